Context: an optimization exercise on an open-source flow, tuned for small area and a short achievable clock period. The choices shown serve that exercise and are no tape-out recipe.
In this exercise RTL edits were held to simulation tests only and were not proved equivalent to the original.
Runs are listed by start time; runs that overlapped did not see each other's results, and the first one shown may already differ from the original design.
Some runs may be left out. An edit can pass the tests and still lose a function that they never use.
Power figures rest on the tool's default switching activity, not on a simulated workload.

**flow/design.v**
```verilog
package kgp_pkg;
	typedef logic [31:0] word_t;
	typedef logic [4:0]  reg_addr_t;
	typedef logic [4:0]  shamt_t;
	localparam reg_addr_t link_reg = 5'd31;
	localparam word_t     reset_pc = 32'h0000_0000;
	typedef enum logic [5:0] {
		op_rtype = 6'h00,
		op_addi  = 6'h01,
		op_compi = 6'h02,
		op_lw    = 6'h03,
		op_sw    = 6'h04,
		op_br    = 6'h05,
		op_b     = 6'h06,
		op_bl    = 6'h07,
		op_bltz  = 6'h08,
		op_bz    = 6'h09,
		op_bnz   = 6'h0a,
		op_bcy   = 6'h0b,
		op_bncy  = 6'h0c
	} opcode_t;
	typedef enum logic [5:0] {
		fn_add   = 6'h00,
		fn_comp  = 6'h01,
		fn_and   = 6'h02,
		fn_xor   = 6'h03,
		fn_shll  = 6'h04,
		fn_shrl  = 6'h05,
		fn_shra  = 6'h06,
		fn_shllv = 6'h07,
		fn_shrlv = 6'h08,
		fn_shrav = 6'h09
	} funct_t;
	typedef enum logic [2:0] {
		alu_add,
		alu_comp,
		alu_and,
		alu_xor,
		alu_shll,
		alu_shrl,
		alu_shra,
		alu_pass_b
	} alu_op_t;
	typedef struct packed {
		logic carry;
		logic zero;
		logic sign;
	} flags_t;
	typedef enum logic [1:0] {
		wb_alu,
		wb_mem,
		wb_link
	} wb_sel_t;
	typedef enum logic [1:0] {
		dest_rs,
		dest_rt,
		dest_r31
	} dest_sel_t;
	typedef enum logic [3:0] {
		br_none,
		br_b,
		br_br,
		br_bl,
		br_bltz,
		br_bz,
		br_bnz,
		br_bcy,
		br_bncy
	} br_kind_t;
	typedef struct packed {
		logic      reg_write;
		logic      mem_read;
		logic      mem_write;
		logic      use_imm;
		logic      shift_by_reg;
		logic      set_carry;
		dest_sel_t dest;
		wb_sel_t   wb;
		alu_op_t   alu_op;
		br_kind_t  br;
		logic      illegal;
	} ctrl_t;
endpackage
`timescale 1ns/100ps
module control_unit (
	input  kgp_pkg::word_t instr,
	output kgp_pkg::ctrl_t ctrl
);
	kgp_pkg::opcode_t opcode;
	kgp_pkg::funct_t  funct;
	assign opcode = kgp_pkg::opcode_t'(instr[31:26]);
	assign funct  = kgp_pkg::funct_t'(instr[5:0]);
	always_comb begin
		ctrl.reg_write    = 1'b0;
		ctrl.mem_read     = 1'b0;
		ctrl.mem_write    = 1'b0;
		ctrl.use_imm      = 1'b0;
		ctrl.shift_by_reg = 1'b0;
		ctrl.set_carry    = 1'b0;
		ctrl.dest         = kgp_pkg::dest_rs;
		ctrl.wb           = kgp_pkg::wb_alu;
		ctrl.alu_op       = kgp_pkg::alu_add;
		ctrl.br           = kgp_pkg::br_none;
		ctrl.illegal      = 1'b0;
		case (opcode)
			kgp_pkg::op_rtype: begin
				ctrl.reg_write = 1'b1;
				case (funct)
					kgp_pkg::fn_add: begin
						ctrl.alu_op    = kgp_pkg::alu_add;
						ctrl.set_carry = 1'b1;
					end
					kgp_pkg::fn_comp: begin
						ctrl.alu_op    = kgp_pkg::alu_comp;
						ctrl.set_carry = 1'b1;
					end
					kgp_pkg::fn_and:  ctrl.alu_op = kgp_pkg::alu_and;
					kgp_pkg::fn_xor:  ctrl.alu_op = kgp_pkg::alu_xor;
					kgp_pkg::fn_shll: ctrl.alu_op = kgp_pkg::alu_shll;
					kgp_pkg::fn_shrl: ctrl.alu_op = kgp_pkg::alu_shrl;
					kgp_pkg::fn_shra: ctrl.alu_op = kgp_pkg::alu_shra;
					kgp_pkg::fn_shllv: begin
						ctrl.alu_op       = kgp_pkg::alu_shll;
						ctrl.shift_by_reg = 1'b1;
					end
					kgp_pkg::fn_shrlv: begin
						ctrl.alu_op       = kgp_pkg::alu_shrl;
						ctrl.shift_by_reg = 1'b1;
					end
					kgp_pkg::fn_shrav: begin
						ctrl.alu_op       = kgp_pkg::alu_shra;
						ctrl.shift_by_reg = 1'b1;
					end
					default: begin
						ctrl.reg_write = 1'b0;
						ctrl.illegal   = 1'b1;
					end
				endcase
			end
			kgp_pkg::op_addi: begin
				ctrl.reg_write = 1'b1;
				ctrl.use_imm   = 1'b1;
				ctrl.set_carry = 1'b1;
			end
			kgp_pkg::op_compi: begin
				ctrl.reg_write = 1'b1;
				ctrl.use_imm   = 1'b1;
				ctrl.set_carry = 1'b1;
				ctrl.alu_op    = kgp_pkg::alu_comp;
			end
			kgp_pkg::op_lw: begin
				ctrl.reg_write = 1'b1;
				ctrl.mem_read  = 1'b1;
				ctrl.use_imm   = 1'b1;
				ctrl.dest      = kgp_pkg::dest_rt;
				ctrl.wb        = kgp_pkg::wb_mem;
			end
			kgp_pkg::op_sw: begin
				ctrl.mem_write = 1'b1;
				ctrl.use_imm   = 1'b1;
			end
			kgp_pkg::op_br: ctrl.br = kgp_pkg::br_br;
			kgp_pkg::op_b:  ctrl.br = kgp_pkg::br_b;
			kgp_pkg::op_bl: begin
				ctrl.br        = kgp_pkg::br_bl;
				ctrl.reg_write = 1'b1;
				ctrl.dest      = kgp_pkg::dest_r31;
				ctrl.wb        = kgp_pkg::wb_link;
			end
			kgp_pkg::op_bltz: begin
				ctrl.br     = kgp_pkg::br_bltz;
				ctrl.alu_op = kgp_pkg::alu_pass_b;
			end
			kgp_pkg::op_bz: begin
				ctrl.br     = kgp_pkg::br_bz;
				ctrl.alu_op = kgp_pkg::alu_pass_b;
			end
			kgp_pkg::op_bnz: begin
				ctrl.br     = kgp_pkg::br_bnz;
				ctrl.alu_op = kgp_pkg::alu_pass_b;
			end
			kgp_pkg::op_bcy:  ctrl.br = kgp_pkg::br_bcy;
			kgp_pkg::op_bncy: ctrl.br = kgp_pkg::br_bncy;
			default: ctrl.illegal = 1'b1;
		endcase
	end
endmodule
`timescale 1ns/100ps
module alu (
	input  kgp_pkg::word_t  a,
	input  kgp_pkg::word_t  b,
	input  kgp_pkg::shamt_t shamt,
	input  kgp_pkg::alu_op_t op,
	output kgp_pkg::word_t  result,
	output kgp_pkg::flags_t flags
);
	logic           is_comp;
	logic           uses_adder;
	kgp_pkg::word_t add_a;
	kgp_pkg::word_t add_b;
	logic [32:0]    sum;
	assign is_comp    = (op == kgp_pkg::alu_comp);
	assign uses_adder = (op == kgp_pkg::alu_add) || is_comp;
	assign add_a      = is_comp ? 32'd0 : a;
	assign add_b      = is_comp ? ~b : b;
	assign sum        = {1'b0, add_a} + {1'b0, add_b} + 33'(is_comp);
	always_comb begin
		case (op)
			kgp_pkg::alu_add,
			kgp_pkg::alu_comp:   result = sum[31:0];
			kgp_pkg::alu_and:    result = a & b;
			kgp_pkg::alu_xor:    result = a ^ b;
			kgp_pkg::alu_shll:   result = a << shamt;
			kgp_pkg::alu_shrl:   result = a >> shamt;
			kgp_pkg::alu_shra:   result = kgp_pkg::word_t'($signed(a) >>> shamt);
			kgp_pkg::alu_pass_b: result = b;
			default:             result = '0;
		endcase
	end
	assign flags.carry = uses_adder ? sum[32] : 1'b0;
	assign flags.zero  = (result == '0);
	assign flags.sign  = result[31];
endmodule
`timescale 1ns/100ps
module register_file (
	input  logic               clk,
	input  logic               arst_n,
	input  kgp_pkg::reg_addr_t rs_addr,
	input  kgp_pkg::reg_addr_t rt_addr,
	input  logic               wr_en,
	input  kgp_pkg::reg_addr_t wr_addr,
	input  kgp_pkg::word_t     wr_data,
	output kgp_pkg::word_t     rs_data,
	output kgp_pkg::word_t     rt_data
);
	kgp_pkg::word_t regs [32];
	always_ff @(posedge clk or negedge arst_n) begin
		if (!arst_n) begin
			for (int i = 0; i < 32; i++) begin
				regs[i] <= '0;
			end
		end else if (wr_en) begin
			regs[wr_addr] <= wr_data;
		end
	end
	assign rs_data = regs[rs_addr];
	assign rt_data = regs[rt_addr];
endmodule
`timescale 1ns/100ps
module branch_unit (
	input  logic                clk,
	input  logic                arst_n,
	input  kgp_pkg::br_kind_t   br,
	input  logic                set_carry,
	input  logic [25:0]         target,
	input  kgp_pkg::word_t      rs_data,
	input  kgp_pkg::flags_t     alu_flags,
	output kgp_pkg::word_t      pc,
	output kgp_pkg::word_t      pc_plus4
);
	logic           carry_q;
	logic           taken;
	kgp_pkg::word_t jump_addr;
	kgp_pkg::word_t next_pc;
	assign pc_plus4 = pc + 32'd4;
	always_comb begin
		taken     = 1'b0;
		jump_addr = {4'b0000, target, 2'b00};
		case (br)
			kgp_pkg::br_b,
			kgp_pkg::br_bl: taken = 1'b1;
			kgp_pkg::br_br: begin
				taken     = 1'b1;
				jump_addr = rs_data;
			end
			kgp_pkg::br_bltz: begin
				taken     = alu_flags.sign;
				jump_addr = {9'd0, target[20:0], 2'b00};
			end
			kgp_pkg::br_bz: begin
				taken     = alu_flags.zero;
				jump_addr = {9'd0, target[20:0], 2'b00};
			end
			kgp_pkg::br_bnz: begin
				taken     = !alu_flags.zero;
				jump_addr = {9'd0, target[20:0], 2'b00};
			end
			kgp_pkg::br_bcy:  taken = carry_q;
			kgp_pkg::br_bncy: taken = !carry_q;
			default:          taken = 1'b0;
		endcase
	end
	assign next_pc = taken ? jump_addr : pc_plus4;
	always_ff @(posedge clk or negedge arst_n) begin
		if (!arst_n) begin
			pc      <= kgp_pkg::reset_pc;
			carry_q <= 1'b0;
		end else begin
			pc <= next_pc;
			if (set_carry) begin
				carry_q <= alu_flags.carry;
			end
		end
	end
endmodule
`timescale 1ns/100ps
module kgp_core (
	input  logic           clk,
	input  logic           arst_n,
	output kgp_pkg::word_t instr_addr,
	input  kgp_pkg::word_t instr,
	output kgp_pkg::word_t mem_addr,
	output kgp_pkg::word_t mem_wdata,
	input  kgp_pkg::word_t mem_rdata,
	output logic           mem_read,
	output logic           mem_write
);
	kgp_pkg::ctrl_t     ctrl;
	kgp_pkg::reg_addr_t rs_addr;
	kgp_pkg::reg_addr_t rt_addr;
	kgp_pkg::reg_addr_t wr_addr;
	kgp_pkg::word_t     rs_data;
	kgp_pkg::word_t     rt_data;
	kgp_pkg::word_t     imm_ext;
	kgp_pkg::word_t     alu_b;
	kgp_pkg::word_t     alu_result;
	kgp_pkg::word_t     wr_data;
	kgp_pkg::word_t     pc;
	kgp_pkg::word_t     pc_plus4;
	kgp_pkg::shamt_t    shamt;
	kgp_pkg::flags_t    alu_flags;
	assign rs_addr = instr[25:21];
	assign rt_addr = instr[20:16];
	assign imm_ext = {{16{instr[15]}}, instr[15:0]};
	always_comb begin
		if (ctrl.use_imm) begin
			alu_b = imm_ext;
		end else if (ctrl.alu_op == kgp_pkg::alu_pass_b) begin
			alu_b = rs_data;
		end else begin
			alu_b = rt_data;
		end
	end
	assign shamt = ctrl.shift_by_reg ? rt_data[4:0] : instr[10:6];
	always_comb begin
		case (ctrl.dest)
			kgp_pkg::dest_rt:  wr_addr = rt_addr;
			kgp_pkg::dest_r31: wr_addr = kgp_pkg::link_reg;
			default:           wr_addr = rs_addr;
		endcase
		case (ctrl.wb)
			kgp_pkg::wb_mem:  wr_data = mem_rdata;
			kgp_pkg::wb_link: wr_data = pc_plus4;
			default:          wr_data = alu_result;
		endcase
	end
	assign instr_addr = pc;
	assign mem_addr   = alu_result;
	assign mem_wdata  = rt_data;
	assign mem_read   = ctrl.mem_read;
	assign mem_write  = ctrl.mem_write && arst_n;
	control_unit u_control (
		.instr (instr),
		.ctrl  (ctrl)
	);
	alu u_alu (
		.a      (rs_data),
		.b      (alu_b),
		.shamt  (shamt),
		.op     (ctrl.alu_op),
		.result (alu_result),
		.flags  (alu_flags)
	);
	register_file u_regs (
		.clk     (clk),
		.arst_n  (arst_n),
		.rs_addr (rs_addr),
		.rt_addr (rt_addr),
		.wr_en   (ctrl.reg_write),
		.wr_addr (wr_addr),
		.wr_data (wr_data),
		.rs_data (rs_data),
		.rt_data (rt_data)
	);
	branch_unit u_branch (
		.clk       (clk),
		.arst_n    (arst_n),
		.br        (ctrl.br),
		.set_carry (ctrl.set_carry),
		.target    (instr[25:0]),
		.rs_data   (rs_data),
		.alu_flags (alu_flags),
		.pc        (pc),
		.pc_plus4  (pc_plus4)
	);
endmodule
```
**flow/run.sh**
```bash
#!/bin/bash
# synth_recipe.tcl (not shown) runs the flow's synth.tcl, then flattens the netlist and writes it again
# the make line also repeats each setting of config.mk as NAME=value (left out here)
make -C /OpenROAD-flow-scripts/flow DESIGN_CONFIG=/design/flow/config.mk WORK_HOME=/design/flow/orfs CLKGATE_MAP_FILE= SYNTH_SCRIPT=/design/flow/synth_recipe.tcl finish
```
**flow/config.mk**
```make
export PLATFORM = sky130hd
export DESIGN_NAME = kgp_core
export DESIGN_NICKNAME = kgp_core
export VERILOG_FILES = /design/flow/design.v
export SDC_FILE = /design/flow/constraint.sdc
export NUM_CORES = 4
export LEC_CHECK = 0
export CAP_MARGIN = 20
export CORE_MARGIN = 2
export CORE_UTILIZATION = 40
export SETUP_SLACK_MARGIN = 0.5
export SLEW_MARGIN = 20
```
**flow/constraint.sdc**
```tcl
create_clock -name core_clock -period 12.0 [get_ports {clk}]
set_input_delay 2.4000 -clock core_clock [delete_from_list [all_inputs] [get_ports {clk}]]
set_output_delay 2.4000 -clock core_clock [all_outputs]
set_load 0.01 [all_outputs]
```
==> results of run 1 <==
==> routing by layer <==
metal	up-vias	part of all wire (%)	wire, um
met3	1997	15	62900
met5	-	0.073	308
met1	34700	37	153000
met4	36	9.2	38400
met2	6708	39	164000
li1	28200	-	-
==> how the worst max path moves through the flow <==
stage,from,to
after floorplan,instr[20],mem_addr[30]
after global placement,instr[19],mem_addr[30]
after detailed placement,instr[19],mem_addr[30]
after CTS,instr[19],mem_addr[30]
after global routing,instr[18],mem_addr[27]
final,instr[24],mem_addr[19]
==> critical path, stage by stage <==
cell             delay [ps]
buf_4                   370
buf_4                   390
nor3b_1                 790
buf_4                   290
o21ai_0                 150
nand4_1                 130
or4_1                   130
o32a_1                  530
and2_1                  230
a21oi_1                  50
a21oi_1                 240
xnor2_1                 150
ha_1                    500
nand4_1                 160
or4_1                   510
o311ai_0                230
mux2i_1                 180
a21oi_1                 210
buf_4                   160
o21ai_0                 130
nor4_1                  320
buf_4                   210
inv_1                    50
clkdlybuf4s50_1         460
==> synthesized netlist by cell type (all sizes together) (18+ instances only) <==
library cell	instances	share of area (%)
nand3	527	4.2
buf	219	1.7
a21o	20	0.24
a22oi	547	6.6
a2111oi	39	0.55
ha	66	1.3
and2	46	0.46
nor3b	18	0.23
nor2	303	1.8
nand2b	22	0.22
o211ai	53	0.64
nor2b	23	0.23
o21ai	1172	9.4
mux2	46	0.83
xnor2	60	0.84
nand2	1475	8.9
nor4	54	0.60
nand4	162	1.6
inv	45	0.27
a22o	55	0.77
and3b	20	0.28
o221ai	20	0.28
xor2	22	0.31
dfrtp	1057	42
clkbuf	492	3.0
a21oi	149	1.2
and3	112	1.1
a211oi	35	0.42
o22ai	32	0.32
nor3	82	0.68
a32oi	20	0.28
a31oi	87	0.88
or4	21	0.26
a221oi	34	0.48
mux2i	206	3.3
==> flip-flops by register name, indices dropped and copies added (netlist names) <==
| name | flops |
|---|---|
| u_regs.regs | 1024 |
| u_branch.carry_q | 1 |
| u_branch.pc | 32 |
==> cells in the final DEF (no fill, tap or decap), types with 21 or more instances in the layout <==
cell,netlist,routed
nand2_1,1474,1437
clkbuf_16,0,119
xnor2_1,60,60
buf_12,0,46
mux2i_1,205,185
a22oi_1,547,547
clkinv_2,0,23
clkdlybuf4s50_1,0,155
and2_1,43,39
a21oi_1,148,136
o211ai_1,53,53
a31oi_1,86,75
o22ai_1,32,31
nor2_4,1,34
and3_1,112,110
a2111oi_0,39,31
clkbuf_8,0,30
o21ai_0,1158,1151
nor4_1,51,46
ha_1,66,65
a221oi_1,34,33
a22o_1,55,55
nand3_1,527,525
nand2_4,0,32
buf_4,16,554
diode_2,0,47
nor2_1,299,256
dfrtp_1,1057,1057
nand4_1,162,162
inv_1,44,44
clkbuf_1,492,21
a211oi_1,35,33
nor3_1,79,68
xor2_1,22,22
mux2_2,44,44
==> stage by stage <==
stage / TNS, ps / worst slack, ps / cell area (sq um) / instances / hold WS [ps]
after detailed placement: -323 / -323 / 69700 / 9679 / 487
after floorplan: 0 / 1930 / 62600 / 7591 / 458
final: 0 / 546 / 74600 / 9988 / 508
after global routing: 0 / 497 / 74500 / 9945 / 530
after global placement: -365 / -365 / 69600 / 9677 / 483
after CTS: 0 / 489 / 73900 / 9911 / 502
==> power by group through the flow <==
stage / combinational, mW / sequential, mW / clock, mW
global route: 1.79 / 3.96 / 3.95
detailed placement: 1.64 / 4.00 / 0
CTS: 1.65 / 3.93 / 3.80
finish: 1.75 / 3.95 / 3.81
floorplan: 0.696 / 3.93 / 0
global placement: 1.63 / 4.00 / 0
==> area by class of cell <==
class                           count  area (sq um)  area share [%]
Clock buffer                      166          3380            4.53
Timing Repair Buffer              784          7060            9.45
Tap cell                         2058          2570            3.45
Sequential cell                  1057         26500            35.4
Antenna cell                       47           118           0.158
Multi-Input combinational cell   5778         34200            45.9
Inverter                           45           169           0.226
Clock inverter                     53           643           0.862
==> logic make-up (layout without fill, tap and decap cells) <==
logic type / Yosys count / in the layout / share of synthesized area [%]
AND/OR/NAND/NOR: 2929 / 2929 / 21.4
other: 0 / 47 / 0
multiplexers: 253 / 253 / 4.17
buffers and inverters: 756 / 1048 / 4.93
AO/OA/AOI/OAI: 2446 / 2446 / 24.7
XOR/XNOR: 82 / 82 / 1.15
adder cells (fa/ha/maj): 68 / 68 / 1.37
flip-flops: 1057 / 1057 / 42.3
==> what timing repair did <==
item	in CTS	in global routing
hold buffers	0	0
setup endpoints to repair	9	14
setup buffers	12	23
resized for setup	26	48
pin swaps	6	16
cloned	1	3
==> results.toml, run 1 <==
[run_status]
status = "no timing/DRC/antenna violations"

[logic_synthesis]
ys_ff_latch = 1057
yosysWarningCount = 6
syn_area_per_cell_sq_um = 8.24
synth_edf_count = 0
syn_nets = 7724
async_flop_share_pct = 100
syn_inst = 7591
yosysSeqAreaShare_pct = 42.3
synth_area_sq_um = 62600
synthFlopType = "dfrtp_1"
ys_types = 104

[pwr]
p_switching_mw = 3.10
clkPwrFrac_pct = 40.0
swShare_pct = 32.6
power_frac_comb_pct = 18.4
leakage_nw = 32.3
vdd_drop_max_mv = 0.130
total_power_mw = 9.51
cellPowerDensity_nw_per_um2 = 127
p_int_mw = 6.41
seqPwrFrac_pct = 41.5

[worst_setup_path]
required_ps = 9600
crit_fanout = 29
cp_data_arrival_time_ps = 9050
worstSetupStartpointType = "primary input"
path_class = "primary input to output pin"
cp-end-kind = "output pin"
reg2regPathDepth = 29
r2r-end = "u_branch.pc[13]"
r2r_slack_ps = 4450
worstReg2RegStart = "u_regs.regs[19][1]"

[grt]
track_usage_pct = 51.0
grt_overflow = 0
busiest_layer = "met2"
grt_max_degree = 166
use_met3_pct = 22.1
use_met1_pct = 63.7
grt_util_met2_pct = 69.8
grt_pass1_wl_um = 561000
antenna_found_initial = 51
grt_pass1_vias = 65200

[die]
core_sq_um = 156000
die_area_sq_um = 160000
dieWidth_um = 399
die_height_um = 399
row_count = 145
start_util_pct = 40.1
num_io_pins = 164

[drt]
via_per_inst = 7.17
routed_wl_um = 419000
drt_iter0_drc = 13500
drtAntennaViolNets = 0
wl_per_cell_um = 42.0
vias = 71600
drc = 0
drt_first_pass_iters = 10

[timing]
fin_worst_skew_ps = 101
fin_crit_ps = 11450
setup_viol = 0
max_clock_freq_ghz = 0.0873
slew_violations = 0
slew_headroom_pct = 14.7
grt_setup_unrepaired = "true"
hold_viol = 0
post-route-period-util_pct = 95.5
worstMarginPinSlew_ps = 1280

[cts]
cts.clk_slew.worst_paths_ps = 60
cts_tree = "built"
cts_sinks = 1057
clockBufferDepth = 3
cts-root-buf = "clkbuf_16"
clock_latency_ps = 820
cts_buffers = 116
h-tree-depth = 3

[cells_and_area]
syn_to_final_growth_pct = 19.3
fill_cells = 15100
drive_gt1_share_pct = 13.9
nets = 7915
utilization_pct = 47.9

[min_path]
min_to = "u_regs.regs[17][18]"
hp-start = "u_regs.regs[17][18]"
hold_path_class = "flip-flop to flip-flop"
hold_depth = 2

[job]
maxCapViolCount = 0

[placed_design]
gp_congestion = 1.10
hpwl_um = 283000
portBuffers = 163
==> inputs of run 2 (changes only) <==
==> flow/design.v (replaced) <==
package kgp_pkg;
	typedef logic [31:0] word_t;
	typedef logic [4:0]  reg_addr_t;
	typedef logic [4:0]  shamt_t;
	localparam reg_addr_t link_reg = 5'd31;
	localparam word_t     reset_pc = 32'h0000_0000;
	localparam logic [5:0] op_rtype = 6'h00;
	localparam logic [5:0] op_addi  = 6'h01;
	localparam logic [5:0] op_compi = 6'h02;
	localparam logic [5:0] op_lw    = 6'h03;
	localparam logic [5:0] op_sw    = 6'h04;
	localparam logic [5:0] op_br    = 6'h05;
	localparam logic [5:0] op_b     = 6'h06;
	localparam logic [5:0] op_bl    = 6'h07;
	localparam logic [5:0] op_bltz  = 6'h08;
	localparam logic [5:0] op_bz    = 6'h09;
	localparam logic [5:0] op_bnz   = 6'h0a;
	localparam logic [5:0] op_bcy   = 6'h0b;
	localparam logic [5:0] op_bncy  = 6'h0c;
	localparam logic [5:0] fn_add   = 6'h00;
	localparam logic [5:0] fn_comp  = 6'h01;
	localparam logic [5:0] fn_and   = 6'h02;
	localparam logic [5:0] fn_xor   = 6'h03;
	localparam logic [5:0] fn_shll  = 6'h04;
	localparam logic [5:0] fn_shrl  = 6'h05;
	localparam logic [5:0] fn_shra  = 6'h06;
	localparam logic [5:0] fn_shllv = 6'h07;
	localparam logic [5:0] fn_shrlv = 6'h08;
	localparam logic [5:0] fn_shrav = 6'h09;
endpackage
`timescale 1ns/100ps
module control_unit (
	input  kgp_pkg::word_t instr,
	output logic           reg_write,
	output logic           wr_rt,       
	output logic           wr_link,     
	output logic           mem_read,
	output logic           mem_write,
	output logic           use_imm,
	output logic           is_comp,
	output logic           set_carry,
	output logic           res_add,
	output logic           res_and,
	output logic           res_xor,
	output logic           res_shift,
	output logic           shift_left,
	output logic           shift_arith,
	output logic           shift_by_reg,
	output logic           br_br,
	output logic           br_long,     
	output logic           br_short,    
	output logic           br_bl,
	output logic           br_bltz,
	output logic           br_bz,
	output logic           br_bnz,
	output logic           br_bcy,
	output logic           br_bncy
);
	logic [5:0] op;
	logic [5:0] fn;
	logic       rtype;
	logic       f_add, f_comp, f_and, f_xor;
	logic       f_shll, f_shrl, f_shra, f_shllv, f_shrlv, f_shrav;
	logic       o_addi, o_compi, o_lw, o_sw, o_b;
	assign op = instr[31:26];
	assign fn = instr[5:0];
	assign rtype   = (op == kgp_pkg::op_rtype);
	assign f_add   = rtype && (fn == kgp_pkg::fn_add);
	assign f_comp  = rtype && (fn == kgp_pkg::fn_comp);
	assign f_and   = rtype && (fn == kgp_pkg::fn_and);
	assign f_xor   = rtype && (fn == kgp_pkg::fn_xor);
	assign f_shll  = rtype && (fn == kgp_pkg::fn_shll);
	assign f_shrl  = rtype && (fn == kgp_pkg::fn_shrl);
	assign f_shra  = rtype && (fn == kgp_pkg::fn_shra);
	assign f_shllv = rtype && (fn == kgp_pkg::fn_shllv);
	assign f_shrlv = rtype && (fn == kgp_pkg::fn_shrlv);
	assign f_shrav = rtype && (fn == kgp_pkg::fn_shrav);
	assign o_addi  = (op == kgp_pkg::op_addi);
	assign o_compi = (op == kgp_pkg::op_compi);
	assign o_lw    = (op == kgp_pkg::op_lw);
	assign o_sw    = (op == kgp_pkg::op_sw);
	assign o_b     = (op == kgp_pkg::op_b);
	assign br_br   = (op == kgp_pkg::op_br);
	assign br_bl   = (op == kgp_pkg::op_bl);
	assign br_bltz = (op == kgp_pkg::op_bltz);
	assign br_bz   = (op == kgp_pkg::op_bz);
	assign br_bnz  = (op == kgp_pkg::op_bnz);
	assign br_bcy  = (op == kgp_pkg::op_bcy);
	assign br_bncy = (op == kgp_pkg::op_bncy);
	assign res_add      = f_add || f_comp || o_addi || o_compi;
	assign res_and      = f_and;
	assign res_xor      = f_xor;
	assign res_shift    = f_shll || f_shrl || f_shra || f_shllv || f_shrlv || f_shrav;
	assign shift_left   = f_shll || f_shllv;
	assign shift_arith  = f_shra || f_shrav;
	assign shift_by_reg = f_shllv || f_shrlv || f_shrav;
	assign is_comp   = f_comp || o_compi;
	assign use_imm   = o_addi || o_compi || o_lw || o_sw;
	assign set_carry = res_add;
	assign mem_read  = o_lw;
	assign mem_write = o_sw;
	assign wr_rt     = o_lw;
	assign wr_link   = br_bl;
	assign reg_write = res_add || res_and || res_xor || res_shift || o_lw || br_bl;
	assign br_long  = o_b || br_bl || br_bcy || br_bncy;
	assign br_short = br_bltz || br_bz || br_bnz;
endmodule
`timescale 1ns/100ps
module alu (
	input  kgp_pkg::word_t  a,
	input  kgp_pkg::word_t  b,
	input  logic            is_comp,
	input  kgp_pkg::shamt_t shamt,
	input  logic            shift_left,
	input  logic            shift_arith,
	input  logic            res_add,
	input  logic            res_and,
	input  logic            res_xor,
	input  logic            res_shift,
	output logic            carry,
	output kgp_pkg::word_t  result
);
	kgp_pkg::word_t sum;
	kgp_pkg::word_t add_a;
	kgp_pkg::word_t add_b;
	kgp_pkg::word_t sh_in;
	kgp_pkg::word_t sh_out;
	kgp_pkg::word_t shifted;
	logic           fill;
	logic [32:0]    sh_wide;
	assign add_a          = is_comp ? 32'd0 : a;
	assign add_b          = is_comp ? ~b : b;
	assign {carry, sum}   = {1'b0, add_a} + {1'b0, add_b} + 33'(is_comp);
	always_comb begin
		for (int i = 0; i < 32; i++) begin
			sh_in[i] = shift_left ? a[31 - i] : a[i];
		end
	end
	assign fill    = shift_arith & a[31];
	assign sh_wide = $signed({fill, sh_in}) >>> shamt;
	assign sh_out  = sh_wide[31:0];
	always_comb begin
		for (int i = 0; i < 32; i++) begin
			shifted[i] = shift_left ? sh_out[31 - i] : sh_out[i];
		end
	end
	assign result = ({32{res_add}}   & sum)
	              | ({32{res_and}}   & (a & b))
	              | ({32{res_xor}}   & (a ^ b))
	              | ({32{res_shift}} & shifted);
endmodule
module addr_adder (
	input  kgp_pkg::word_t a,
	input  logic [15:0]    imm,
	output kgp_pkg::word_t sum
);
	assign sum = a + {{16{imm[15]}}, imm};
endmodule
`timescale 1ns/100ps
module read_port (
	input  logic [31:0]           sel,
	input  logic [32 * 32 - 1:0]  regs,
	output kgp_pkg::word_t        data
);
	always_comb begin
		data = '0;
		for (int i = 0; i < 32; i++) begin
			data = data | ({32{sel[i]}} & regs[i * 32 +: 32]);
		end
	end
endmodule
`timescale 1ns/100ps
module branch_unit (
	input  logic [25:0]    target,
	input  kgp_pkg::word_t rs_data,
	input  kgp_pkg::word_t pc_plus4,
	input  logic           carry_q,
	input  logic           br_br,
	input  logic           br_long,
	input  logic           br_bcy,
	input  logic           br_bncy,
	input  logic           br_bltz,
	input  logic           br_bz,
	input  logic           br_bnz,
	output kgp_pkg::word_t next_pc
);
	logic rs_zero;
	logic take_long;
	logic take_short;
	assign rs_zero    = (rs_data == '0);
	assign take_long  = (br_long && !br_bcy && !br_bncy) || (br_bcy && carry_q) || (br_bncy && !carry_q);
	assign take_short = (br_bltz && rs_data[31]) || (br_bz && rs_zero) || (br_bnz && !rs_zero);
	always_comb begin
		if (br_br) begin
			next_pc = rs_data;
		end else if (take_long) begin
			next_pc = {4'b0000, target, 2'b00};
		end else if (take_short) begin
			next_pc = {9'd0, target[20:0], 2'b00};
		end else begin
			next_pc = pc_plus4;
		end
	end
endmodule
`timescale 1ns/100ps
module kgp_core (
	input  logic           clk,
	input  logic           arst_n,
	output kgp_pkg::word_t instr_addr,
	input  kgp_pkg::word_t instr,
	output kgp_pkg::word_t mem_addr,
	output kgp_pkg::word_t mem_wdata,
	input  kgp_pkg::word_t mem_rdata,
	output logic           mem_read,
	output logic           mem_write
);
	logic reg_write, wr_rt, wr_link, c_mem_read, c_mem_write, use_imm, is_comp;
	logic set_carry, res_add, res_and, res_xor, res_shift;
	logic shift_left, shift_arith, shift_by_reg;
	logic br_br, br_long, br_short, br_bl, br_bltz, br_bz, br_bnz, br_bcy, br_bncy;
	kgp_pkg::reg_addr_t rs_addr;
	kgp_pkg::reg_addr_t rt_addr;
	kgp_pkg::reg_addr_t wr_addr;
	kgp_pkg::word_t     rs_data;
	kgp_pkg::word_t     rt_data;
	kgp_pkg::word_t     imm_ext;
	kgp_pkg::word_t     alu_b;
	kgp_pkg::word_t     addr;
	kgp_pkg::word_t     alu_result;
	kgp_pkg::word_t     wr_data;
	kgp_pkg::word_t     pc;
	kgp_pkg::word_t     pc_plus4;
	kgp_pkg::word_t     next_pc;
	kgp_pkg::shamt_t    shamt;
	logic               carry;
	logic               carry_q;
	logic [32 * 32 - 1:0] regs;
	logic [31:0]          valid;
	logic [31:0]          we;
	logic [31:0]          rs_sel;
	logic [31:0]          rt_sel;
	assign rs_addr = instr[25:21];
	assign rt_addr = instr[20:16];
	assign imm_ext = {{16{instr[15]}}, instr[15:0]};
	assign alu_b   = use_imm ? imm_ext : rt_data;
	assign shamt   = shift_by_reg ? rt_data[4:0] : instr[10:6];
	assign wr_addr = wr_link ? kgp_pkg::link_reg : (wr_rt ? rt_addr : rs_addr);
	assign wr_data = wr_link ? pc_plus4 : (wr_rt ? mem_rdata : alu_result);
	assign pc_plus4 = pc + 32'd4;
	assign instr_addr = pc;
	assign mem_addr   = addr;
	assign mem_wdata  = rt_data;
	assign mem_read   = c_mem_read;
	assign mem_write  = c_mem_write && arst_n;
	always_comb begin
		for (int i = 0; i < 32; i++) begin
			we[i]     = reg_write && (wr_addr == 5'(i));
			rs_sel[i] = valid[i] && (rs_addr == 5'(i));
			rt_sel[i] = valid[i] && (rt_addr == 5'(i));
		end
	end
	always_ff @(posedge clk or negedge arst_n) begin
		if (!arst_n) begin
			valid <= '0;
		end else begin
			valid <= valid | we;
		end
	end
	for (genvar i = 0; i < 32; i++) begin : g_reg
		always_ff @(posedge clk) begin
			if (we[i]) begin
				regs[i * 32 +: 32] <= wr_data;
			end
		end
	end
	read_port u_rs (
		.sel  (rs_sel),
		.regs (regs),
		.data (rs_data)
	);
	read_port u_rt (
		.sel  (rt_sel),
		.regs (regs),
		.data (rt_data)
	);
	always_ff @(posedge clk or negedge arst_n) begin
		if (!arst_n) begin
			pc      <= kgp_pkg::reset_pc;
			carry_q <= 1'b0;
		end else begin
			pc <= next_pc;
			if (set_carry) begin
				carry_q <= carry;
			end
		end
	end
	control_unit u_control (
		.instr        (instr),
		.reg_write    (reg_write),
		.wr_rt        (wr_rt),
		.wr_link      (wr_link),
		.mem_read     (c_mem_read),
		.mem_write    (c_mem_write),
		.use_imm      (use_imm),
		.is_comp      (is_comp),
		.set_carry    (set_carry),
		.res_add      (res_add),
		.res_and      (res_and),
		.res_xor      (res_xor),
		.res_shift    (res_shift),
		.shift_left   (shift_left),
		.shift_arith  (shift_arith),
		.shift_by_reg (shift_by_reg),
		.br_br        (br_br),
		.br_long      (br_long),
		.br_short     (br_short),
		.br_bl        (br_bl),
		.br_bltz      (br_bltz),
		.br_bz        (br_bz),
		.br_bnz       (br_bnz),
		.br_bcy       (br_bcy),
		.br_bncy      (br_bncy)
	);
	alu u_alu (
		.a           (rs_data),
		.b           (alu_b),
		.is_comp     (is_comp),
		.shamt       (shamt),
		.shift_left  (shift_left),
		.shift_arith (shift_arith),
		.res_add     (res_add),
		.res_and     (res_and),
		.res_xor     (res_xor),
		.res_shift   (res_shift),
		.carry       (carry),
		.result      (alu_result)
	);
	addr_adder u_addr (
		.a   (rs_data),
		.imm (instr[15:0]),
		.sum (addr)
	);
	branch_unit u_branch (
		.target   (instr[25:0]),
		.rs_data  (rs_data),
		.pc_plus4 (pc_plus4),
		.carry_q  (carry_q),
		.br_br    (br_br),
		.br_long  (br_long),
		.br_bcy   (br_bcy),
		.br_bncy  (br_bncy),
		.br_bltz  (br_bltz),
		.br_bz    (br_bz),
		.br_bnz   (br_bnz),
		.next_pc  (next_pc)
	);
endmodule
--- a/flow/config.mk
+++ b/flow/config.mk
@@ -7,6 +7,10 @@
 export LEC_CHECK = 0
 export CAP_MARGIN = 20
 export CORE_MARGIN = 2
-export CORE_UTILIZATION = 40
-export SETUP_SLACK_MARGIN = 0.5
+export CORE_UTILIZATION = 50
+export CTS_BUF_LIST = sky130_fd_sc_hd__clkbuf_8
+export CTS_CLUSTER_SIZE = 30
+export SETUP_SLACK_MARGIN = 3.5
 export SLEW_MARGIN = 20
+export SYNTH_HIERARCHICAL = 1
+export SYNTH_MINIMUM_KEEP_SIZE = 1000
==> run 2 against run 1 <==
Against the previous run:
- critical endpoint is now mem_addr[30]
- total power is 13% lower
- still clean on timing, DRC and antenna
- register-to-register slack better by 790 ps
- clock skew is 44 ps lower
- worst hold slack worse by 5.6 ps
- critical path type unchanged
- sequential share of layout area is 14 points higher
- synthesized cell count is 43% lower
- worst setup slack better by 2400 ps
- core utilization is 12 points higher
- clock power is 16% lower
- via count is 33% lower
==> results.toml, run 2 <==
[pwr]
leakage_nw = 23.5
seqPwrFrac_pct = 51.3
clkPwrFrac_pct = 38.4
vdd_drop_max_mv = 0.0917
swShare_pct = 26.7
total_power_mw = 8.32
p_switching_mw = 2.22
cellPowerDensity_nw_per_um2 = 128
power_frac_comb_pct = 10.3
p_int_mw = 6.10

[cts]
hold_buffers = 0
cts_sinks = 1089
h-tree-depth = 4
clock_latency_ps = 900
cts_buffers = 177
cts.clk_slew.worst_paths_ps = 60
clockBufferDepth = 3
cts_tree = "built"
cts-root-buf = "clkbuf_8"

[worst_setup_path]
crit_family = "compound AO/OA/AOI/OAI gates"
crit_buf_inv = 4
path_cells = "buf_16, and3b_2, buf_4, buf_12, and3_4, a22oi_1, nand4_1, or4_4, ha_4, a211oi_2, nand2_1, a311o_1, o21ai_2, o22ai_4, a221oi_4, o211a_1, o21ai_2, a31oi_1, xnor2_1, buf_2"
r2r-end = "regs[267]"
crit_fanout = 13
worst_path_most_repeated_cell = "o21ai_2"
required_ps = 9600
crit_path_max_incr_delay_ps = 690
reg2regPathDepth = 14
r2r_slack_ps = 5240
cp-end-kind = "output pin"
cp_data_arrival_time_ps = 6690
worstReg2RegStart = "valid[20]"
path_class = "primary input to output pin"
slowest_stage = "or4_4"
worstSetupStartpointType = "primary input"

[min_path]
hold_path_class = "flip-flop to flip-flop"
hp-start = "valid[7]"
hold_depth = 1
min_to = "valid[7]"

[logic_synthesis]
syn_inst = 4323
syn_area_per_cell_sq_um = 12.6
yosysTopAreaCell = "edfxtp_1"
synth_top_area_share_pct = 56.4
async_flop_share_pct = 5.97
synth_edf_count = 1024
yosysSeqAreaShare_pct = 59.4
syn_nets = 4486
ys_types = 81
synth.area.top_cells = "edfxtp_1, a22oi_1, nand4_1"
ys_ff_latch = 1089
synthFlopType = "edfxtp_1"
yosysWarningCount = 10
post-synth-top-count-cell = "a22oi_1"
synth_common_cells = "a22oi_1, edfxtp_1, nand4_1"
synth_area_sq_um = 54500

[timing]
post-route-period-util_pct = 75.8
max_clock_freq_ghz = 0.110
slew_violations = 0
grt_setup_unrepaired = "true"
holdWs_ps = 503
worstMarginPinSlew_ps = 1200
worst_slack_ps = 2910
setup_viol = 0
fin_crit_ps = 9090
hold_viol = 0
slew_headroom_pct = 19.5
fin_setup_tns_ps = 0
fin_worst_skew_ps = 57.1

[cells_and_area]
fin_area_sq_um = 64900
largest_reg_flops = 1024
drive_gt1_share_pct = 20.2
layout_common_cells = "edfxtp_1, a22oi_1, buf_4"
reg.largest.list = "regs (1024), pc (32), valid (32)"
nets = 4909
syn_to_final_growth_pct = 19.0
final_common_cell = "edfxtp_1"
top_register = "regs"

[die]
dieWidth_um = 334
num_io_pins = 164
die_area_sq_um = 112000
row_count = 121
start_util_pct = 50.2
die_height_um = 334
core_sq_um = 109000

[drt]
vias = 47900
routed_wl_um = 259000
wl_per_cell_um = 40.9
drt_iter0_drc = 9185
drc = 0
drtAntennaViolNets = 0
drt_first_pass_iters = 7
via_per_inst = 7.58

[placed_design]
gp_congestion = 1.03
dp_slack_ps = 1200
portBuffers = 163
hpwl_um = 167000
place_area_sq_um = 58500

[grt]
grt_overflow = 0
grt_max_degree = 57
antenna_found_initial = 26
grt_pass1_vias = 43900
grt_pass1_wl_um = 349000
track_usage_pct = 45.1

[job]
maxCapViolCount = 0

[run_status]
status = "no timing/DRC/antenna violations"
==> run 2: cell count changes after synthesis, sizes merged, moves of 54 or more <==
cell and delta:
edfxtp +1024, nor3 -54, dfrtp -992, nor2 -165
a22oi +485, nand3 -484, a22o -55, buf -86
nand4 +113, o21ai -1035, a31oi -64, nand2 -1305
clkbuf -319, mux2i -54
==> run 2: through the flow <==
step	util, %	cells
2_1_floorplan	-	4323
3_3_place_gp	53.9	5777
3_5_place_dp	53.9	5777
4_1_cts	59.2	6262
5_1_grt	59.7	6303
6_report	59.8	6318
==> run 2: logic make-up after synthesis <==
kind of cell             synth area share, %
AO/OA/AOI/OAI                           20.4
flip-flops                              59.4
AND/OR/NAND/NOR                         9.73
buffers and inverters                   2.97
multiplexers                            3.43
XOR/XNOR                                1.86
adder cells (fa/ha/maj)                 2.25
==> run 2: timing repair <==
item	CTS	global route
pin swaps	126	69
setup buffers	137	37
endpoints found under the setup margin	751	384
gates cloned	28	1
gates resized for setup	327	70
endpoints found under the hold margin	0	0
==> run 2: cell type report <==
class | count | area, sq um
diodes | 17 | 42.5
well taps | 1414 | 1770
flip-flops and latches | 1089 | 32400
clock inverters | 137 | 907
inverters | 32 | 120
clock buffers | 183 | 2520
fillers | 8675 | 43700
repair buffers | 524 | 4850
multi-input cells | 2922 | 22300
==> run 2: worst max path at each step <==
| stage | from | endpoint | slack (ps) | cells past startpoint |
|---|---|---|---|---|
| after detailed placement | instr[23] | mem_addr[30] | 1200 | 19 |
| after global placement | instr[23] | mem_addr[30] | 1210 | 19 |
| final | instr[25] | mem_addr[30] | 2910 | 20 |
| after global routing | instr[23] | mem_addr[30] | 2830 | 20 |
| after CTS | instr[23] | mem_addr[30] | 3050 | 19 |
| after floorplan | instr[25] | mem_addr[30] | 3470 | 18 |
==> run 2: power groups by stage <==
| stage | clock network, mW | logic, mW | registers (mW) |
|---|---|---|---|
| finish | 3.19 | 0.857 | 4.27 |
| global route | 3.35 | 0.887 | 4.27 |
| CTS | 3.21 | 0.811 | 4.26 |
| detailed placement | 0 | 0.760 | 4.32 |
| global placement | 0 | 0.756 | 4.32 |
| floorplan | 0 | 0.367 | 4.31 |
==> run 2: metal layers <==
layer	routed length (um)	GRT usage (%)
met3	40900	18.7
met1	93100	58.5
met5	481	2.82
met4	19700	28.0
met2	104000	62.1
==> run 2: per-module statistics from Yosys, one instance, submodules excluded <==
module / copies in the design / area (sq um) / flip-flops and latches / cells
kgp_core: 1 / 43800 / 1089 / 2787
read_port: 2 / 5380 / 0 / 768
==> inputs of run 3 (changes only) <==
--- a/flow/design.v
+++ b/flow/design.v
@@ -106,56 +106,6 @@
 	assign br_short = br_bltz || br_bz || br_bnz;
 endmodule
 `timescale 1ns/100ps
-module alu (
-	input  kgp_pkg::word_t  a,
-	input  kgp_pkg::word_t  b,
-	input  logic            is_comp,
-	input  kgp_pkg::shamt_t shamt,
-	input  logic            shift_left,
-	input  logic            shift_arith,
-	input  logic            res_add,
-	input  logic            res_and,
-	input  logic            res_xor,
-	input  logic            res_shift,
-	output logic            carry,
-	output kgp_pkg::word_t  result
-);
-	kgp_pkg::word_t sum;
-	kgp_pkg::word_t add_a;
-	kgp_pkg::word_t add_b;
-	kgp_pkg::word_t sh_in;
-	kgp_pkg::word_t sh_out;
-	kgp_pkg::word_t shifted;
-	logic           fill;
-	logic [32:0]    sh_wide;
-	assign add_a          = is_comp ? 32'd0 : a;
-	assign add_b          = is_comp ? ~b : b;
-	assign {carry, sum}   = {1'b0, add_a} + {1'b0, add_b} + 33'(is_comp);
-	always_comb begin
-		for (int i = 0; i < 32; i++) begin
-			sh_in[i] = shift_left ? a[31 - i] : a[i];
-		end
-	end
-	assign fill    = shift_arith & a[31];
-	assign sh_wide = $signed({fill, sh_in}) >>> shamt;
-	assign sh_out  = sh_wide[31:0];
-	always_comb begin
-		for (int i = 0; i < 32; i++) begin
-			shifted[i] = shift_left ? sh_out[31 - i] : sh_out[i];
-		end
-	end
-	assign result = ({32{res_add}}   & sum)
-	              | ({32{res_and}}   & (a & b))
-	              | ({32{res_xor}}   & (a ^ b))
-	              | ({32{res_shift}} & shifted);
-endmodule
-module addr_adder (
-	input  kgp_pkg::word_t a,
-	input  logic [15:0]    imm,
-	output kgp_pkg::word_t sum
-);
-	assign sum = a + {{16{imm[15]}}, imm};
-endmodule
 `timescale 1ns/100ps
 module read_port (
 	input  logic [31:0]           sel,
@@ -169,40 +119,19 @@
 		end
 	end
 endmodule
-`timescale 1ns/100ps
-module branch_unit (
-	input  logic [25:0]    target,
-	input  kgp_pkg::word_t rs_data,
-	input  kgp_pkg::word_t pc_plus4,
-	input  logic           carry_q,
-	input  logic           br_br,
-	input  logic           br_long,
-	input  logic           br_bcy,
-	input  logic           br_bncy,
-	input  logic           br_bltz,
-	input  logic           br_bz,
-	input  logic           br_bnz,
-	output kgp_pkg::word_t next_pc
+module read_decode (
+	input  kgp_pkg::reg_addr_t addr,
+	input  logic [31:0]        valid,
+	output logic [31:0]        sel
 );
-	logic rs_zero;
-	logic take_long;
-	logic take_short;
-	assign rs_zero    = (rs_data == '0);
-	assign take_long  = (br_long && !br_bcy && !br_bncy) || (br_bcy && carry_q) || (br_bncy && !carry_q);
-	assign take_short = (br_bltz && rs_data[31]) || (br_bz && rs_zero) || (br_bnz && !rs_zero);
 	always_comb begin
-		if (br_br) begin
-			next_pc = rs_data;
-		end else if (take_long) begin
-			next_pc = {4'b0000, target, 2'b00};
-		end else if (take_short) begin
-			next_pc = {9'd0, target[20:0], 2'b00};
-		end else begin
-			next_pc = pc_plus4;
+		for (int i = 0; i < 32; i++) begin
+			sel[i] = valid[i] && (addr == 5'(i));
 		end
 	end
 endmodule
 `timescale 1ns/100ps
+`timescale 1ns/100ps
 module kgp_core (
 	input  logic           clk,
 	input  logic           arst_n,
@@ -255,8 +184,6 @@
 	always_comb begin
 		for (int i = 0; i < 32; i++) begin
 			we[i]     = reg_write && (wr_addr == 5'(i));
-			rs_sel[i] = valid[i] && (rs_addr == 5'(i));
-			rt_sel[i] = valid[i] && (rt_addr == 5'(i));
 		end
 	end
 	always_ff @(posedge clk or negedge arst_n) begin
@@ -273,16 +200,10 @@
 			end
 		end
 	end
-	read_port u_rs (
-		.sel  (rs_sel),
-		.regs (regs),
-		.data (rs_data)
-	);
-	read_port u_rt (
-		.sel  (rt_sel),
-		.regs (regs),
-		.data (rt_data)
-	);
+	read_decode u_rs_dec (.addr (rs_addr), .valid (valid), .sel (rs_sel));
+	read_decode u_rt_dec (.addr (rt_addr), .valid (valid), .sel (rt_sel));
+	read_port u_rs (.sel (rs_sel), .regs (regs), .data (rs_data));
+	read_port u_rt (.sel (rt_sel), .regs (regs), .data (rt_data));
 	always_ff @(posedge clk or negedge arst_n) begin
 		if (!arst_n) begin
 			pc      <= kgp_pkg::reset_pc;
@@ -321,37 +242,50 @@
 		.br_bcy       (br_bcy),
 		.br_bncy      (br_bncy)
 	);
-	alu u_alu (
-		.a           (rs_data),
-		.b           (alu_b),
-		.is_comp     (is_comp),
-		.shamt       (shamt),
-		.shift_left  (shift_left),
-		.shift_arith (shift_arith),
-		.res_add     (res_add),
-		.res_and     (res_and),
-		.res_xor     (res_xor),
-		.res_shift   (res_shift),
-		.carry       (carry),
-		.result      (alu_result)
-	);
-	addr_adder u_addr (
-		.a   (rs_data),
-		.imm (instr[15:0]),
-		.sum (addr)
-	);
-	branch_unit u_branch (
-		.target   (instr[25:0]),
-		.rs_data  (rs_data),
-		.pc_plus4 (pc_plus4),
-		.carry_q  (carry_q),
-		.br_br    (br_br),
-		.br_long  (br_long),
-		.br_bcy   (br_bcy),
-		.br_bncy  (br_bncy),
-		.br_bltz  (br_bltz),
-		.br_bz    (br_bz),
-		.br_bnz   (br_bnz),
-		.next_pc  (next_pc)
-	);
+	kgp_pkg::word_t add_a;
+	kgp_pkg::word_t add_b;
+	kgp_pkg::word_t sum;
+	kgp_pkg::word_t sh_in;
+	kgp_pkg::word_t sh_out;
+	kgp_pkg::word_t shifted;
+	logic           fill;
+	logic [32:0]    sh_wide;
+	assign add_a        = is_comp ? 32'd0 : rs_data;
+	assign add_b        = is_comp ? ~alu_b : alu_b;
+	assign {carry, sum} = {1'b0, add_a} + {1'b0, add_b} + 33'(is_comp);
+	always_comb begin
+		for (int i = 0; i < 32; i++) begin
+			sh_in[i] = shift_left ? rs_data[31 - i] : rs_data[i];
+		end
+	end
+	assign fill    = shift_arith & rs_data[31];
+	assign sh_wide = $signed({fill, sh_in}) >>> shamt;
+	assign sh_out  = sh_wide[31:0];
+	always_comb begin
+		for (int i = 0; i < 32; i++) begin
+			shifted[i] = shift_left ? sh_out[31 - i] : sh_out[i];
+		end
+	end
+	assign alu_result = ({32{res_add}}   & sum)
+	                  | ({32{res_and}}   & (rs_data & alu_b))
+	                  | ({32{res_xor}}   & (rs_data ^ alu_b))
+	                  | ({32{res_shift}} & shifted);
+	assign addr = rs_data + imm_ext;
+	logic rs_zero;
+	logic take_long;
+	logic take_short;
+	assign rs_zero    = (rs_data == '0);
+	assign take_long  = (br_long && !br_bcy && !br_bncy) || (br_bcy && carry_q) || (br_bncy && !carry_q);
+	assign take_short = (br_bltz && rs_data[31]) || (br_bz && rs_zero) || (br_bnz && !rs_zero);
+	always_comb begin
+		if (br_br) begin
+			next_pc = rs_data;
+		end else if (take_long) begin
+			next_pc = {4'b0000, instr[25:0], 2'b00};
+		end else if (take_short) begin
+			next_pc = {9'd0, instr[20:0], 2'b00};
+		end else begin
+			next_pc = pc_plus4;
+		end
+	end
 endmodule
--- a/flow/config.mk
+++ b/flow/config.mk
@@ -7,10 +7,10 @@
 export LEC_CHECK = 0
 export CAP_MARGIN = 20
 export CORE_MARGIN = 2
-export CORE_UTILIZATION = 50
+export CORE_UTILIZATION = 55
 export CTS_BUF_LIST = sky130_fd_sc_hd__clkbuf_8
 export CTS_CLUSTER_SIZE = 30
 export SETUP_SLACK_MARGIN = 3.5
 export SLEW_MARGIN = 20
 export SYNTH_HIERARCHICAL = 1
-export SYNTH_MINIMUM_KEEP_SIZE = 1000
+export SYNTH_MINIMUM_KEEP_SIZE = 150
==> run 3 against run 2 <==
Against the previous run:
- clock skew about the same
- sequential cell count unchanged
- critical path depth decreased by 1
- synthesized area decreased by 1.2%
- cell count decreased by 4.2%
- fmax increased by 1.0%
- critical endpoint is now mem_addr[31]
- global-route usage increased by 4.1 points
- largest power group unchanged
- synthesized cell count decreased by 3.7%
==> results.toml, run 3 <==
[worst_setup_path]
worst_path_most_repeated_cell = "a21oi_2"
crit_path_max_incr_delay_ps = 600
required_ps = 9600
crit_buf_inv = 5
slowest_stage = "nor3b_4"
worstReg2RegStart = "valid[2]"
path_class = "primary input to output pin"
worstSetupStartpointType = "primary input"
crit_fanout = 9
r2r-end = "regs[208]"
path_cells = "buf_12, buf_4, nor3b_4, and3_4, buf_4, a22oi_1, nand4_1, or4_4, ha_4, inv_1, o21bai_1, a21oi_2, o21ai_2, a211oi_4, a21oi_2, a211o_1, a21oi_2, xnor2_1, buf_2"
r2r_slack_ps = 5400
crit_family = "simple AND/OR/NAND/NOR gates"
cp_data_arrival_time_ps = 6600
reg2regPathDepth = 20
cp-end-kind = "output pin"

[cells_and_area]
finalNonFillerCells = 6051
top_register = "regs"
largest_reg_flops = 1024
layout_common_cells = "edfxtp_1, a22oi_1, buf_4"
drive_gt1_share_pct = 22.2
nets = 4783
final_common_cell = "edfxtp_1"
syn_to_final_growth_pct = 19.4
reg.largest.list = "regs (1024), pc (32), valid (32)"

[timing]
slew_violations = 0
worstMarginPinSlew_ps = 1170
grt_setup_unrepaired = "true"
holdWs_ps = 506
post-route-period-util_pct = 75.0
fin_setup_tns_ps = 0
slew_headroom_pct = 22.0
fin_crit_ps = 9000
fin_worst_skew_ps = 57.1
setup_viol = 0
hold_viol = 0
max_clock_freq_ghz = 0.111

[grt]
grt_overflow = 0
antenna_found_initial = 25
grt_max_degree = 61
track_usage_pct = 49.2
grt_pass1_wl_um = 341000
grt_pass1_vias = 44100

[die]
die_height_um = 317
core_sq_um = 96900
num_io_pins = 164
row_count = 114
die_area_sq_um = 100000
dieWidth_um = 317
start_util_pct = 55.6

[pwr]
total_power_mw = 8.28
p_switching_mw = 2.22
seqPwrFrac_pct = 51.7
swShare_pct = 26.7
p_int_mw = 6.07
leakage_nw = 22.4
power_frac_comb_pct = 11.7
clkPwrFrac_pct = 36.6
cellPowerDensity_nw_per_um2 = 129
vdd_drop_max_mv = 0.127

[drt]
routed_wl_um = 254000
drt_iter0_drc = 10300
via_per_inst = 7.92
wl_per_cell_um = 41.9
drtAntennaViolNets = 0
vias = 48000
drt_first_pass_iters = 8
drc = 0

[min_path]
hold_path_class = "flip-flop to flip-flop"
min_to = "valid[1]"
hp-start = "valid[1]"
hold_depth = 1

[placed_design]
portBuffers = 163
dp.cells = 5512
hpwl_um = 152000
gp_congestion = 1.04

[cts]
cts.clk_slew.worst_paths_ps = 70
h-tree-depth = 4
cts_buffers = 171
hold_buffers = 0
cts_sinks = 1089
cts-root-buf = "clkbuf_8"
clockBufferDepth = 3
cts_tree = "built"
clock_latency_ps = 900

[logic_synthesis]
yosysWarningCount = 9
synth_area_sq_um = 53900
syn_nets = 4328
syn_inst = 4165
syn_area_per_cell_sq_um = 12.9

[run_status]
status = "no timing/DRC/antenna violations"

[job]
maxCapViolCount = 0
run 3: through the flow:
step	area, sq um	worst slack (ps)	util (%)
2_1_floorplan	53900	3550	-
3_3_place_gp	57800	1170	59.7
3_5_place_dp	57800	1120	59.7
4_1_cts	63700	3220	65.7
5_1_grt	64300	3010	66.4
6_report	64300	3000	66.4
run 3: worst max-delay path by stage:
stage / start / depth (start not counted) / end
2_1_floorplan: instr[22] / 18 / mem_addr[18]
3_3_place_gp: instr[24] / 18 / mem_addr[18]
3_5_place_dp: instr[23] / 18 / mem_addr[18]
4_1_cts: instr[21] / 21 / mem_addr[18]
5_1_grt: instr[21] / 22 / mem_addr[29]
6_report: instr[22] / 19 / mem_addr[31]
run 3: power groups by stage:
| stage | Sequential (mW) | Clock, mW | Combinational, mW |
|---|---|---|---|
| 5_1_grt | 4.28 | 3.18 | 0.997 |
| 3_3_place_gp | 4.34 | 0 | 0.845 |
| 4_1_cts | 4.27 | 3.02 | 0.910 |
| 3_5_place_dp | 4.34 | 0 | 0.848 |
| 6_report | 4.29 | 3.03 | 0.967 |
| 2_1_floorplan | 4.32 | 0 | 0.411 |
run 3: metal layers:
metal  vias to the layer above  part of all wire [%]  track usage (%)
met1                     23100                    34             62.3
met2                      5316                    39             65.8
met4                        23                   8.9             34.8
li1                      18300                     -                -
met5                         -                  0.11                0
met3                      1209                    18             23.8
run 3: area by class of cell:
class | count | area [sq um]
Multi-Input combinational cell | 2778 | 21900
Clock buffer | 178 | 2450
Tap cell | 1276 | 1600
Antenna cell | 20 | 50.0
Sequential cell | 1089 | 32400
Clock inverter | 130 | 739
Fill cell | 7205 | 32500
Timing Repair Buffer | 537 | 5020
Inverter | 43 | 164
run 3: what timing repair did:
action                     4_1_cts  5_1_grt
pin swaps                      156       57
setup buffers                  154       35
gates cloned                    18        4
setup endpoints to repair      374      386
resized for setup              382       73
run 3: worst register-to-register path, cell delays in order, from the launching register on:
cell and delay [ps]:
dfrtp_1 550, and3_2 420, buf_4 310, a22oi_1 250, nand4_1 220, or4_1 750
mux2i_1 320, inv_1 120, and3_1 210, a21oi_1 160, fa_1 270, nor2b_1 100
o31a_1 310, o32a_1 460, a31o_2 310, a21boi_0 310, o21ai_0 150, xor2_1 140
nand2_1 120, a211oi_4 410, buf_4 420
==> inputs of run 4 (changes only) <==
--- a/flow/config.mk
+++ b/flow/config.mk
@@ -7,7 +7,7 @@
 export LEC_CHECK = 0
 export CAP_MARGIN = 20
 export CORE_MARGIN = 2
-export CORE_UTILIZATION = 55
+export CORE_UTILIZATION = 50
 export CTS_BUF_LIST = sky130_fd_sc_hd__clkbuf_8
 export CTS_CLUSTER_SIZE = 30
 export SETUP_SLACK_MARGIN = 3.5
==> run 4 against run 3 <==
Against the previous run:
- routed wire length is 1.0% lower
- register-to-register slack worse by 370 ps
- critical path depth is 1 higher
- combinational power is 5% higher
- synthesized cell count stayed put
- sequential cell count stayed put
- clock power is 1% higher
- critical path type unchanged
- largest cell class unchanged
- largest power group unchanged
- highest routed layer unchanged
==> results.toml, run 4 <==
[run_status]
status = "no timing/DRC/antenna violations"

[cells_and_area]
top_register = "regs"
fill_cells = 8462
syn_to_final_growth_pct = 19.6
final_common_cell = "edfxtp_1"
layout_common_cells = "edfxtp_1, a22oi_1, nand4_1"
finalNonFillerCells = 6148
nets = 4759
reg.largest.list = "regs (1024), pc (32), valid (32)"
drive_gt1_share_pct = 21.7
utilization_pct = 60.3
largest_reg_flops = 1024

[timing]
fin_crit_ps = 9110
fin_worst_skew_ps = 41.2
setup_viol = 0
worst_slack_ps = 2890
slew_violations = 0
slew_headroom_pct = 15.4
post-route-period-util_pct = 75.9
max_clock_freq_ghz = 0.110
fin_setup_tns_ps = 0
worstMarginPinSlew_ps = 1260
hold_viol = 0
grt_setup_unrepaired = "true"

[die]
row_count = 120
dieWidth_um = 332
core_sq_um = 107000
num_io_pins = 164
die_height_um = 332
die_area_sq_um = 110000
start_util_pct = 50.4

[drt]
wl_per_cell_um = 40.8
vias = 46900
drc = 0
drt_first_pass_iters = 7
drtAntennaViolNets = 0
drt_iter0_drc = 8588
via_per_inst = 7.64
routed_wl_um = 251000

[pwr]
swShare_pct = 27.4
seqPwrFrac_pct = 51.2
p_int_mw = 6.08
p_switching_mw = 2.29
total_power_mw = 8.37
power_frac_comb_pct = 12.2
leakage_nw = 22.3
vdd_drop_max_mv = 0.104
clkPwrFrac_pct = 36.7
cellPowerDensity_nw_per_um2 = 130

[cts]
cts_tree = "built"
clockBufferDepth = 3
clock_latency_ps = 900
cts_sinks = 1089
cts-root-buf = "clkbuf_8"
cts_buffers = 175
cts.clk_slew.worst_paths_ps = 60
h-tree-depth = 4

[logic_synthesis]
syn_nets = 4328
synth_area_sq_um = 53900
syn_inst = 4165
yosysWarningCount = 9
syn_area_per_cell_sq_um = 12.9

[placed_design]
dp.cells = 5597
portBuffers = 163
gp_congestion = 1.09
dp_slack_ps = 1230
hpwl_um = 149000

[grt]
track_usage_pct = 43.9
grt_pass1_vias = 42600
grt_max_degree = 61
grt_overflow = 0
antenna_found_initial = 34
grt_pass1_wl_um = 338000

[min_path]
hold_path_class = "flip-flop to flip-flop"

[worst_setup_path]
worstSetupStartpointType = "primary input"
required_ps = 9600
slowest_stage = "or4_4"
crit_buf_inv = 4
path_cells = "buf_12, nor3b_4, buf_12, and3_4, a22oi_2, nand4_1, or4_4, ha_4, inv_2, fa_2, nor2b_2, o21ai_2, a211oi_2, or2_4, a21o_1, a21o_1, a221o_1, a21oi_2, xnor2_2, buf_2"
cp_data_arrival_time_ps = 6710
path_class = "primary input to output pin"
crit_path_max_incr_delay_ps = 730
crit_family = "simple AND/OR/NAND/NOR gates"
crit_fanout = 6
cp-end-kind = "output pin"

[job]
maxCapViolCount = 0
==> run 4: cell count changes in the layout (fill, tap and decap cells not counted), moves of 7 or more <==
cell,delta
clkinv_2,-8
buf_4,-34
a22oi_1,+7
buf_6,-10
and3_4,+26
a22oi_2,-7
==> run 4: through the flow <==
step | area, sq um | hold slack, ps
floorplan | 53900 | 444
detailed placement | 57600 | 467
finish | 64400 | 507
CTS | 63500 | 494
global placement | 57600 | 472
global route | 64400 | 519
==> run 4: timing repair <==
action,4_1_cts,5_1_grt
cloned,38,6
hold buffers,0,0
setup buffers,136,44
pin swaps,125,71
setup endpoints to repair,641,301
resized for setup,378,99
==> run 4: layer usage <==
| layer | vias up | GRT usage [%] | part of all wire (%) |
|---|---|---|---|
| met4 | 34 | 28.6 | 8.2 |
| met3 | 958 | 19.4 | 17 |
| li1 | 18300 | - | - |
| met2 | 4541 | 59.7 | 40 |
| met1 | 23100 | 56.6 | 35 |
| met5 | - | 0 | 0.14 |
==> run 4: final timing paths <==
path	startpoint	end	slack, ps	depth (start not counted)
worst min-delay path	valid[10]	valid[10]	510	1
worst max-delay path	instr[25]	mem_addr[18]	2890	20
worst min register to register	valid[10]	valid[10]	510	1
min in group asynchronous	arst_n	valid[4]	1460	1
max in group asynchronous	arst_n	pc[21]	9500	2
worst max register to register	valid[7]	regs[920]	5030	17
==> run 4: layout make-up <==
type / instances / area (sq um) / area share (%)
Antenna cell: 25 / 62.6 / 0.0971
Clock buffer: 175 / 2410 / 3.74
Clock inverter: 126 / 826 / 1.28
Inverter: 43 / 163 / 0.252
Multi-Input combinational cell: 2797 / 22200 / 34.5
Sequential cell: 1089 / 32400 / 50.2
Tap cell: 1403 / 1760 / 2.72
Timing Repair Buffer: 490 / 4640 / 7.19
==> run 4: power by group through the flow <==
stage,Sequential (mW),Clock (mW),Combinational (mW)
after detailed placement,4.32,0,0.876
after global routing,4.28,3.23,1.05
final,4.28,3.07,1.02
after CTS,4.27,3.07,0.948
after floorplan,4.32,0,0.411
after global placement,4.32,0,0.877
==> inputs of run 5 (changes only) <==
--- a/flow/config.mk
+++ b/flow/config.mk
@@ -7,10 +7,10 @@
 export LEC_CHECK = 0
 export CAP_MARGIN = 20
 export CORE_MARGIN = 2
-export CORE_UTILIZATION = 50
+export CORE_UTILIZATION = 55
 export CTS_BUF_LIST = sky130_fd_sc_hd__clkbuf_8
 export CTS_CLUSTER_SIZE = 30
-export SETUP_SLACK_MARGIN = 3.5
+export SETUP_SLACK_MARGIN = 3.25
 export SLEW_MARGIN = 20
 export SYNTH_HIERARCHICAL = 1
 export SYNTH_MINIMUM_KEEP_SIZE = 150
==> run 5 against run 4 <==
Against the previous run:
- still clean
- via count up 2.1%
- register-to-register slack gained 90 ps
- global-route usage rose by 5.3 points
- largest cell class unchanged
- highest routed layer unchanged
==> results.toml, run 5 <==
[placed_design]
gp_congestion = 1.04
portBuffers = 163
place_area_sq_um = 57800
hpwl_um = 152000

[pwr]
clkPwrFrac_pct = 36.7
vdd_drop_max_mv = 0.128
swShare_pct = 26.7
power_frac_comb_pct = 11.5
total_power_mw = 8.27
leakage_nw = 22.2
cellPowerDensity_nw_per_um2 = 129
p_int_mw = 6.06
seqPwrFrac_pct = 51.8
p_switching_mw = 2.21

[worst_setup_path]
worstReg2RegStart = "valid[22]"
worstSetupStartpointType = "primary input"
worst_path_most_repeated_cell = "a21oi_2"
slowest_stage = "or4_4"
cp-startpoint = "instr[22]"
required_ps = 9600
cp-end-kind = "output pin"
endpoint = "mem_addr[31]"
r2r-end = "regs[889]"
path_class = "primary input to output pin"
reg2regPathDepth = 18
r2r_slack_ps = 5120
cp_data_arrival_time_ps = 6630
crit_fanout = 16
crit_path_max_incr_delay_ps = 740
path_cells = "buf_12, and3b_2, and3_4, buf_12, buf_4, a22oi_1, nand4_1, or4_4, ha_4, inv_1, o21bai_1, a21oi_2, o21ai_2, a211oi_4, a21oi_2, a211o_1, a21oi_2, xnor2_1, buf_2"

[timing]
hold_viol = 0
slew_headroom_pct = 24.9
slew_violations = 0
max_clock_freq_ghz = 0.111
fin_crit_ps = 9030
post-route-period-util_pct = 75.3
fin_setup_tns_ps = 0
fin_worst_skew_ps = 72.3
grt_setup_unrepaired = "true"
worstMarginPinSlew_ps = 1130
setup_viol = 0

[die]
start_util_pct = 55.6
die_height_um = 317
dieWidth_um = 317
die_area_sq_um = 100000
core_sq_um = 96900
num_io_pins = 164
row_count = 114

[drt]
via_per_inst = 7.96
routed_wl_um = 251000
wl_per_cell_um = 41.7
drt_iter0_drc = 10600
drc = 0
vias = 47900
drtAntennaViolNets = 0
drt_first_pass_iters = 10

[cells_and_area]
syn_to_final_growth_pct = 18.5
largest_reg_flops = 1024
reg.largest.list = "regs (1024), pc (32), valid (32)"
final_common_cell = "edfxtp_1"
drive_gt1_share_pct = 21.0
top_register = "regs"
fin_area_sq_um = 63900
nets = 4752
layout_common_cells = "edfxtp_1, a22oi_1, buf_4"

[cts]
cts_tree = "built"
h-tree-depth = 4
cts.clk_slew.worst_paths_ps = 70
clock_latency_ps = 910
cts_buffers = 171
hold_buffers = 0
cts-root-buf = "clkbuf_8"
clockBufferDepth = 3
cts_sinks = 1089

[grt]
antenna_found_initial = 30
track_usage_pct = 49.2
grt_pass1_wl_um = 341000
grt_max_degree = 61
grt_pass1_vias = 44000
grt_overflow = 0

[logic_synthesis]
syn_nets = 4328
synth_area_sq_um = 53900
syn_area_per_cell_sq_um = 12.9
syn_inst = 4165
yosysWarningCount = 9

[min_path]
hold_path_class = "flip-flop to flip-flop"

[job]
maxCapViolCount = 0

[run_status]
status = "no timing/DRC/antenna violations"
-- run 5: worst min-delay path by stage --
stage	startpoint	endpoint	slack, ps	depth (start not counted)
after floorplan	valid[11]	valid[11]	440	1
after global placement	valid[1]	valid[1]	470	1
after detailed placement	valid[1]	valid[1]	480	1
after CTS	valid[1]	valid[1]	500	1
after global routing	valid[12]	valid[12]	530	1
final	valid[12]	valid[12]	520	1
-- run 5: power by group through the flow --
stage / clock network, mW / registers (mW) / logic, mW
5_1_grt: 3.18 / 4.28 / 0.982
6_report: 3.03 / 4.29 / 0.951
3_5_place_dp: 0 / 4.34 / 0.848
2_1_floorplan: 0 / 4.32 / 0.411
4_1_cts: 3.02 / 4.27 / 0.899
3_3_place_gp: 0 / 4.34 / 0.845
-- run 5: layout make-up --
| cell class | count | area [sq um] |
|---|---|---|
| Tap cell | 1276 | 1600 |
| Sequential cell | 1089 | 32400 |
| Fill cell | 7241 | 33000 |
| Inverter | 43 | 164 |
| Multi-Input combinational cell | 2777 | 21700 |
| Antenna cell | 24 | 60.1 |
| Clock inverter | 130 | 739 |
| Timing Repair Buffer | 507 | 4740 |
| Clock buffer | 178 | 2450 |
-- run 5: critical path, delay by kind of cell --
kind | cells | cell delay, ps
buf+inv | 5 | 740
compound gates | 8 | 1380
xor+xnor | 1 | 140
simple gates | 4 | 1600
fa+ha+maj | 1 | 310
-- run 5: repair_timing --
item                                    4_1_cts  5_1_grt
gates cloned                                 21        0
endpoints found under the setup margin       99      181
pin swaps                                   118       79
setup buffers                               124       35
gates resized for setup                     278       92
-- run 5: metal layers --
metal	global-route usage [%]	share of wire, %
met5	0	0.094
met4	33.9	8.7
met3	23.7	18
met2	66.1	40
met1	62.3	34
-- run 5: stage by stage --
step	utilization, %	worst slack [ps]	hold WS, ps	std cells
2_1_floorplan	-	3550	444	4165
3_3_place_gp	59.7	1170	470	5512
4_1_cts	65.3	3090	501	5965
5_1_grt	65.9	2890	535	6009
3_5_place_dp	59.7	1120	477	5512
6_report	65.9	2970	521	6024
==> inputs of run 6 (changes only) <==
--- a/flow/design.v
+++ b/flow/design.v
@@ -106,6 +106,13 @@
 	assign br_short = br_bltz || br_bz || br_bnz;
 endmodule
 `timescale 1ns/100ps
+module addr_adder (
+	input  kgp_pkg::word_t a,
+	input  logic [15:0]    imm,
+	output kgp_pkg::word_t sum
+);
+	assign sum = a + {{16{imm[15]}}, imm};
+endmodule
 `timescale 1ns/100ps
 module read_port (
 	input  logic [31:0]           sel,
@@ -270,7 +277,11 @@
 	                  | ({32{res_and}}   & (rs_data & alu_b))
 	                  | ({32{res_xor}}   & (rs_data ^ alu_b))
 	                  | ({32{res_shift}} & shifted);
-	assign addr = rs_data + imm_ext;
+	addr_adder u_addr (
+		.a   (rs_data),
+		.imm (instr[15:0]),
+		.sum (addr)
+	);
 	logic rs_zero;
 	logic take_long;
 	logic take_short;
--- a/flow/config.mk
+++ b/flow/config.mk
@@ -10,7 +10,7 @@
 export CORE_UTILIZATION = 55
 export CTS_BUF_LIST = sky130_fd_sc_hd__clkbuf_8
 export CTS_CLUSTER_SIZE = 30
-export SETUP_SLACK_MARGIN = 3.25
+export SETUP_SLACK_MARGIN = 3.5
 export SLEW_MARGIN = 20
 export SYNTH_HIERARCHICAL = 1
 export SYNTH_MINIMUM_KEEP_SIZE = 150
==> run 6 against run 5 <==
Against the previous run:
- die area increased by 1.7%
- combinational power is 7% higher
- fmax increased by 1.5%
- via count grew 2.3%
- critical path depth fell by 2
- worst setup slack better by 130 ps
- non-clock buffer count shrank 18
- largest power group unchanged
- still clean
- synthesized cell count grew 3.6%
- register-to-register slack better by 80 ps
- synthesized area increased by 1.7%
==> results.toml, run 6 <==
[cells_and_area]
layout_common_cells = "edfxtp_1, a22oi_1, nand4_1"
largest_reg_flops = 1024
reg.largest.list = "regs (1024), pc (32), valid (32)"
nets = 4860
finalNonFillerCells = 6136
drive_gt1_share_pct = 20.7
fin_area_sq_um = 64800
syn_to_final_growth_pct = 18.4
utilization_pct = 65.8
top_register = "regs"
final_common_cell = "edfxtp_1"

[worst_setup_path]
worstReg2RegStart = "valid[27]"
crit_family = "simple AND/OR/NAND/NOR gates"
slowest_stage = "or4_4"
crit_buf_inv = 5
worstSetupStartpointType = "primary input"
r2r-end = "regs[536]"
crit_fanout = 16
reg2regPathDepth = 17
cp_data_arrival_time_ps = 6500
required_ps = 9600
crit_path_max_incr_delay_ps = 730
r2r_slack_ps = 5200
path_class = "primary input to output pin"
path_cells = "buf_12, and3_4, and3_4, buf_12, bufbuf_16, a22oi_2, nand4_1, or4_4, ha_4, nand2_1, a21o_1, a22oi_4, a311oi_4, buf_4, o311a_1, or3_1, buf_2"
cp-end-kind = "output pin"

[pwr]
vdd_drop_max_mv = 0.144
seqPwrFrac_pct = 51.3
power_frac_comb_pct = 12.3
p_int_mw = 6.06
swShare_pct = 27.2
cellPowerDensity_nw_per_um2 = 128
p_switching_mw = 2.26
leakage_nw = 22.5
clkPwrFrac_pct = 36.4

[die]
dieWidth_um = 320
core_sq_um = 98600
row_count = 115
die_height_um = 320
start_util_pct = 55.6
die_area_sq_um = 102000
num_io_pins = 164

[run_status]
status = "no timing/DRC/antenna violations"

[min_path]
hold_depth = 1
hp-start = "valid[6]"
min_to = "valid[6]"
hold_path_class = "flip-flop to flip-flop"

[drt]
drt_first_pass_iters = 14
drt_iter0_drc = 10600
drtAntennaViolNets = 0
via_per_inst = 7.99
wl_per_cell_um = 41.6
vias = 49000
drc = 0
routed_wl_um = 255000

[job]
maxCapViolCount = 0

[cts]
cts-root-buf = "clkbuf_8"
cts_tree = "built"
hold_buffers = 0
clock_latency_ps = 920
cts_buffers = 176
cts.clk_slew.worst_paths_ps = 50
clockBufferDepth = 3
cts_sinks = 1089
h-tree-depth = 4

[logic_synthesis]
yosysWarningCount = 9
synth_area_sq_um = 54800
syn_nets = 4476
syn_inst = 4313
syn_area_per_cell_sq_um = 12.7

[placed_design]
dp.cells = 5648
place_area_sq_um = 58600
portBuffers = 163
hpwl_um = 155000
gp_congestion = 1.04

[grt]
grt_pass1_vias = 44600
grt_max_degree = 63
grt_overflow = 0
antenna_found_initial = 27
grt_pass1_wl_um = 345000
track_usage_pct = 48.6

[timing]
max_clock_freq_ghz = 0.112
worstMarginPinSlew_ps = 1230
grt_setup_unrepaired = "true"
post-route-period-util_pct = 74.1
slew_headroom_pct = 16.9
slew_violations = 0
fin_setup_tns_ps = 0
holdWs_ps = 506
hold_viol = 0
setup_viol = 0
fin_worst_skew_ps = 51.4
fin_crit_ps = 8900
-- run 6: cell types whose count changed in the layout (fill, tap and decap cells not counted), moves of 11 or more --
cell,delta
nand3_1,+15
buf_2,+11
nand2_1,+12
a21oi_1,+14
buf_4,-19
o211ai_1,+11
nand4_1,+12
xor2_1,+31
o21ai_0,+27
xnor2_1,-40
-- run 6: worst max path at each step --
stage / from / depth (start not counted) / slack [ps] / end
2_1_floorplan: instr[22] / 15 / 3720 / mem_addr[26]
3_3_place_gp: instr[23] / 16 / 1450 / mem_addr[18]
3_5_place_dp: instr[21] / 17 / 1410 / mem_addr[10]
4_1_cts: instr[23] / 18 / 3240 / mem_addr[31]
5_1_grt: instr[23] / 16 / 3080 / mem_addr[31]
6_report: instr[22] / 17 / 3100 / mem_addr[31]
-- run 6: cell type report --
type / count / area (sq um)
Antenna cell: 17 / 42.5
Clock buffer: 183 / 2520
Clock inverter: 130 / 689
Fill cell: 7266 / 33700
Inverter: 39 / 146
Multi-Input combinational cell: 2902 / 22700
Sequential cell: 1089 / 32400
Tap cell: 1287 / 1610
Timing Repair Buffer: 489 / 4740
-- run 6: timing repair --
action | CTS | global route
setup endpoints to repair | 390 | 419
gates cloned | 26 | 1
pin swaps | 114 | 87
setup buffers | 84 | 47
resized for setup | 334 | 107
-- run 6: power by group through the flow --
stage,Combinational [mW],Sequential (mW),Clock [mW]
after CTS,0.946,4.26,3.03
after detailed placement,0.891,4.33,0
after global placement,0.891,4.33,0
final,1.02,4.27,3.03
after global routing,1.05,4.27,3.20
after floorplan,0.444,4.32,0
-- run 6: per-stage QoR --
step | worst slack [ps] | power [mW]
2_1_floorplan | 3720 | 4.76
3_3_place_gp | 1450 | 5.22
3_5_place_dp | 1410 | 5.22
4_1_cts | 3240 | 8.23
5_1_grt | 3080 | 8.51
6_report | 3100 | 8.32
-- run 6: worst reg2reg max path: cells and delay by family, from the launching register on --
family	cells	cell delay [ps]
AND/OR/NAND/NOR	4	1690
adder cells (fa/ha/maj)	1	410
buffers and inverters	2	780
AO/OA/AOI/OAI	7	2100
flip-flops	1	540
XOR/XNOR	1	150
multiplexers	2	830
-- run 6: per-layer routing --
metal	vias up	wire, um	track usage, %
li1	18800	-	-
met1	23800	86800	61.1
met2	5181	101000	65.3
met3	1251	44400	23.7
met4	44	21500	33.2
met5	-	1100	3.64
==> inputs of run 7 (changes only) <==
--- a/flow/design.v
+++ b/flow/design.v
@@ -106,13 +106,6 @@
 	assign br_short = br_bltz || br_bz || br_bnz;
 endmodule
 `timescale 1ns/100ps
-module addr_adder (
-	input  kgp_pkg::word_t a,
-	input  logic [15:0]    imm,
-	output kgp_pkg::word_t sum
-);
-	assign sum = a + {{16{imm[15]}}, imm};
-endmodule
 `timescale 1ns/100ps
 module read_port (
 	input  logic [31:0]           sel,
@@ -277,11 +270,7 @@
 	                  | ({32{res_and}}   & (rs_data & alu_b))
 	                  | ({32{res_xor}}   & (rs_data ^ alu_b))
 	                  | ({32{res_shift}} & shifted);
-	addr_adder u_addr (
-		.a   (rs_data),
-		.imm (instr[15:0]),
-		.sum (addr)
-	);
+	assign addr = rs_data + imm_ext;
 	logic rs_zero;
 	logic take_long;
 	logic take_short;
--- a/flow/config.mk
+++ b/flow/config.mk
@@ -10,7 +10,7 @@
 export CORE_UTILIZATION = 55
 export CTS_BUF_LIST = sky130_fd_sc_hd__clkbuf_8
 export CTS_CLUSTER_SIZE = 30
-export SETUP_SLACK_MARGIN = 3.5
+export SETUP_SLACK_MARGIN = 3.0
 export SLEW_MARGIN = 20
 export SYNTH_HIERARCHICAL = 1
 export SYNTH_MINIMUM_KEEP_SIZE = 150
==> run 7 against run 6 <==
Against the previous run:
- critical endpoint unchanged
- sequential cell count unchanged
- clock skew increased by 1.2 ps
- clock-buffer cell count decreased by 5
- critical path depth increased by 2
- global-route usage decreased by 0.15 points
- combinational power decreased by 9%
- die area decreased by 1.6%
- sequential share of layout area increased by 1.3 points
- still clean on timing, DRC and antenna
==> results.toml, run 7 <==
[run_status]
status = "no timing/DRC/antenna violations"

[cts]
h-tree-depth = 4
cts_buffers = 171
cts_tree = "built"
clockBufferDepth = 3
cts-root-buf = "clkbuf_8"
clock_latency_ps = 910
cts.clk_slew.worst_paths_ps = 70
cts_sinks = 1089

[drt]
drc = 0
drt_first_pass_iters = 10
drt_iter0_drc = 10100
via_per_inst = 7.91
vias = 47400
drtAntennaViolNets = 0
wl_per_cell_um = 41.5
routed_wl_um = 249000

[worst_setup_path]
reg2regPathDepth = 18
crit_fanout = 14
required_ps = 9600
worstSetupStartpointType = "primary input"
cp_data_arrival_time_ps = 6660
path_class = "primary input to output pin"
cp-end-kind = "output pin"

[die]
start_util_pct = 55.6
dieWidth_um = 317
die_area_sq_um = 100000
num_io_pins = 164
core_sq_um = 96900
row_count = 114
die_height_um = 317

[timing]
worst_slack_ps = 2940
worstMarginPinSlew_ps = 1100
fin_crit_ps = 9060
fin_setup_tns_ps = 0
post-route-period-util_pct = 75.5
hold_viol = 0
slew_headroom_pct = 26.7
max_clock_freq_ghz = 0.110
slew_violations = 0
grt_setup_unrepaired = "true"
setup_viol = 0
fin_worst_skew_ps = 52.7

[grt]
busiest_layer = "met2"
antenna_found_initial = 26
use_met3_pct = 21.8
use_met1_pct = 62.1
grt_pass1_vias = 43500
grt_pass1_wl_um = 336000
grt_overflow = 0
grt_util_met2_pct = 65.3
track_usage_pct = 48.5
grt_max_degree = 61

[cells_and_area]
nets = 4717
drive_gt1_share_pct = 19.2
largest_reg_flops = 1024
layout_common_cells = "edfxtp_1, a22oi_1, buf_4"
reg.largest.list = "regs (1024), pc (32), valid (32)"
fill_cells = 7330
syn_to_final_growth_pct = 17.4
final_common_cell = "edfxtp_1"
utilization_pct = 65.3
finalNonFillerCells = 5993
top_register = "regs"

[pwr]
cellPowerDensity_nw_per_um2 = 130
vdd_drop_max_mv = 0.127
leakage_nw = 22.0

[logic_synthesis]
syn_area_per_cell_sq_um = 12.9
yosysWarningCount = 9
synth_area_sq_um = 53900
syn_nets = 4328
syn_inst = 4165

[job]
maxCapViolCount = 0

[placed_design]
gp_congestion = 1.04
dp_slack_ps = 1120
hpwl_um = 152000
portBuffers = 163
dp.cells = 5512

[min_path]
hold_depth = 1
hold_path_class = "flip-flop to flip-flop"
==> run 7: where the power goes <==
group	switching, mW	internal, mW
sequential	0.107	4.18
clock	1.52	1.51
combinational	0.568	0.366
==> run 7: layout make-up <==
cell class                      instances  area, sq um  share of cell area [%]
Multi-Input combinational cell       2776        21500                    33.9
Timing Repair Buffer                  473         4370                    6.91
Tap cell                             1276         1600                    2.52
Clock buffer                          178         2450                    3.87
Sequential cell                      1089        32400                    51.2
Inverter                               43          161                   0.255
Antenna cell                           28         70.1                   0.111
Clock inverter                        130          739                    1.17
==> run 7: metal layers <==
layer / up-vias / share of wire [%] / wire [um]
met5: - / 0.12 / 300
met4: 26 / 8.7 / 21500
met3: 1191 / 18 / 44400
met2: 5033 / 40 / 98600
met1: 22900 / 34 / 84100
li1: 18200 / - / -
==> run 7: timing repair <==
item                                    in CTS  in global routing
setup buffers                               91                 34
gates cloned                                16                  4
gates resized for setup                    179                 81
endpoints found under the setup margin      63                345
hold buffers                                 0                  0
pin swaps                                   72                 47
==> run 7: stage by stage <==
| step | instance area (sq um) | hold WS (ps) | power [mW] |
|---|---|---|---|
| 6_report | 63200 | 520 | 8.24 |
| 5_1_grt | 63200 | 538 | 8.42 |
| 4_1_cts | 62400 | 501 | 8.17 |
| 3_5_place_dp | 57800 | 477 | 5.19 |
| 3_3_place_gp | 57800 | 470 | 5.19 |
| 2_1_floorplan | 53900 | 444 | 4.73 |
==> run 7: final timing paths <==
path | from | end | slack (ps)
worst max-delay path | instr[24] | mem_addr[31] | 2940
worst min-delay path | valid[12] | valid[12] | 520
worst max register to register | valid[22] | regs[889] | 5250
worst min register to register | valid[12] | valid[12] | 520
max in group asynchronous | arst_n | pc[10] | 9510
min in group asynchronous | arst_n | valid[0] | 1440
==> run 7: worst max-delay path, cell delays in order <==
cell,delay [ps]
buf_16,130
buf_4,140
nor2_4,70
and3_4,270
buf_6,210
a22oi_1,240
nand4_1,340
or4_4,730
ha_1,370
and2_1,190
o21ai_1,210
a21oi_4,80
buf_4,150
a211oi_4,270
a21oi_2,110
a211o_1,270
a21oi_1,170
xnor2_1,150
buf_2,160

==> static timing again, ports no longer ideal <==
The flow's constraints put no driver on any port. The routed layouts listed below were extracted and timed again, unchanged, in two steps.
Step 1 (the two cells are an assumption about what drives the block):
set clk [get_ports {clk}]
set_driving_cell -lib_cell sky130_fd_sc_hd__clkbuf_16 $clk
set_driving_cell -lib_cell sky130_fd_sc_hd__buf_2 [delete_from_list [all_inputs] $clk]
Step 2 also shifts input and output timing later by t, the mid clock arrival at the registers, as if the neighbouring blocks saw the same clock.
a / b / c = ideal / step 1 / step 2; a / b = the first two.
run	shift t [ns]	setup WS [ns]	worst slew at a driven data input, ns
run 1	0.849	0.546 / 0.522 / 0.522	0.15
run 2	0.943	2.906 / 2.684 / 2.552	0.25
run 3	0.949	3.000 / 2.800 / 2.627	0.21
run 4	0.955	2.889 / 2.778 / 2.468	0.15
run 5	0.952	2.970 / 2.797 / 2.271	0.21
run 6	0.964	3.105 / 3.054 / 2.609	0.07
run 7	0.956	2.935 / 2.738 / 2.386	0.20
After both steps every run listed still meets setup and hold. The setup slack of run 5, which loses most, moves by -0.173 ns with the drivers and by -0.699 ns with both steps.
